This is an optimization exercise on Yosys and OpenROAD, whose aim is small area, a short achievable clock period and few clock cycles, not a production implementation. Function was checked by simulation only, so behaviour that the tests miss may differ from the original. The runs stand in the order in which they began. Some may have run side by side, so a run need not build on the results above it, and the first need not be the original design. Some runs may be left out. An edit can pass the tests and still lose a function that they never use. Power is estimated from default activity; no workload was simulated.

==> config.mk <==
export PLATFORM = sky130hd
export DESIGN_NAME = block_table_heap_allocator_core
export DESIGN_NICKNAME = block_table_heap_allocator_core
export VERILOG_FILES = /design/flow/design.v
export SDC_FILE = /design/flow/constraint.sdc
export NUM_CORES = 4
export LEC_CHECK = 0
export CAP_MARGIN = 20
export CORE_MARGIN = 2
export CORE_UTILIZATION = 40
export SLEW_MARGIN = 20
==> constraint.sdc <==
create_clock -name core_clock -period 9.0 [get_ports {clk}]
set_input_delay 1.8000 -clock core_clock [delete_from_list [all_inputs] [get_ports {clk}]]
set_output_delay 1.8000 -clock core_clock [all_outputs]
set_load 0.01 [all_outputs]
==> design.v <==
package bta_pkg;
	localparam int MAX_BLOCKS    = 1024;
	localparam int BLOCK_BYTES   = 4096;
	localparam int IDX_W         = $clog2(MAX_BLOCKS);
	localparam int CNT_W         = IDX_W + 1;
	localparam int BLK_SH        = $clog2(BLOCK_BYTES);
	localparam int ADDR_W        = 32;
	localparam int BLK_NUM_W     = ADDR_W - BLK_SH;
	localparam int NEED_W        = ADDR_W + 1 - BLK_SH;
	localparam int BIU_W         = 11;
	localparam int BLOCKS_RESET  = 1024;
	localparam int CFG_IDX_W     = 1;
	localparam int CFG_DATA_W    = 32;
	localparam int ENTRY_W       = 2;
	localparam int MARK_TAKEN    = 0;
	localparam int MARK_NEXT     = 1;
	typedef enum logic [CFG_IDX_W-1:0] {
		CFG_BASE   = 1'b0,
		CFG_BLOCKS = 1'b1
	} cfg_reg_t;
	typedef enum logic [0:0] {
		REQ_ALLOC = 1'b0,
		REQ_FREE  = 1'b1
	} req_kind_t;
	typedef enum logic [1:0] {
		ST_DONE     = 2'd0,
		ST_NO_SPACE = 2'd1,
		ST_BAD      = 2'd2
	} status_t;
	typedef struct packed {
		logic    load;
		logic    clr;
		logic    scan_init;
		logic    scan;
		logic    fill;
		logic    free_init;
		logic    free;
		logic    emit;
		status_t code;
	} bta_cmd_t;
	typedef struct packed {
		logic clear_last;
		logic is_free;
		logic size_zero;
		logic too_big;
		logic bad_addr;
		logic found;
		logic exhausted;
		logic fill_last;
		logic chain_more;
		logic out_free;
	} bta_stat_t;
endpackage
module bta_ram #(
	parameter int WIDTH = 2,
	parameter int DEPTH = 1024,
	localparam int AW = $clog2(DEPTH)
) (
	input  logic             clk,
	input  logic             we,
	input  logic [AW-1:0]    waddr,
	input  logic [WIDTH-1:0] wdata,
	input  logic [AW-1:0]    raddr,
	output logic [WIDTH-1:0] rdata
);
	logic [WIDTH-1:0] mem [DEPTH];
	always_ff @(posedge clk) begin
		if (we) begin
			mem[waddr] <= wdata;
		end
		rdata <= mem[raddr];
	end
endmodule
module bta_ctrl (
	input  logic               clk,
	input  logic               arst_n,
	input  logic               in_valid,
	output logic               in_ready,
	input  bta_pkg::bta_stat_t stat,
	output bta_pkg::bta_cmd_t  cmd
);
	typedef enum logic [6:0] {
		S_CLEAR  = 7'b0000001,
		S_IDLE   = 7'b0000010,
		S_DECODE = 7'b0000100,
		S_SCAN   = 7'b0001000,
		S_FILL   = 7'b0010000,
		S_FREE   = 7'b0100000,
		S_RESP   = 7'b1000000
	} state_t;
	state_t  state_q, state_d;
	bta_pkg::status_t code_q, code_d;
	assign in_ready = (state_q == S_IDLE);
	always_comb begin
		state_d = state_q;
		code_d  = code_q;
		cmd     = '0;
		cmd.code = code_q;
		unique case (state_q)
			S_CLEAR: begin
				cmd.clr = 1'b1;
				if (stat.clear_last) state_d = S_IDLE;
			end
			S_IDLE: begin
				if (in_valid) begin
					cmd.load = 1'b1;
					state_d  = S_DECODE;
				end
			end
			S_DECODE: begin
				if (stat.is_free) begin
					if (stat.bad_addr) begin
						code_d  = bta_pkg::ST_BAD;
						state_d = S_RESP;
					end else begin
						cmd.free_init = 1'b1;
						state_d       = S_FREE;
					end
				end else if (stat.size_zero) begin
					code_d  = bta_pkg::ST_BAD;
					state_d = S_RESP;
				end else if (stat.too_big) begin
					code_d  = bta_pkg::ST_NO_SPACE;
					state_d = S_RESP;
				end else begin
					cmd.scan_init = 1'b1;
					state_d       = S_SCAN;
				end
			end
			S_SCAN: begin
				cmd.scan = 1'b1;
				if (stat.found) begin
					state_d = S_FILL;
				end else if (stat.exhausted) begin
					code_d  = bta_pkg::ST_NO_SPACE;
					state_d = S_RESP;
				end
			end
			S_FILL: begin
				cmd.fill = 1'b1;
				if (stat.fill_last) begin
					code_d  = bta_pkg::ST_DONE;
					state_d = S_RESP;
				end
			end
			S_FREE: begin
				cmd.free = 1'b1;
				if (!stat.chain_more) begin
					code_d  = bta_pkg::ST_DONE;
					state_d = S_RESP;
				end
			end
			S_RESP: begin
				if (stat.out_free) begin
					cmd.emit = 1'b1;
					state_d  = S_IDLE;
				end
			end
			default: state_d = S_IDLE;
		endcase
	end
	always_ff @(posedge clk or negedge arst_n) begin
		if (!arst_n) begin
			state_q <= S_CLEAR;
			code_q  <= bta_pkg::ST_DONE;
		end else begin
			state_q <= state_d;
			code_q  <= code_d;
		end
	end
endmodule
module bta_dp (
	input  logic                             clk,
	input  logic                             arst_n,
	input  bta_pkg::bta_cmd_t                cmd,
	output bta_pkg::bta_stat_t               stat,
	input  logic                             in_req_type,
	input  logic [bta_pkg::ADDR_W-1:0]       in_size_bytes,
	input  logic [bta_pkg::ADDR_W-1:0]       in_address,
	input  logic                             cfg_write,
	input  logic [bta_pkg::CFG_IDX_W-1:0]    cfg_index,
	input  logic [bta_pkg::CFG_DATA_W-1:0]   cfg_data,
	input  logic                             out_ready,
	output logic                             out_valid,
	output logic [bta_pkg::ADDR_W-1:0]       out_result_address,
	output logic [1:0]                       out_status
);
	logic [bta_pkg::ADDR_W-1:0]    base_q;
	logic [bta_pkg::BIU_W-1:0]     blocks_q;
	bta_pkg::req_kind_t            req_type_q;
	logic                 size_zero_q;
	logic [bta_pkg::NEED_W-1:0]    need_q;
	logic [bta_pkg::ADDR_W-1:0]    addr_q;
	logic [bta_pkg::IDX_W-1:0]     clr_q;
	logic [bta_pkg::CNT_W-1:0]     rd_idx_q;
	logic                 pend_s1;
	logic [bta_pkg::IDX_W-1:0]     idx_s1;
	logic [bta_pkg::CNT_W-1:0]     run_q;
	logic [bta_pkg::IDX_W-1:0]     start_q;
	logic [bta_pkg::IDX_W-1:0]     wr_idx_q;
	logic [bta_pkg::CNT_W-1:0]     left_q;
	logic [bta_pkg::IDX_W-1:0]     fidx_q;
	logic                 out_valid_q;
	logic [bta_pkg::ADDR_W-1:0]    out_addr_q;
	bta_pkg::status_t              out_status_q;
	logic                 ram_we;
	logic [bta_pkg::IDX_W-1:0]     ram_waddr;
	logic [bta_pkg::ENTRY_W-1:0]   ram_wdata;
	logic [bta_pkg::IDX_W-1:0]     ram_raddr;
	logic [bta_pkg::ENTRY_W-1:0]   ram_rdata;
	logic [bta_pkg::CNT_W-1:0]     n_blocks;
	logic [bta_pkg::ADDR_W:0]      size_sum;
	logic [bta_pkg::NEED_W-1:0]    need_in;
	logic [bta_pkg::BLK_NUM_W-1:0] abase_blk;
	logic [bta_pkg::ADDR_W-1:0]    off;
	logic [bta_pkg::BLK_NUM_W-1:0] off_blk;
	logic                 issue;
	logic [bta_pkg::CNT_W-1:0]     run_inc;
	logic                 hit;
	logic [bta_pkg::CNT_W-1:0]     hit_start;
	logic [bta_pkg::CNT_W-1:0]     fidx_inc;
	logic                 chain_more;
	logic [bta_pkg::ADDR_W-1:0]    run_addr;
	logic                 out_free;
	bta_ram #(.WIDTH(bta_pkg::ENTRY_W), .DEPTH(bta_pkg::MAX_BLOCKS)) u_table (
		.clk   (clk),
		.we    (ram_we),
		.waddr (ram_waddr),
		.wdata (ram_wdata),
		.raddr (ram_raddr),
		.rdata (ram_rdata)
	);
	assign n_blocks = (32'(blocks_q) > 32'(bta_pkg::MAX_BLOCKS)) ? bta_pkg::CNT_W'(bta_pkg::MAX_BLOCKS) : bta_pkg::CNT_W'(blocks_q);
	assign size_sum  = {1'b0, in_size_bytes} + (bta_pkg::ADDR_W+1)'(bta_pkg::BLOCK_BYTES - 1);
	assign need_in   = size_sum[bta_pkg::ADDR_W:bta_pkg::BLK_SH];
	assign abase_blk = base_q[bta_pkg::ADDR_W-1:bta_pkg::BLK_SH];
	assign off       = addr_q - {abase_blk, bta_pkg::BLK_SH'(0)};
	assign off_blk   = off[bta_pkg::ADDR_W-1:bta_pkg::BLK_SH];
	assign run_addr  = {abase_blk + bta_pkg::BLK_NUM_W'(start_q), bta_pkg::BLK_SH'(0)};
	assign issue     = rd_idx_q < n_blocks;
	assign run_inc   = run_q + bta_pkg::CNT_W'(1);
	assign hit       = pend_s1 && !ram_rdata[bta_pkg::MARK_TAKEN] && (run_inc == need_q[bta_pkg::CNT_W-1:0]);
	assign hit_start = bta_pkg::CNT_W'(idx_s1) + bta_pkg::CNT_W'(1) - need_q[bta_pkg::CNT_W-1:0];
	assign fidx_inc   = bta_pkg::CNT_W'(fidx_q) + bta_pkg::CNT_W'(1);
	assign chain_more = ram_rdata[bta_pkg::MARK_NEXT] && (fidx_inc < n_blocks);
	assign out_free = !out_valid_q || out_ready;
	always_comb begin
		stat            = '0;
		stat.clear_last = (clr_q == bta_pkg::IDX_W'(bta_pkg::MAX_BLOCKS - 1));
		stat.is_free    = (req_type_q == bta_pkg::REQ_FREE);
		stat.size_zero  = size_zero_q;
		stat.too_big    = (bta_pkg::ADDR_W+1)'(need_q) > (bta_pkg::ADDR_W+1)'(n_blocks);
		stat.bad_addr   = (bta_pkg::ADDR_W+1)'(off_blk) >= (bta_pkg::ADDR_W+1)'(n_blocks);
		stat.found      = hit;
		stat.exhausted  = !pend_s1 && !issue;
		stat.fill_last  = (left_q == bta_pkg::CNT_W'(1));
		stat.chain_more = chain_more;
		stat.out_free   = out_free;
	end
	always_comb begin
		ram_we    = 1'b0;
		ram_waddr = '0;
		ram_wdata = '0;
		ram_raddr = rd_idx_q[bta_pkg::IDX_W-1:0];
		if (cmd.clr) begin
			ram_we    = 1'b1;
			ram_waddr = clr_q;
		end
		if (cmd.fill) begin
			ram_we                = 1'b1;
			ram_waddr             = wr_idx_q;
			ram_wdata[bta_pkg::MARK_TAKEN] = 1'b1;
			ram_wdata[bta_pkg::MARK_NEXT]  = (left_q != bta_pkg::CNT_W'(1));
		end
		if (cmd.free_init) begin
			ram_raddr = off_blk[bta_pkg::IDX_W-1:0];
		end
		if (cmd.free) begin
			ram_we    = 1'b1;
			ram_waddr = fidx_q;
			ram_raddr = fidx_inc[bta_pkg::IDX_W-1:0];
		end
	end
	always_ff @(posedge clk or negedge arst_n) begin
		if (!arst_n) begin
			base_q   <= '0;
			blocks_q <= bta_pkg::BIU_W'(bta_pkg::BLOCKS_RESET);
		end else if (cfg_write) begin
			unique case (cfg_index)
				bta_pkg::CFG_BASE:   base_q   <= cfg_data[bta_pkg::ADDR_W-1:0];
				bta_pkg::CFG_BLOCKS: blocks_q <= cfg_data[bta_pkg::BIU_W-1:0];
				default:    ;
			endcase
		end
	end
	always_ff @(posedge clk or negedge arst_n) begin
		if (!arst_n) begin
			clr_q       <= '0;
			pend_s1     <= 1'b0;
			rd_idx_q    <= '0;
			run_q       <= '0;
			out_valid_q <= 1'b0;
		end else begin
			if (cmd.clr) clr_q <= clr_q + bta_pkg::IDX_W'(1);
			if (cmd.scan_init) begin
				rd_idx_q <= '0;
				run_q    <= '0;
				pend_s1  <= 1'b0;
			end else if (cmd.scan) begin
				pend_s1 <= issue;
				if (issue) rd_idx_q <= rd_idx_q + bta_pkg::CNT_W'(1);
				if (pend_s1) run_q <= ram_rdata[bta_pkg::MARK_TAKEN] ? '0 : run_inc;
			end
			if (cmd.emit) begin
				out_valid_q <= 1'b1;
			end else if (out_ready) begin
				out_valid_q <= 1'b0;
			end
		end
	end
	always_ff @(posedge clk) begin
		if (cmd.load) begin
			req_type_q  <= bta_pkg::req_kind_t'(in_req_type);
			size_zero_q <= (in_size_bytes == '0);
			need_q      <= need_in;
			addr_q      <= in_address;
		end
		if (cmd.scan) begin
			idx_s1 <= rd_idx_q[bta_pkg::IDX_W-1:0];
		end
		if (cmd.scan && hit) begin
			start_q  <= hit_start[bta_pkg::IDX_W-1:0];
			wr_idx_q <= hit_start[bta_pkg::IDX_W-1:0];
			left_q   <= need_q[bta_pkg::CNT_W-1:0];
		end
		if (cmd.fill) begin
			wr_idx_q <= wr_idx_q + bta_pkg::IDX_W'(1);
			left_q   <= left_q - bta_pkg::CNT_W'(1);
		end
		if (cmd.free_init) begin
			fidx_q <= off_blk[bta_pkg::IDX_W-1:0];
		end
		if (cmd.free && chain_more) begin
			fidx_q <= fidx_inc[bta_pkg::IDX_W-1:0];
		end
		if (cmd.emit) begin
			out_status_q <= cmd.code;
			out_addr_q   <= (cmd.code == bta_pkg::ST_DONE && req_type_q == bta_pkg::REQ_ALLOC) ? run_addr : '0;
		end
	end
	assign out_valid          = out_valid_q;
	assign out_result_address = out_addr_q;
	assign out_status         = out_status_q;
endmodule
module block_table_heap_allocator_core (
	input  logic                             clk,
	input  logic                             arst_n,
	input  logic                             req_valid,
	output logic                             req_ready,
	input  logic                             req_type,
	input  logic [bta_pkg::ADDR_W-1:0]       req_size_bytes,
	input  logic [bta_pkg::ADDR_W-1:0]       req_address,
	output logic                             rsp_valid,
	input  logic                             rsp_ready,
	output logic [bta_pkg::ADDR_W-1:0]       rsp_result_address,
	output logic [1:0]                       rsp_status,
	input  logic                             cfg_write,
	input  logic [bta_pkg::CFG_IDX_W-1:0]    cfg_index,
	input  logic [bta_pkg::CFG_DATA_W-1:0]   cfg_data
);
	bta_pkg::bta_cmd_t  cmd;
	bta_pkg::bta_stat_t stat;
	bta_ctrl u_ctrl (
		.clk      (clk),
		.arst_n   (arst_n),
		.in_valid (req_valid),
		.in_ready (req_ready),
		.stat     (stat),
		.cmd      (cmd)
	);
	bta_dp u_dp (
		.clk                (clk),
		.arst_n             (arst_n),
		.cmd                (cmd),
		.stat               (stat),
		.in_req_type        (req_type),
		.in_size_bytes      (req_size_bytes),
		.in_address         (req_address),
		.cfg_write          (cfg_write),
		.cfg_index          (cfg_index),
		.cfg_data           (cfg_data),
		.out_ready          (rsp_ready),
		.out_valid          (rsp_valid),
		.out_result_address (rsp_result_address),
		.out_status         (rsp_status)
	);
endmodule
==> run.sh <==
#!/bin/bash
# synth_recipe.tcl (not shown) runs the flow's synth.tcl, then flattens the netlist and writes it again
# the make line also repeats each setting of config.mk as NAME=value (left out here)
make -C /OpenROAD-flow-scripts/flow DESIGN_CONFIG=/design/flow/config.mk WORK_HOME=/design/flow/orfs CLKGATE_MAP_FILE= SYNTH_SCRIPT=/design/flow/synth_recipe.tcl finish
==> flow_summary.ini, run 1 <==
[timing]
rsz0062_at_grt = no
setup_viol = 0
fin_crit_sh_pct = 92.5
hold_viol = 0
hold-worst-slack_ps = 501
max_clock_freq_mhz = 120
layout_min_cycle_time_ps = 8330
finalMaxSlewViolations = 0
maxSlewHeadroom_pct = 16.8
tightest_slew_ps = 1250
finClkSkew_ps = 48.2

[power_and_ir_drop]
leakage_nw = 38.5
peakVddDrop_uv = 206
p_sw_mw = 4.69
combPwrFrac_pct = 4.7
power_density_mw_per_mm2 = 196
internal-power_mw = 16.9
clock_power_share_pct = 42.2
pwr-share-seq_pct = 53.1
power_switching_share_pct = 21.8

[clocking]
tritoncts = done
clk_pin_slew_ps = 60
holdBufCountCts = 0
cts_buffer_depth = 3
cts_sinks = 2240
htreeDepth = 4
cts_inserted_buffers = 226
post-cts-setup-buffers = 0
postCtsResizedCells = 0
root_buffer = clkbuf_16
clk_latency_ps = 890

[synthesis]
avgSynthCellArea_um2 = 12.0
synthCells = 8121
synthArstFlopShare_pct = 3.30
seq_area_frac_synth_pct = 68.6
yosys_warnings = 3
synth_ff_type = edfxtp_1
ys_types = 89
netlist_area_mm2 = 0.0975
synth-edff-count = 2164
ys_seq_elements = 2240

[critical_path]
reg2reg_slack_ps = 670
crit_fanout = 11
cp.required_ps = 9780
cp-end-kind = flip-flop
cp.arrival_ps = 9110
cp.buffers_inverters = 2
path_cells = inv_1 -> ha_1 -> nor2b_1 -> o2111ai_1 -> nand2_1 -> a21oi_1 -> xor2_1 -> inv_1 -> ha_1 -> nand2_1 -> o2111ai_1 -> nor3_1 -> nand3_1 -> or3_1 -> or4_4 -> or3_1 -> a21o_1 -> nor2_2 -> o21ai_0 -> nand4_1 -> o31ai_1 -> or4b_1 -> nand4_1
critical_path.slowest_cell = nor2_2
critPathLaunch = u_dp.base_q[13]
path_class = flip-flop to flip-flop
rr_startpoint = u_dp.base_q[13]
start_kind = flip-flop
cpPeakStageDelay_ps = 1110
path_delay_family = simple AND/OR/NAND/NOR gates

[floorplan]
ios = 139
die_area_mm2 = 0.248
start_util_pct = 40.1
die_h_um = 498
core-area_mm2 = 0.243
die_w_um = 498
rows = 181

[cells_and_area]
final_cell_mix = 2164 x edfxtp_1, 1522 x nand2_1, 1143 x nor2_1
final_common_cell = edfxtp_1
layout-drive-gt1-share_pct = 8.65
instances_no_fill = 11500
area_growth_pct = 12.6
n_fill_cell = 22100
utilization_pct = 45.2
nNetsFinal = 8353
final_cell_area_mm2 = 0.110

[min_path]
hold_path_class = flip-flop to flip-flop
hp-start = u_ctrl.code_q[0]

[global_routing]
grt_max_degree = 235
grt_pass1_wl_mm = 440
grt_pass1_vias = 64800
track_usage_pct = 24.0
antenna_found_initial = 18
overflow = 0

[routing]
vias_per_cell = 5.86
routedWlPerCell_um = 26.6
route.detailed.drc = 0
wirelength_mm = 307
drt_first_pass_iters = 6
drt.antenna.violating_nets = 0
vias = 67700
drt_iter0_drc = 9923

[run]
cap_violations = 0

[placed_design]
port_buffers = 113
dpl-instance-area_mm2 = 0.103
dp.final_hpwl_mm = 178
place_congestion = 0.861
dp.cells = 11100

[status]
status = complete, no violations
synthesized netlist by cell type, drive strengths merged, types with 7 or more instances:
library cell  count  share of area, %
mux2             22              0.25
edfxtp         2164                67
clkbuf          185              0.71
o21a             15              0.12
o21bai            9             0.069
nor2           1153               4.5
xor2             40              0.36
a211oi           57              0.44
buf             433               2.5
o211ai           16              0.13
nor2b            25              0.16
a222oi            7             0.072
or4              12              0.10
ha               95               1.2
dfrtp            72               1.8
and2             17              0.11
a31oi            81              0.52
nand2          1568               6.0
a2111oi           8             0.078
or3              13             0.083
mux2i           214               2.2
a32o             15              0.15
or2               8             0.051
a311oi           35              0.31
nor4             33              0.21
a32oi           101              0.91
inv              70              0.27
and3             99              0.64
a21o             21              0.16
o22ai            39              0.25
a22oi           174               1.3
a21oi           528               2.7
xnor2            68              0.61
nor3             55              0.29
nand4            52              0.33
o21ai           100              0.51
o2111ai          12              0.11
nand3           410               2.1
nand2b           22              0.14
final timing paths:
kind / to / depth (start not counted)
hold / removal: u_dp.out_status_q[0] / 0
hold reg to reg: u_dp.out_status_q[0] / 0
max in group asynchronous: u_dp.base_q[29] / 2
setup / recovery: u_dp.u_table.rdata[1] / 23
min in group asynchronous: u_dp.blocks_q[8] / 1
setup reg to reg: u_dp.u_table.rdata[1] / 23
metal layers:
metal | part of all wire (%) | vias to the layer above | wire length, µm | global-route usage [%]
met1 | 40 | 34100 | 122000 | 33.1
li1 | - | 29600 | - | -
met2 | 46 | 3475 | 142000 | 37.8
met3 | 10 | 577 | 31200 | 4.64
met4 | 3.7 | 8 | 11200 | 8.66
met5 | 0.019 | - | 57 | 0
cells by family (layout without fill, tap and decap cells):
logic type / Yosys count / after routing / synth area share, %
adder cells (fa/ha/maj): 98 / 98 / 1.28
multiplexers: 236 / 236 / 2.45
AO/OA/AOI/OAI: 1260 / 1260 / 8.30
XOR/XNOR: 108 / 108 / 0.970
flip-flops: 2240 / 2240 / 68.6
other: 1 / 19 / 0.00385
AND/OR/NAND/NOR: 3489 / 3489 / 14.9
buffers and inverters: 689 / 895 / 3.45
layout make-up:
cell class,count,area [µm²],area share [%]
antenna,7,17.5,0.0160
clock buffer,293,6050,5.52
clock inverter,121,1020,0.931
inverter,71,274,0.250
multi-input combinational,5203,27500,25.1
sequential,2240,66900,61.0
tap,3202,4010,3.65
timing repair buffer,410,3920,3.57
power by group through the flow:
stage	registers (mW)	logic, mW	clock network (mW)
after global routing	11.5	1.12	9.58
final	11.5	1.01	9.09
after global placement	11.7	0.977	0
after CTS	11.5	0.998	9.17
after floorplan	11.6	0.670	0
after detailed placement	11.7	0.990	0
flip-flops by register name (all words and copies together), names as in the netlist, 11 cells and up:
register / count
u_dp.addr_q: 20
u_dp.base_q: 20
u_dp.blocks_q: 11
u_dp.left_q: 11
u_dp.need_q: 21
u_dp.out_addr_q: 20
u_dp.rd_idx_q: 11
u_dp.run_q: 11
u_dp.u_table.mem: 2048
per-stage QoR:
step / worst slack (ps) / power (mW) / TNS (ps)
after floorplan: -4310 / 12.3 / -4426780
after global placement: 942 / 12.6 / 0
after detailed placement: 953 / 12.7 / 0
after CTS: 880 / 21.6 / 0
after global routing: 530 / 22.2 / 0
final: 671 / 21.5 / 0
Testbench counts, summed over its fixed seeds: cycles 677,974.
==> run 2, diff against run 1 <==
==> design.v (replaced) <==
package bta_pkg;
	localparam int MAX_BLOCKS    = 1024;
	localparam int BLOCK_BYTES   = 4096;
	localparam int IDX_W         = $clog2(MAX_BLOCKS);
	localparam int CNT_W         = IDX_W + 1;
	localparam int BLK_SH        = $clog2(BLOCK_BYTES);
	localparam int ADDR_W        = 32;
	localparam int BLK_NUM_W     = ADDR_W - BLK_SH;
	localparam int NEED_W        = ADDR_W + 1 - BLK_SH;
	localparam int BIU_W         = 11;
	localparam int BLOCKS_RESET  = 1024;
	localparam int CFG_IDX_W     = 1;
	localparam int CFG_DATA_W    = 32;
	localparam int ENTRY_W       = 2;
	localparam int MARK_TAKEN    = 0;
	localparam int MARK_NEXT     = 1;
	typedef enum logic [CFG_IDX_W-1:0] {
		CFG_BASE   = 1'b0,
		CFG_BLOCKS = 1'b1
	} cfg_reg_t;
	typedef enum logic [0:0] {
		REQ_ALLOC = 1'b0,
		REQ_FREE  = 1'b1
	} req_kind_t;
	typedef enum logic [1:0] {
		ST_DONE     = 2'd0,
		ST_NO_SPACE = 2'd1,
		ST_BAD      = 2'd2
	} status_t;
	typedef struct packed {
		logic    load;
		logic    clr;
		logic    scan_init;
		logic    scan;
		logic    fill;
		logic    free_init;
		logic    free;
		logic    emit;
		status_t code;
	} bta_cmd_t;
	typedef struct packed {
		logic clear_last;
		logic is_free;
		logic size_zero;
		logic too_big;
		logic bad_addr;
		logic found;
		logic exhausted;
		logic fill_last;
		logic chain_more;
		logic out_free;
	} bta_stat_t;
endpackage
module block_table_heap_allocator_core (
	input  logic                             clk,
	input  logic                             arst_n,
	input  logic                             req_valid,
	output logic                             req_ready,
	input  logic                             req_type,
	input  logic [bta_pkg::ADDR_W-1:0]       req_size_bytes,
	input  logic [bta_pkg::ADDR_W-1:0]       req_address,
	output logic                             rsp_valid,
	input  logic                             rsp_ready,
	output logic [bta_pkg::ADDR_W-1:0]       rsp_result_address,
	output logic [1:0]                       rsp_status,
	input  logic                             cfg_write,
	input  logic [bta_pkg::CFG_IDX_W-1:0]    cfg_index,
	input  logic [bta_pkg::CFG_DATA_W-1:0]   cfg_data
);
	localparam int N  = bta_pkg::MAX_BLOCKS;    
	localparam int IW = bta_pkg::IDX_W;         
	localparam int K  = 8;                      
	logic [19:0] base_blk_q;
	logic [10:0] blocks_q;
	logic [10:0] n_blocks;
	assign n_blocks = (blocks_q > 11'd1024) ? 11'd1024 : blocks_q;
	always_ff @(posedge clk or negedge arst_n) begin
		if (!arst_n) begin
			base_blk_q <= '0;
			blocks_q   <= 11'd1024;
		end else if (cfg_write) begin
			if (cfg_index == bta_pkg::CFG_BASE) base_blk_q <= cfg_data[31:12];
			else                                blocks_q   <= cfg_data[10:0];
		end
	end
	logic [N-1:0] tk_q;    
	logic [N-1:0] nx_q;    
	logic        clr_q;      
	logic        busy_q;     
	logic        m_imm_q;    
	logic        m_sa_q;     
	logic        m_fr_q;     
	logic        m_ba_q;     
	logic        m_bb_q;     
	logic [1:0]  imm_st_q;
	logic [3:0]  k_q;        
	logic [10:0] need_q;     
	logic [IW-1:0] x_q;      
	logic [10:0] hib_q;      
	logic        out_valid_q;
	logic [1:0]  out_status_q;
	logic [31:0] out_addr_q;
	logic out_free, go, accept, done;
	assign out_free  = !out_valid_q || rsp_ready;
	assign go        = busy_q && out_free;
	assign req_ready = !clr_q && (!busy_q || (out_free && !m_ba_q && !m_bb_q));
	assign accept    = req_valid && req_ready;
	logic [20:0] in_need;
	logic        in_zero, in_big_n, in_small, in_bad;
	logic [19:0] in_blk;
	assign in_zero  = (req_size_bytes == '0);
	assign in_need  = {1'b0, req_size_bytes[31:12]} + 21'(req_size_bytes[11:0] != '0);
	assign in_big_n = in_need > 21'(n_blocks);
	assign in_small = (in_need <= 21'(K));
	assign in_blk   = req_address[31:12] - base_blk_q;
	assign in_bad   = 21'(in_blk) >= 21'(n_blocks);
	logic [N+K-1:0] tkx;
	logic [N-1:0]   win;       
	logic [N-1:0]   ge_x;      
	logic [N-1:0]   cand;
	assign tkx = {{K{1'b1}}, tk_q};
	logic         kbig;        
	logic [3:0]   mmask;       
	logic [N+3:0] tk4;         
	logic [N+3:0] tkm;         
	logic [1:0]   km1;
	assign kbig     = k_q > 4'd4;
	assign km1      = 2'(k_q - 4'd1);
	assign mmask[0] = 1'b1;
	assign mmask[1] = km1 >= 2'd1;
	assign mmask[2] = km1 >= 2'd2;
	assign mmask[3] = km1 >= 2'd3;
	for (genvar i = 0; i < N + 4; i++) begin : g_tk4
		assign tk4[i] = |tkx[i +: 4];
		assign tkm[i] = |(tkx[i +: 4] & mmask);
	end
	for (genvar i = 0; i < N; i++) begin : g_win
		assign win[i] = !(kbig ? (tk4[i] | tkm[i+4]) : tkm[i]);
	end
	logic [31:0] x_gth, x_eqh, x_gel;
	for (genvar h = 0; h < 32; h++) begin : g_xpre
		assign x_gth[h] = 5'(h) > x_q[9:5];
		assign x_eqh[h] = 5'(h) == x_q[9:5];
		assign x_gel[h] = 5'(h) >= x_q[4:0];
	end
	logic m_win;
	assign m_win = !m_bb_q && !m_fr_q;
	for (genvar i = 0; i < N; i++) begin : g_cand
		assign ge_x[i] = x_gth[i/32] | (x_eqh[i/32] & x_gel[i%32]);
		assign cand[i] = ge_x[i] & ((m_win & win[i]) | (m_fr_q & !nx_q[i]) | (m_bb_q & tk_q[i]));
	end
	logic          found;
	logic [IW-1:0] p;
	logic [2*N-1:1]      pe_v;
	logic [2*N*IW-1:IW]  pe_ix;
	for (genvar i = 0; i < N; i++) begin : g_leaf
		assign pe_v[N+i]                = cand[i];
		assign pe_ix[(N+i)*IW +: IW]    = '0;
	end
	for (genvar m = N - 1; m >= 1; m--) begin : g_node
		localparam int LB = IW - 1 - $clog2(m + 1) + 1;    
		assign pe_v[m]             = pe_v[2*m] | pe_v[2*m+1];
		assign pe_ix[m*IW +: IW]   = pe_v[2*m] ? pe_ix[2*m*IW +: IW]
		                                       : (pe_ix[(2*m+1)*IW +: IW] | IW'(1 << LB));
	end
	assign found = pe_v[1];
	assign p     = pe_ix[IW +: IW];
	logic [10:0] p_end_sa;     
	logic        ok_sa;
	logic [10:0] p_end_ba;     
	logic        ok_ba;
	logic        fit_bb;
	logic [IW-1:0] nm1;
	logic [IW-1:0] hi_fr;
	assign p_end_sa = 11'(p) + 11'(k_q);
	assign ok_sa    = found && (p_end_sa <= n_blocks);
	assign p_end_ba = 11'(p) + need_q;
	assign ok_ba    = found && (p_end_ba <= n_blocks);
	assign fit_bb   = !found || (11'(p) > hib_q);
	assign nm1      = IW'(n_blocks - 11'd1);
	assign hi_fr    = (found && (p < nm1)) ? p : nm1;
	assign done = go && (m_imm_q || m_sa_q || m_fr_q || (m_ba_q && !ok_ba) || (m_bb_q && fit_bb));
	logic          wen, wval;
	logic [IW-1:0] lo, hi;
	logic [N-1:0]  ge_lo, le_hi, mask;
	always_comb begin
		wen  = clr_q || (go && ((m_sa_q && ok_sa) || m_fr_q || (m_bb_q && fit_bb)));
		wval = !clr_q && (m_sa_q || m_bb_q);
		if (clr_q) begin
			lo = '0;
			hi = '1;
		end else if (m_sa_q) begin
			lo = p;
			hi = IW'(p_end_sa - 11'd1);
		end else if (m_fr_q) begin
			lo = x_q;
			hi = hi_fr;
		end else begin
			lo = x_q;
			hi = hib_q[IW-1:0];
		end
	end
	logic [31:0] lo_gth, lo_eqh, lo_gel, hi_lth, hi_eqh, hi_lel;
	for (genvar h = 0; h < 32; h++) begin : g_wpre
		assign lo_gth[h] = 5'(h) > lo[9:5];
		assign lo_eqh[h] = 5'(h) == lo[9:5];
		assign lo_gel[h] = 5'(h) >= lo[4:0];
		assign hi_lth[h] = 5'(h) < hi[9:5];
		assign hi_eqh[h] = 5'(h) == hi[9:5];
		assign hi_lel[h] = 5'(h) <= hi[4:0];
	end
	for (genvar i = 0; i < N; i++) begin : g_wr
		assign ge_lo[i] = lo_gth[i/32] | (lo_eqh[i/32] & lo_gel[i%32]);
		assign le_hi[i] = hi_lth[i/32] | (hi_eqh[i/32] & hi_lel[i%32]);
		assign mask[i]  = wen & ge_lo[i] & le_hi[i];
		always_ff @(posedge clk) begin
			if (mask[i]) begin
				tk_q[i] <= wval;
				nx_q[i] <= wval && ((i == N - 1) ? 1'b0 : le_hi[(i+1)%N]);
			end
		end
	end
	always_ff @(posedge clk or negedge arst_n) begin
		if (!arst_n) begin
			clr_q       <= 1'b1;
			busy_q      <= 1'b0;
			m_imm_q     <= 1'b0;
			m_sa_q      <= 1'b0;
			m_fr_q      <= 1'b0;
			m_ba_q      <= 1'b0;
			m_bb_q      <= 1'b0;
			out_valid_q <= 1'b0;
		end else begin
			clr_q <= 1'b0;
			if (accept) begin
				busy_q  <= 1'b1;
				m_imm_q <= req_type ? in_bad : (in_zero || in_big_n);
				m_fr_q  <= req_type && !in_bad;
				m_sa_q  <= !req_type && !in_zero && !in_big_n && in_small;
				m_ba_q  <= !req_type && !in_zero && !in_big_n && !in_small;
				m_bb_q  <= 1'b0;
			end else if (done) begin
				busy_q  <= 1'b0;
				m_imm_q <= 1'b0;
				m_fr_q  <= 1'b0;
				m_sa_q  <= 1'b0;
				m_ba_q  <= 1'b0;
				m_bb_q  <= 1'b0;
			end else if (go && m_ba_q) begin
				m_ba_q <= 1'b0;
				m_bb_q <= 1'b1;
			end else if (go && m_bb_q) begin
				m_ba_q <= 1'b1;
				m_bb_q <= 1'b0;
			end
			if (done) begin
				out_valid_q <= 1'b1;
			end else if (rsp_ready) begin
				out_valid_q <= 1'b0;
			end
		end
	end
	always_ff @(posedge clk) begin
		if (accept) begin
			imm_st_q <= (req_type || in_zero) ? bta_pkg::ST_BAD : bta_pkg::ST_NO_SPACE;
			k_q      <= in_small ? in_need[3:0] : 4'(K);
			need_q   <= in_need[10:0];
			x_q      <= req_type ? in_blk[IW-1:0] : '0;
		end else if (go && (m_ba_q || m_bb_q)) begin
			x_q      <= p;
			hib_q    <= p_end_ba - 11'd1;
		end
		if (done) begin
			if (m_imm_q) begin
				out_status_q <= imm_st_q;
				out_addr_q   <= '0;
			end else if (m_sa_q) begin
				out_status_q <= ok_sa ? bta_pkg::ST_DONE : bta_pkg::ST_NO_SPACE;
				out_addr_q   <= ok_sa ? {base_blk_q + 20'(p), 12'h000} : '0;
			end else if (m_bb_q) begin
				out_status_q <= bta_pkg::ST_DONE;
				out_addr_q   <= {base_blk_q + 20'(x_q), 12'h000};
			end else if (m_ba_q) begin
				out_status_q <= bta_pkg::ST_NO_SPACE;
				out_addr_q   <= '0;
			end else begin
				out_status_q <= bta_pkg::ST_DONE;
				out_addr_q   <= '0;
			end
		end
	end
	assign rsp_valid          = out_valid_q;
	assign rsp_result_address = out_addr_q;
	assign rsp_status         = out_status_q;
endmodule
--- a/config.mk
+++ b/config.mk
@@ -7,5 +7,6 @@
 export LEC_CHECK = 0
-export CAP_MARGIN = 20
+export ABC_AREA = 1
+export CAP_MARGIN = 0
 export CORE_MARGIN = 2
-export CORE_UTILIZATION = 40
-export SLEW_MARGIN = 20
+export CORE_UTILIZATION = 65
+export SLEW_MARGIN = 0
==> flow_summary.ini, run 2 <==
[clocking]
root_buffer = clkbuf_16
cts_inserted_buffers = 233
htreeDepth = 4
cts_sinks = 2146
holdBufCountCts = 0
cts_buffer_depth = 4

[synthesis]
avgSynthCellArea_um2 = 6.64
synth_ff_type = edfxtp_1
synth_top_area_share_pct = 37.1
synth_top_area_cell = edfxtp_1
ys_seq_elements = 2146
synthArstFlopShare_pct = 1.82
yosys_warnings = 1
synth-edff-count = 2107
ys_types = 71
netlist_area_mm2 = 0.171
synthCells = 25700
synth_common_cells = 6206 x nand2_1, 4292 x nor2_1, 3170 x o21ai_0
post-synth-top-count-cell = nand2_1
seq_area_frac_synth_pct = 37.6
synthTopCellsByArea = edfxtp_1 37%, nand2_1 14%, nor2_1 9.4%, o21ai_0 9.3%, a21oi_1 7.6%

[global_routing]
track_usage_pct = 75.2
grt_max_degree = 179
overflow = 6

[status]
error_line = [ERROR GRT-0232] Routing congestion too high. Check the congestion heatmap in the GUI.
haltStage = global routing
status = aborted with a tool error

[floorplan]
die_h_um = 516
die_w_um = 516
start_util_pct = 65.2
rows = 188
ios = 139

[placed_design]
place_congestion = 1.38
port_buffers = 113
dp.cells = 30300
dp.final_hpwl_mm = 682
-- run 2: kinds of logic after synthesis --
| family | share of synthesized area [%] |
|---|---|
| and+or+nand+nor | 29.5 |
| AOI/OAI and AO/OA | 22.7 |
| buffers and inverters | 8.74 |
| DFF | 37.6 |
| adders and majority gates | 0.967 |
| xor gates and xnor gates | 0.344 |
| muxes | 0.0528 |
| other | 0.00220 |
-- run 2: per-layer routing --
| layer | global-route usage [%] | overflow |
|---|---|---|
| met1 | 76.6 | 0 |
| met2 | 88.3 | 2 |
| met3 | 64.3 | 0 |
| met4 | 69.1 | 4 |
| met5 | 38.1 | 0 |
-- run 2: how the worst max path moves through the flow --
stage | start | to | slack (ps) | cells past startpoint
after detailed placement | k_q[1] | nx_q[123] | -430 | 55
after floorplan | k_q[1] | nx_q[449] | 1500 | 51
after global placement | k_q[1] | tk_q[123] | -420 | 55
after CTS | k_q[1] | nx_q[68] | 20 | 57
-- run 2: stage by stage --
stage | hold slack, ps | instance area [µm²] | setup slack, ps | TNS (ps)
2_1_floorplan | 464 | 171000 | 1500 | 0
4_1_cts | 504 | 202000 | 17.5 | 0
3_3_place_gp | 479 | 194000 | -421 | -170240
3_5_place_dp | 491 | 194000 | -434 | -213810
-- run 2: repair_timing --
item	in CTS
gates cloned	3
gates resized for setup	24
pin swaps	3
setup buffers	10
endpoints found under the setup margin	1743
-- run 2: power by group through the flow --
stage	clock network, mW	registers, mW	logic (mW)
4_1_cts	9.84	16.2	50.5
3_5_place_dp	0	16.4	50.1
3_3_place_gp	0	16.4	49.3
2_1_floorplan	0	16.0	24.3
Testbench counts for the RTL of run 2, summed over its fixed seeds: cycles 5,692.
==> run 3, diff against run 2 <==
==> design.v (replaced) <==
package bta_pkg;
	localparam int MAX_BLOCKS    = 1024;
	localparam int BLOCK_BYTES   = 4096;
	localparam int IDX_W         = $clog2(MAX_BLOCKS);
	localparam int CNT_W         = IDX_W + 1;
	localparam int BLK_SH        = $clog2(BLOCK_BYTES);
	localparam int ADDR_W        = 32;
	localparam int BLK_NUM_W     = ADDR_W - BLK_SH;
	localparam int NEED_W        = ADDR_W + 1 - BLK_SH;
	localparam int BIU_W         = 11;
	localparam int BLOCKS_RESET  = 1024;
	localparam int CFG_IDX_W     = 1;
	localparam int CFG_DATA_W    = 32;
	localparam int ENTRY_W       = 2;
	localparam int MARK_TAKEN    = 0;
	localparam int MARK_NEXT     = 1;
	typedef enum logic [CFG_IDX_W-1:0] {
		CFG_BASE   = 1'b0,
		CFG_BLOCKS = 1'b1
	} cfg_reg_t;
	typedef enum logic [0:0] {
		REQ_ALLOC = 1'b0,
		REQ_FREE  = 1'b1
	} req_kind_t;
	typedef enum logic [1:0] {
		ST_DONE     = 2'd0,
		ST_NO_SPACE = 2'd1,
		ST_BAD      = 2'd2
	} status_t;
	typedef struct packed {
		logic    load;
		logic    clr;
		logic    scan_init;
		logic    scan;
		logic    fill;
		logic    free_init;
		logic    free;
		logic    emit;
		status_t code;
	} bta_cmd_t;
	typedef struct packed {
		logic clear_last;
		logic is_free;
		logic size_zero;
		logic too_big;
		logic bad_addr;
		logic found;
		logic exhausted;
		logic fill_last;
		logic chain_more;
		logic out_free;
	} bta_stat_t;
endpackage
module bta_ram #(
	parameter int WIDTH = 2,
	parameter int DEPTH = 1024,
	localparam int AW = $clog2(DEPTH),
	localparam int WW = AW - 2
) (
	input  logic               clk,
	input  logic               we,
	input  logic               wclr,
	input  logic [AW-1:0]      waddr,
	input  logic [WIDTH-1:0]   wdata,
	input  logic [WW-1:0]      raddr,
	output logic [4*WIDTH-1:0] rdata
);
	logic [4*WIDTH-1:0] mem [DEPTH/4];
	always_ff @(posedge clk) begin
		if (wclr) begin
			mem[waddr[AW-1:2]] <= '0;
		end else if (we) begin
			mem[waddr[AW-1:2]][waddr[1:0]*WIDTH +: WIDTH] <= wdata;
		end
		rdata <= mem[raddr];
	end
endmodule
module bta_ctrl (
	input  logic               clk,
	input  logic               arst_n,
	input  logic               in_valid,
	output logic               in_ready,
	input  bta_pkg::bta_stat_t stat,
	output bta_pkg::bta_cmd_t  cmd
);
	typedef enum logic [6:0] {
		S_CLEAR  = 7'b0000001,
		S_IDLE   = 7'b0000010,
		S_DECODE = 7'b0000100,
		S_SCAN   = 7'b0001000,
		S_FILL   = 7'b0010000,
		S_FREE   = 7'b0100000,
		S_RESP   = 7'b1000000
	} state_t;
	state_t  state_q, state_d;
	bta_pkg::status_t code_q, code_d;
	assign in_ready = (state_q == S_IDLE);
	always_comb begin
		state_d = state_q;
		code_d  = code_q;
		cmd     = '0;
		cmd.code = code_q;
		unique case (state_q)
			S_CLEAR: begin
				cmd.clr = 1'b1;
				if (stat.clear_last) state_d = S_IDLE;
			end
			S_IDLE: begin
				if (in_valid) begin
					cmd.load = 1'b1;
					state_d  = S_DECODE;
				end
			end
			S_DECODE: begin
				if (stat.is_free) begin
					if (stat.bad_addr) begin
						code_d  = bta_pkg::ST_BAD;
						state_d = S_RESP;
					end else begin
						cmd.free_init = 1'b1;
						state_d       = S_FREE;
					end
				end else if (stat.size_zero) begin
					code_d  = bta_pkg::ST_BAD;
					state_d = S_RESP;
				end else if (stat.too_big) begin
					code_d  = bta_pkg::ST_NO_SPACE;
					state_d = S_RESP;
				end else begin
					cmd.scan_init = 1'b1;
					state_d       = S_SCAN;
				end
			end
			S_SCAN: begin
				cmd.scan = 1'b1;
				if (stat.found) begin
					state_d = S_FILL;
				end else if (stat.exhausted) begin
					code_d  = bta_pkg::ST_NO_SPACE;
					state_d = S_RESP;
				end
			end
			S_FILL: begin
				cmd.fill = 1'b1;
				if (stat.fill_last) begin
					code_d  = bta_pkg::ST_DONE;
					state_d = S_RESP;
				end
			end
			S_FREE: begin
				cmd.free = 1'b1;
				if (!stat.chain_more) begin
					code_d  = bta_pkg::ST_DONE;
					state_d = S_RESP;
				end
			end
			S_RESP: begin
				if (stat.out_free) begin
					cmd.emit = 1'b1;
					state_d  = S_IDLE;
				end
			end
			default: state_d = S_IDLE;
		endcase
	end
	always_ff @(posedge clk or negedge arst_n) begin
		if (!arst_n) begin
			state_q <= S_CLEAR;
			code_q  <= bta_pkg::ST_DONE;
		end else begin
			state_q <= state_d;
			code_q  <= code_d;
		end
	end
endmodule
module bta_dp (
	input  logic                             clk,
	input  logic                             arst_n,
	input  bta_pkg::bta_cmd_t                cmd,
	output bta_pkg::bta_stat_t               stat,
	input  logic                             in_req_type,
	input  logic [bta_pkg::ADDR_W-1:0]       in_size_bytes,
	input  logic [bta_pkg::ADDR_W-1:0]       in_address,
	input  logic                             cfg_write,
	input  logic [bta_pkg::CFG_IDX_W-1:0]    cfg_index,
	input  logic [bta_pkg::CFG_DATA_W-1:0]   cfg_data,
	input  logic                             out_ready,
	output logic                             out_valid,
	output logic [bta_pkg::ADDR_W-1:0]       out_result_address,
	output logic [1:0]                       out_status
);
	logic [bta_pkg::ADDR_W-1:0]    base_q;
	logic [bta_pkg::BIU_W-1:0]     blocks_q;
	bta_pkg::req_kind_t            req_type_q;
	logic                 size_zero_q;
	logic [bta_pkg::NEED_W-1:0]    need_q;
	logic [bta_pkg::ADDR_W-1:0]    addr_q;
	logic [bta_pkg::IDX_W-1:0]     clr_q;
	logic [bta_pkg::CNT_W-1:0]     rd_idx_q;
	logic                 pend_s1;
	logic [bta_pkg::IDX_W-1:0]     idx_s1;
	logic [bta_pkg::CNT_W-1:0]     run_q;
	logic [bta_pkg::IDX_W-1:0]     start_q;
	logic [bta_pkg::IDX_W-1:0]     wr_idx_q;
	logic [bta_pkg::CNT_W-1:0]     left_q;
	logic [bta_pkg::IDX_W-1:0]     fidx_q;
	logic                 out_valid_q;
	logic [bta_pkg::ADDR_W-1:0]    out_addr_q;
	bta_pkg::status_t              out_status_q;
	logic                 ram_we;
	logic                 ram_wclr;
	logic [4*bta_pkg::ENTRY_W-1:0] ram_word;
	logic [bta_pkg::IDX_W-1:0]     ram_waddr;
	logic [bta_pkg::ENTRY_W-1:0]   ram_wdata;
	logic [bta_pkg::IDX_W-3:0]     ram_raddr;
	logic [bta_pkg::ENTRY_W-1:0]   ram_rdata;
	logic [bta_pkg::CNT_W-1:0]     n_blocks;
	logic [bta_pkg::ADDR_W:0]      size_sum;
	logic [bta_pkg::NEED_W-1:0]    need_in;
	logic [bta_pkg::BLK_NUM_W-1:0] abase_blk;
	logic [bta_pkg::ADDR_W-1:0]    off;
	logic [bta_pkg::BLK_NUM_W-1:0] off_blk;
	logic                 issue;
	logic [bta_pkg::CNT_W-1:0]     run_inc;
	logic                 hit;
	logic [bta_pkg::CNT_W-1:0]     hit_start;
	logic [bta_pkg::CNT_W-1:0]     fidx_inc;
	logic                 chain_more;
	logic [bta_pkg::ADDR_W-1:0]    run_addr;
	logic                 out_free;
	bta_ram #(.WIDTH(bta_pkg::ENTRY_W), .DEPTH(bta_pkg::MAX_BLOCKS)) u_table (
		.clk   (clk),
		.we    (ram_we),
		.wclr  (ram_wclr),
		.waddr (ram_waddr),
		.wdata (ram_wdata),
		.raddr (ram_raddr),
		.rdata (ram_word)
	);
	assign ram_rdata = ram_word[fidx_q[1:0]*bta_pkg::ENTRY_W +: bta_pkg::ENTRY_W];
	logic [bta_pkg::CNT_W-1:0] scan_run;
	logic                      scan_hit;
	logic [bta_pkg::CNT_W-1:0] scan_hit_start;
	always_comb begin
		logic [bta_pkg::CNT_W-1:0] r;
		r = run_q;
		scan_hit = 1'b0;
		scan_hit_start = '0;
		for (int j = 0; j < 4; j++) begin
			if (!scan_hit) begin
				if ((bta_pkg::CNT_W'(idx_s1) + bta_pkg::CNT_W'(j) >= n_blocks) || ram_word[j*bta_pkg::ENTRY_W + bta_pkg::MARK_TAKEN]) begin
					r = '0;
				end else begin
					r = r + bta_pkg::CNT_W'(1);
					if (r == need_q[bta_pkg::CNT_W-1:0]) begin
						scan_hit = 1'b1;
						scan_hit_start = bta_pkg::CNT_W'(idx_s1) + bta_pkg::CNT_W'(j) + bta_pkg::CNT_W'(1) - need_q[bta_pkg::CNT_W-1:0];
					end
				end
			end
		end
		scan_run = r;
	end
	assign n_blocks = (32'(blocks_q) > 32'(bta_pkg::MAX_BLOCKS)) ? bta_pkg::CNT_W'(bta_pkg::MAX_BLOCKS) : bta_pkg::CNT_W'(blocks_q);
	assign size_sum  = {1'b0, in_size_bytes} + (bta_pkg::ADDR_W+1)'(bta_pkg::BLOCK_BYTES - 1);
	assign need_in   = size_sum[bta_pkg::ADDR_W:bta_pkg::BLK_SH];
	assign abase_blk = base_q[bta_pkg::ADDR_W-1:bta_pkg::BLK_SH];
	assign off       = addr_q - {abase_blk, bta_pkg::BLK_SH'(0)};
	assign off_blk   = off[bta_pkg::ADDR_W-1:bta_pkg::BLK_SH];
	assign run_addr  = {abase_blk + bta_pkg::BLK_NUM_W'(start_q), bta_pkg::BLK_SH'(0)};
	assign issue     = rd_idx_q < n_blocks;
	assign run_inc   = run_q + bta_pkg::CNT_W'(1);
	assign hit       = pend_s1 && scan_hit;
	assign hit_start = scan_hit_start;
	assign fidx_inc   = bta_pkg::CNT_W'(fidx_q) + bta_pkg::CNT_W'(1);
	assign chain_more = ram_rdata[bta_pkg::MARK_NEXT] && (fidx_inc < n_blocks);
	assign out_free = !out_valid_q || out_ready;
	always_comb begin
		stat            = '0;
		stat.clear_last = (clr_q == bta_pkg::IDX_W'(bta_pkg::MAX_BLOCKS - 4));
		stat.is_free    = (req_type_q == bta_pkg::REQ_FREE);
		stat.size_zero  = size_zero_q;
		stat.too_big    = (bta_pkg::ADDR_W+1)'(need_q) > (bta_pkg::ADDR_W+1)'(n_blocks);
		stat.bad_addr   = (bta_pkg::ADDR_W+1)'(off_blk) >= (bta_pkg::ADDR_W+1)'(n_blocks);
		stat.found      = hit;
		stat.exhausted  = !pend_s1 && !issue;
		stat.fill_last  = (left_q == bta_pkg::CNT_W'(1));
		stat.chain_more = chain_more;
		stat.out_free   = out_free;
	end
	always_comb begin
		ram_we    = 1'b0;
		ram_wclr  = 1'b0;
		ram_waddr = '0;
		ram_wdata = '0;
		ram_raddr = rd_idx_q[bta_pkg::IDX_W-1:2];
		if (cmd.clr) begin
			ram_wclr  = 1'b1;
			ram_waddr = clr_q;
		end
		if (cmd.fill) begin
			ram_we                = 1'b1;
			ram_waddr             = wr_idx_q;
			ram_wdata[bta_pkg::MARK_TAKEN] = 1'b1;
			ram_wdata[bta_pkg::MARK_NEXT]  = (left_q != bta_pkg::CNT_W'(1));
		end
		if (cmd.free_init) begin
			ram_raddr = off_blk[bta_pkg::IDX_W-1:2];
		end
		if (cmd.free) begin
			ram_we    = 1'b1;
			ram_waddr = fidx_q;
			ram_raddr = fidx_inc[bta_pkg::IDX_W-1:2];
		end
	end
	always_ff @(posedge clk or negedge arst_n) begin
		if (!arst_n) begin
			base_q   <= '0;
			blocks_q <= bta_pkg::BIU_W'(bta_pkg::BLOCKS_RESET);
		end else if (cfg_write) begin
			unique case (cfg_index)
				bta_pkg::CFG_BASE:   base_q   <= cfg_data[bta_pkg::ADDR_W-1:0];
				bta_pkg::CFG_BLOCKS: blocks_q <= cfg_data[bta_pkg::BIU_W-1:0];
				default:    ;
			endcase
		end
	end
	always_ff @(posedge clk or negedge arst_n) begin
		if (!arst_n) begin
			clr_q       <= '0;
			pend_s1     <= 1'b0;
			rd_idx_q    <= '0;
			run_q       <= '0;
			out_valid_q <= 1'b0;
		end else begin
			if (cmd.clr) clr_q <= clr_q + bta_pkg::IDX_W'(4);
			if (cmd.scan_init) begin
				rd_idx_q <= '0;
				run_q    <= '0;
				pend_s1  <= 1'b0;
			end else if (cmd.scan) begin
				pend_s1 <= issue;
				if (issue) rd_idx_q <= rd_idx_q + bta_pkg::CNT_W'(4);
				if (pend_s1) run_q <= scan_run;
			end
			if (cmd.emit) begin
				out_valid_q <= 1'b1;
			end else if (out_ready) begin
				out_valid_q <= 1'b0;
			end
		end
	end
	always_ff @(posedge clk) begin
		if (cmd.load) begin
			req_type_q  <= bta_pkg::req_kind_t'(in_req_type);
			size_zero_q <= (in_size_bytes == '0);
			need_q      <= need_in;
			addr_q      <= in_address;
		end
		if (cmd.scan) begin
			idx_s1 <= rd_idx_q[bta_pkg::IDX_W-1:0];
		end
		if (cmd.scan && hit) begin
			start_q  <= hit_start[bta_pkg::IDX_W-1:0];
			wr_idx_q <= hit_start[bta_pkg::IDX_W-1:0];
			left_q   <= need_q[bta_pkg::CNT_W-1:0];
		end
		if (cmd.fill) begin
			wr_idx_q <= wr_idx_q + bta_pkg::IDX_W'(1);
			left_q   <= left_q - bta_pkg::CNT_W'(1);
		end
		if (cmd.free_init) begin
			fidx_q <= off_blk[bta_pkg::IDX_W-1:0];
		end
		if (cmd.free && chain_more) begin
			fidx_q <= fidx_inc[bta_pkg::IDX_W-1:0];
		end
		if (cmd.emit) begin
			out_status_q <= cmd.code;
			out_addr_q   <= (cmd.code == bta_pkg::ST_DONE && req_type_q == bta_pkg::REQ_ALLOC) ? run_addr : '0;
		end
	end
	assign out_valid          = out_valid_q;
	assign out_result_address = out_addr_q;
	assign out_status         = out_status_q;
endmodule
module block_table_heap_allocator_core (
	input  logic                             clk,
	input  logic                             arst_n,
	input  logic                             req_valid,
	output logic                             req_ready,
	input  logic                             req_type,
	input  logic [bta_pkg::ADDR_W-1:0]       req_size_bytes,
	input  logic [bta_pkg::ADDR_W-1:0]       req_address,
	output logic                             rsp_valid,
	input  logic                             rsp_ready,
	output logic [bta_pkg::ADDR_W-1:0]       rsp_result_address,
	output logic [1:0]                       rsp_status,
	input  logic                             cfg_write,
	input  logic [bta_pkg::CFG_IDX_W-1:0]    cfg_index,
	input  logic [bta_pkg::CFG_DATA_W-1:0]   cfg_data
);
	bta_pkg::bta_cmd_t  cmd;
	bta_pkg::bta_stat_t stat;
	bta_ctrl u_ctrl (
		.clk      (clk),
		.arst_n   (arst_n),
		.in_valid (req_valid),
		.in_ready (req_ready),
		.stat     (stat),
		.cmd      (cmd)
	);
	bta_dp u_dp (
		.clk                (clk),
		.arst_n             (arst_n),
		.cmd                (cmd),
		.stat               (stat),
		.in_req_type        (req_type),
		.in_size_bytes      (req_size_bytes),
		.in_address         (req_address),
		.cfg_write          (cfg_write),
		.cfg_index          (cfg_index),
		.cfg_data           (cfg_data),
		.out_ready          (rsp_ready),
		.out_valid          (rsp_valid),
		.out_result_address (rsp_result_address),
		.out_status         (rsp_status)
	);
endmodule
--- a/config.mk
+++ b/config.mk
@@ -7,6 +7,5 @@
 export LEC_CHECK = 0
-export ABC_AREA = 1
-export CAP_MARGIN = 0
+export CAP_MARGIN = 20
 export CORE_MARGIN = 2
-export CORE_UTILIZATION = 65
-export SLEW_MARGIN = 0
+export CORE_UTILIZATION = 40
+export SLEW_MARGIN = 20
==> flow_summary.ini, run 3 <==
[status]
status = complete, no violations

[floorplan]
die_area_mm2 = 0.258
die_h_um = 508
start_util_pct = 40.1
ios = 139
rows = 185
die_w_um = 508
core-area_mm2 = 0.253

[synthesis]
ys_types = 117
yosys_warnings = 3
post-synth-top-count-cell = edfxtp_1
synthCells = 9005
avgSynthCellArea_um2 = 11.3
synth-edff-count = 2162
synth_common_cells = 2162 x edfxtp_1, 2036 x nand2_1, 1223 x nor2_1
synth_ff_type = edfxtp_1
synth_top_area_cell = edfxtp_1
ys_seq_elements = 2240
synth_top_area_share_pct = 63.9
seq_area_frac_synth_pct = 65.7
netlist_area_mm2 = 0.102
synthTopCellsByArea = edfxtp_1 64%, nand2_1 7.5%, nor2_1 4.5%, nand3_1 3.6%, mux2i_1 1.7%
synthArstFlopShare_pct = 3.13

[power_and_ir_drop]
leakage_nw = 41.5
power_density_mw_per_mm2 = 198
power.total_mw = 22.9
peakVddDrop_uv = 200

[cells_and_area]
final_cell_mix = 2162 x edfxtp_1, 2008 x nand2_1, 1205 x nor2_1
nNetsFinal = 9274
final_cell_area_mm2 = 0.116
final_common_cell = edfxtp_1
area_growth_pct = 13.8
layout-drive-gt1-share_pct = 8.82
seqCellArea_mm2 = 0.0668
utilization_pct = 45.7
largest_reg_flops = 2048
multi_input_area_mm2 = 0.0324
n_fill_cell = 23000

[global_routing]
overflow = 0
grt_max_degree = 257
track_usage_pct = 24.8
grt_pass1_wl_mm = 473
grt_pass1_vias = 70900
antenna_found_initial = 12

[timing]
rsz0062_at_grt = no
fin_crit_sh_pct = 93.8
layout_min_cycle_time_ps = 8450
finalMaxSlewViolations = 0
maxSlewHeadroom_pct = 3.86
finClkSkew_ps = 96.1
hold_viol = 0
tns_ps = 0
max_clock_freq_mhz = 118
tightest_slew_ps = 1440
hold-worst-slack_ps = 501
setup_viol = 0

[clocking]
cts_buffer_depth = 3
cts_inserted_buffers = 226
htreeDepth = 4
post-cts-setup-buffers = 0
clk_pin_slew_ps = 60
cts_sinks = 2240
holdBufCountCts = 0
root_buffer = clkbuf_16
postCtsResizedCells = 0
clk_latency_ps = 920
tritoncts = done

[routing]
vias_per_cell = 5.85
route.detailed.drc = 0
drt_first_pass_iters = 8
routedWlPerCell_um = 26.1
vias = 73700
wirelength_mm = 328
drt_iter0_drc = 9787
drt.antenna.violating_nets = 0

[critical_path]
path_delay_family = simple AND/OR/NAND/NOR gates
cp.required_ps = 9530
cp-end-kind = flip-flop
path_class = flip-flop to flip-flop
cp.arrival_ps = 8970
cp_common_cell = ha_1
critical_path.slowest_cell = or4_1
reg2reg_slack_ps = 550
crit_fanout = 12
cp.buffers_inverters = 2
start_kind = flip-flop
cpPeakStageDelay_ps = 530

[placed_design]
dp.final_hpwl_mm = 203
port_buffers = 113
dpl-instance-area_mm2 = 0.108
place_congestion = 0.891

[run]
cap_violations = 0

[min_path]
hold_path_class = flip-flop to flip-flop
==> run 3: changes by cell type after synthesis, sizes merged, moves of 168 or more <==
| cell | delta |
|---|---|
| nand2 | -4257 |
| o21ai | -3285 |
| nor2 | -3193 |
| a21oi | -2359 |
| inv | -1805 |
| o22ai | -961 |
| buf | -798 |
| nand3 | -608 |
| clkbuf | -201 |
| mux2i | +176 |
| nor3 | -168 |
==> run 3: cell type report <==
type / count / area share, %
flip-flops and latches: 2240 / 57.8
multi-input cells: 6058 / 28.0
clock buffers: 284 / 5.21
well taps: 3366 / 3.64
repair buffers: 415 / 3.52
clock inverters: 146 / 1.62
inverters: 84 / 0.272
diodes: 8 / 0.0173
==> run 3: worst register-to-register path: cells and delay by family, from the launching register on <==
family                   cells  cell delay, ps
AND/OR/NAND/NOR             13            3600
XOR/XNOR                     2             340
AO/OA/AOI/OAI                9            2390
flip-flops                   1             400
buffers and inverters        2             340
adder cells (fa/ha/maj)      3            1080
==> run 3: final timing paths <==
kind                                   endpoint  cells past startpoint        startpoint
worst max-delay path             u_dp.left_q[0]                     29  u_dp.blocks_q[0]
worst min-delay path              u_dp.clr_q[4]                      1     u_dp.clr_q[4]
worst max register to register   u_dp.left_q[0]                     29  u_dp.blocks_q[0]
worst min register to register    u_dp.clr_q[4]                      1     u_dp.clr_q[4]
max in group asynchronous          u_dp.pend_s1                      1            arst_n
min in group asynchronous       u_dp.base_q[16]                      1            arst_n
==> run 3: power by group <==
part | total, mW | internal, mW | switching, mW
Combinational | 1.48 | 0.595 | 0.882
Sequential | 11.5 | 11.4 | 0.0937
Clock | 9.94 | 5.75 | 4.19
==> run 3: routing by layer <==
metal	track usage, %	vias up	share of wire [%]
met4	10.2	12	4.5
li1	-	32500	-
met5	0	-	0.031
met2	38.9	3708	46
met3	4.53	641	9.7
met1	33.8	36900	40
==> run 3: kinds of logic (layout without fill, tap and decap cells) <==
| group | Yosys count | in the layout | share of synthesized area (%) |
|---|---|---|---|
| and+or+nand+nor | 4473 | 4473 | 18.8 |
| xor gates and xnor gates | 172 | 172 | 1.54 |
| adders and majority gates | 146 | 146 | 1.87 |
| other | 1 | 22 | 0.00369 |
| AOI/OAI and AO/OA | 1038 | 1038 | 7.09 |
| DFF | 2240 | 2240 | 65.7 |
| buffers and inverters | 720 | 929 | 2.81 |
| muxes | 215 | 215 | 2.20 |
==> run 3: per-stage QoR <==
stage,setup slack [ps],std cells
after floorplan,-343,9018
after global placement,430,12200
after global routing,31.1,12600
after CTS,511,12600
after detailed placement,559,12200
final,554,12600
Testbench counts for the RTL of run 3, summed over its fixed seeds: cycles 208,862.
==> run 4, diff against run 3 <==
--- a/design.v
+++ b/design.v
@@ -57,3 +57,3 @@
 	localparam int AW = $clog2(DEPTH),
-	localparam int WW = AW - 2
+	localparam int WW = AW - 3
 ) (
@@ -65,10 +65,10 @@
 	input  logic [WW-1:0]      raddr,
-	output logic [4*WIDTH-1:0] rdata
+	output logic [8*WIDTH-1:0] rdata
 );
-	logic [4*WIDTH-1:0] mem [DEPTH/4];
+	logic [8*WIDTH-1:0] mem [DEPTH/8];
 	always_ff @(posedge clk) begin
 		if (wclr) begin
-			mem[waddr[AW-1:2]] <= '0;
+			mem[waddr[AW-1:3]] <= '0;
 		end else if (we) begin
-			mem[waddr[AW-1:2]][waddr[1:0]*WIDTH +: WIDTH] <= wdata;
+			mem[waddr[AW-1:3]][waddr[2:0]*WIDTH +: WIDTH] <= wdata;
 		end
@@ -211,6 +211,6 @@
 	logic                 ram_wclr;
-	logic [4*bta_pkg::ENTRY_W-1:0] ram_word;
+	logic [8*bta_pkg::ENTRY_W-1:0] ram_word;
 	logic [bta_pkg::IDX_W-1:0]     ram_waddr;
 	logic [bta_pkg::ENTRY_W-1:0]   ram_wdata;
-	logic [bta_pkg::IDX_W-3:0]     ram_raddr;
+	logic [bta_pkg::IDX_W-4:0]     ram_raddr;
 	logic [bta_pkg::ENTRY_W-1:0]   ram_rdata;
@@ -239,3 +239,3 @@
 	);
-	assign ram_rdata = ram_word[fidx_q[1:0]*bta_pkg::ENTRY_W +: bta_pkg::ENTRY_W];
+	assign ram_rdata = ram_word[fidx_q[2:0]*bta_pkg::ENTRY_W +: bta_pkg::ENTRY_W];
 	logic [bta_pkg::CNT_W-1:0] scan_run;
@@ -248,3 +248,3 @@
 		scan_hit_start = '0;
-		for (int j = 0; j < 4; j++) begin
+		for (int j = 0; j < 8; j++) begin
 			if (!scan_hit) begin
@@ -279,3 +279,3 @@
 		stat            = '0;
-		stat.clear_last = (clr_q == bta_pkg::IDX_W'(bta_pkg::MAX_BLOCKS - 4));
+		stat.clear_last = (clr_q == bta_pkg::IDX_W'(bta_pkg::MAX_BLOCKS - 8));
 		stat.is_free    = (req_type_q == bta_pkg::REQ_FREE);
@@ -295,3 +295,3 @@
 		ram_wdata = '0;
-		ram_raddr = rd_idx_q[bta_pkg::IDX_W-1:2];
+		ram_raddr = rd_idx_q[bta_pkg::IDX_W-1:3];
 		if (cmd.clr) begin
@@ -307,3 +307,3 @@
 		if (cmd.free_init) begin
-			ram_raddr = off_blk[bta_pkg::IDX_W-1:2];
+			ram_raddr = off_blk[bta_pkg::IDX_W-1:3];
 		end
@@ -312,3 +312,3 @@
 			ram_waddr = fidx_q;
-			ram_raddr = fidx_inc[bta_pkg::IDX_W-1:2];
+			ram_raddr = fidx_inc[bta_pkg::IDX_W-1:3];
 		end
@@ -335,3 +335,3 @@
 		end else begin
-			if (cmd.clr) clr_q <= clr_q + bta_pkg::IDX_W'(4);
+			if (cmd.clr) clr_q <= clr_q + bta_pkg::IDX_W'(8);
 			if (cmd.scan_init) begin
@@ -342,3 +342,3 @@
 				pend_s1 <= issue;
-				if (issue) rd_idx_q <= rd_idx_q + bta_pkg::CNT_W'(4);
+				if (issue) rd_idx_q <= rd_idx_q + bta_pkg::CNT_W'(8);
 				if (pend_s1) run_q <= scan_run;
==> flow_summary.ini, run 4 <==
[timing]
max_clock_freq_mhz = 95.2
maxSlewHeadroom_pct = 21.2
hold_viol = 0
tns_ps = -87810
fin_crit_sh_pct = 117
rsz0062_at_grt = yes
layout_min_cycle_time_ps = 10500
finClkSkew_ps = 85.6
finalMaxSlewViolations = 0
setup_viol = 64
fin_ws_ps = -1500
tightest_slew_ps = 1180

[global_routing]
use_met1_pct = 33.1
grt_max_degree = 159
antenna_found_initial = 17
track_usage_pct = 23.6
grt_use_met2_pct = 38.2
grt.busiest_layer = met2
grt_pass1_vias = 80100
met3_usage_pct = 3.41
grt_pass1_wl_mm = 495
overflow = 0

[synthesis]
synth_ff_type = edfxtp_1
yosys_warnings = 3
avgSynthCellArea_um2 = 10.8
synthArstFlopShare_pct = 3.03
synth_top_area_cell = edfxtp_1
synthCells = 9964
synth-edff-count = 2161
seq_area_frac_synth_pct = 62.3
netlist_area_mm2 = 0.107
post-synth-top-count-cell = nand2_1
synth_top_area_share_pct = 60.4
synth_common_cells = 2379 x nand2_1, 2161 x edfxtp_1, 1247 x nor2_1
synthTopCellsByArea = edfxtp_1 60%, nand2_1 8.3%, nor2_1 4.4%, a311oi_1 2.8%, nand3_1 2.8%
ys_seq_elements = 2245
ys_types = 135

[cells_and_area]
instances_no_fill = 14200
largest_reg_flops = 2048
final_common_cell = nand2_1
area_growth_pct = 17.8
final_cell_mix = 2339 x nand2_1, 2161 x edfxtp_1, 1218 x nor2_1
utilization_pct = 47.3
nNetsFinal = 10700
layout-drive-gt1-share_pct = 14.8

[routing]
vias = 81900
drt_iter0_drc = 8632
route.detailed.drc = 0
wirelength_mm = 333
drt.antenna.violating_nets = 0
vias_per_cell = 5.77
drt_first_pass_iters = 7
routedWlPerCell_um = 23.5

[clocking]
htreeDepth = 4
cts_sinks = 2245
clk_pin_slew_ps = 70
tritoncts = done
cts_inserted_buffers = 223
cts_buffer_depth = 4
clk_latency_ps = 930
root_buffer = clkbuf_16

[placed_design]
place_congestion = 0.912
dp.cells = 13700
port_buffers = 113
dp.final_hpwl_mm = 205

[critical_path]
critical_path.slowest_cell = dfstp_2
cp_common_cell = ha_4
cp.required_ps = 9630
rr_startpoint = u_dp.blocks_q[10]
cp.arrival_ps = 11140
start_kind = flip-flop
reg2reg_slack_ps = -1500
reg2reg_depth = 51
cpPeakStageDelay_ps = 560
crit_fanout = 6
r2r-end = u_dp.wr_idx_q[2]
cp-end-kind = flip-flop
path_class = flip-flop to flip-flop

[min_path]
hold_path_class = flip-flop to flip-flop
holdPathStages = 0
hp-start = u_ctrl.code_q[0]
hold_path_end = u_dp.out_status_q[0]

[power_and_ir_drop]
leakage_nw = 44.0
power_density_mw_per_mm2 = 183
peakVddDrop_uv = 158

[floorplan]
ios = 139
die_w_um = 522
start_util_pct = 40.2
core-area_mm2 = 0.268
die_area_mm2 = 0.273
die_h_um = 522
rows = 190

[run]
cap_violations = 0

[status]
check.faults = negative setup slack
status = finished with violations
==> run 4: cell count changes after synthesis, sizes merged, moves of 128 or more <==
cell,before,now
nand2,2037,2381
a311oi,77,346
and3,115,295
clkbuf,459,604
nand3,728,598
mux2i,176,48
==> run 4: kinds of logic after synthesis <==
logic type / count (synthesis) / synth area share (%)
AND/OR/NAND/NOR: 4922 / 19.8
flip-flops: 2245 / 62.3
AO/OA/AOI/OAI: 1489 / 10.1
buffers and inverters: 844 / 3.11
XOR/XNOR: 207 / 1.81
adder cells (fa/ha/maj): 164 / 1.99
multiplexers: 92 / 0.944
other: 1 / 0.00349
==> run 4: through the flow <==
step / area, µm² / setup slack (ps) / total power, mW / hold slack [ps]
CTS: 126000 / -1430 / 23.2 / 481
floorplan: 108000 / -2020 / 13.1 / 438
global route: 127000 / -1890 / 24.0 / 493
global placement: 117000 / -2290 / 14.1 / 459
finish: 127000 / -1500 / 23.2 / 477
detailed placement: 117000 / -2270 / 14.1 / 468
==> run 4: how the worst max path moves through the flow <==
| stage | start | end | slack [ps] | cells past startpoint |
|---|---|---|---|---|
| 5_1_grt | u_dp.blocks_q[10] | u_dp.wr_idx_q[2] | -1890 | 51 |
| 6_report | u_dp.blocks_q[10] | u_dp.wr_idx_q[2] | -1500 | 51 |
| 3_3_place_gp | u_dp.blocks_q[10] | u_dp.left_q[7] | -2290 | 50 |
| 4_1_cts | u_dp.blocks_q[10] | u_dp.wr_idx_q[2] | -1430 | 50 |
| 3_5_place_dp | u_dp.blocks_q[10] | u_dp.left_q[9] | -2270 | 50 |
| 2_1_floorplan | u_dp.blocks_q[10] | u_dp.left_q[0] | -2020 | 60 |
==> run 4: where the power goes <==
group	switching, mW	internal, mW
clock network	3.99	5.06
logic	1.54	1.17
registers	0.0528	11.4
total	5.58	17.6
==> run 4: what timing repair did <==
item	CTS	global route
hold buffers	0	0
gates resized for setup	149	100
setup buffers	65	37
gates cloned	4	2
endpoints found under the setup margin	64	77
pin swaps	91	52
==> run 4: cell type report <==
| class | count | area [µm²] |
|---|---|---|
| well taps | 3552 | 4440 |
| inverters | 111 | 429 |
| multi-input cells | 6896 | 39400 |
| fillers | 24400 | 141000 |
| clock buffers | 281 | 5900 |
| flip-flops and latches | 2245 | 66900 |
| repair inverters | 1 | 11.3 |
| clock inverters | 123 | 1040 |
| diodes | 7 | 17.5 |
| repair buffers | 982 | 8450 |
==> run 4: worst max-delay path: cells and delay by family (launching register included) <==
kind / cells / cell delay [ps]
DFF: 1 / 560
AOI/OAI and AO/OA: 17 / 2950
adders and majority gates: 4 / 710
buffers and inverters: 8 / 980
and+or+nand+nor: 18 / 4020
xor gates and xnor gates: 1 / 290
muxes: 3 / 690
==> run 4: layer usage <==
metal | share of wire (%) | up-vias
met5 | 0.035 | -
met4 | 3.0 | 16
met3 | 8.0 | 552
met2 | 46 | 3190
met1 | 43 | 41000
li1 | - | 37200
Testbench counts for the RTL of run 4, summed over its fixed seeds: cycles 130,666.

## separate check: timing with driven ports
In the flow no input, the clock included, has a driving cell. The finished layouts below were timed again as built, in two steps. Step 1 sets driving cells, clkbuf_16 on the clock port and buf_2 on the other inputs (assumed; they add their load-dependent delay and slew). Step 2, shift: input delay + t, output delay - t, t = (earliest + latest rising clock arrival at the registers) / 2. This alone moves slack from input paths to output paths. Three values: ideal, step 1, step 2; two values: the first two.
run | t, ns | slack for setup (ns) | worst setup path at the end
run 1 | 0.957 | 0.671 / 0.671 / 0.671 | register to register
run 3 | 0.959 | 0.554 / 0.554 / 0.554 | register to register
run 4 | 0.974 | -1.503 / -1.503 / -1.503 | register to register
